Source: an optimization exercise on an open RTL-to-GDS flow (aim: small area and a short achievable clock period). Production flows keep margins and buffers that such runs may drop.
The RTL was checked by simulation tests, not by an equivalence proof against the original design.
The runs stand in the order in which they began. Some may have run side by side, so a run need not build on the results above it, and the first need not be the original design.
Not every run is shown, and edits may drop behaviour that the tests do not exercise.
No activity file was given, so power comes from the tool's default toggle rates.

## flow/design.v

```verilog
module unified_memory_wbit (
  input  logic we,
  input  logic web,
  input  logic d,
  input  logic q,
  output logic n
);
  assign n = (we & d) | (web & q);
endmodule
module unified_memory_aoi3 (
  input  logic [2:0] s,
  input  logic [2:0] m,
  output logic       y
);
  assign y = !(|(s & m));
endmodule
module unified_memory_rdcol (
  input  logic [255:0] ws,
  input  logic [255:0] m,
  output logic         y
);
  logic [86*3-1:0] s3, m3;
  logic [85:0]     t;      
  assign s3 = {2'b00, ws};
  assign m3 = {2'b00, m};
  for (genvar k = 0; k < 86; k++) begin : g_aoi
    unified_memory_aoi3 u_aoi (.s(s3[3*k +: 3]), .m(m3[3*k +: 3]), .y(t[k]));
  end
  assign y = !(&t);
endmodule
module unified_memory #(
  parameter int DATA_W      = 16,
  parameter int ADDR_W      = 8,
  parameter int WAIT_STATES = 2,
  parameter int PROT_LIMIT  = 64
) (
  input  logic              clk,
  input  logic              reset,
  input  logic              MemRead,
  input  logic              MemWrite,
  input  logic [ADDR_W-1:0] Addr,
  input  logic [DATA_W-1:0] WriteData,
  output logic [DATA_W-1:0] ReadData,
  output logic              MemReady,
  output logic              MemFault,
  output logic              Busy
);
  logic        req;
  logic        s1, s2;           
  logic        wen_q;            
  logic [15:0] lo_q, hi_q;       
  logic [15:0] d_q;              
  logic        wr_q, both_q;     
  logic        fire;
  logic [15:0] rd;
  assign req  = MemRead | MemWrite;
  assign fire = s2 & req;
  always_ff @(posedge clk) begin
    if (!Busy) begin
      lo_q   <= 16'd1 << Addr[3:0];
      hi_q   <= 16'd1 << Addr[7:4];
      d_q    <= WriteData;
      wr_q   <= MemWrite;
      both_q <= MemRead & MemWrite;
    end
  end
  always_ff @(posedge clk) begin
    if (reset) begin
      s1       <= 1'b0;
      s2       <= 1'b0;
      wen_q    <= 1'b0;
      Busy     <= 1'b0;
      MemReady <= 1'b0;
      MemFault <= 1'b0;
      ReadData <= '0;
    end else begin
      s1       <= !Busy & req;
      s2       <= s1 & req;
      wen_q    <= fire & wr_q;
      Busy     <= req & !MemReady;
      MemReady <= fire;
      MemFault <= fire & both_q;
      if (fire && !wr_q) ReadData <= rd;
    end
  end
  logic [15:0]  mem [256];
  logic [255:0] ws, we, web;
  logic [255:0] col [16];
  logic [15:0]  hw;
  assign hw = {16{wen_q}} & hi_q;
  for (genvar w = 0; w < 256; w++) begin : g_word
    assign ws[w]  = hi_q[w/16] & lo_q[w%16];
    assign we[w]  = hw[w/16] & lo_q[w%16];
    assign web[w] = !we[w];
    for (genvar b = 0; b < 16; b++) begin : g_bit
      logic n;
      unified_memory_wbit u_wb (.we(we[w]), .web(web[w]), .d(d_q[b]), .q(mem[w][b]), .n(n));
      always_ff @(posedge clk) mem[w][b] <= n;
      assign col[b][w] = mem[w][b];
    end
  end
  for (genvar b = 0; b < 16; b++) begin : g_col
    unified_memory_rdcol u_rd (.ws(ws), .m(col[b]), .y(rd[b]));
  end
endmodule
```

## flow/run.sh

```bash
#!/bin/bash
# synth_recipe.tcl (not shown) runs the flow's synth.tcl, then flattens the netlist and writes it again
# the make line also repeats each setting of config.mk as NAME=value (left out here)
make -C /OpenROAD-flow-scripts/flow DESIGN_CONFIG=/design/flow/config.mk WORK_HOME=/design/flow/orfs CLKGATE_MAP_FILE= SYNTH_SCRIPT=/design/flow/synth_recipe.tcl finish
```

## flow/config.mk

```make
export PLATFORM = sky130hd
export DESIGN_NAME = unified_memory
export DESIGN_NICKNAME = unified_memory
export VERILOG_FILES = /design/flow/design.v
export SDC_FILE = /design/flow/constraint.sdc
export NUM_CORES = 4
export LEC_CHECK = 0
export CAP_MARGIN = 20
export CORE_MARGIN = 2
export CORE_UTILIZATION = 40
export SETUP_SLACK_MARGIN = 4.7
export SLEW_MARGIN = 20
export SYNTH_HIERARCHICAL = 1
```

## flow/constraint.sdc

```tcl
create_clock -name core_clock -period 8.0 [get_ports {clk}]
set_input_delay 1.6000 -clock core_clock [delete_from_list [all_inputs] [get_ports {clk}]]
set_output_delay 1.6000 -clock core_clock [all_outputs]
set_load 0.01 [all_outputs]
```

==> impl_metrics.csv, run 1 <==
group,metric,value,unit
clocking,clkLatencyLatePin,1.01,ns
floorplanning,ios,47,
power_and_ir_drop,comb_power_share,0.060,
min_path,min-delay-start,"s1",
place,placed_area,149000,sq um
min_path,min_path_cells,1,
synthesis,synthTopCellsByCount,"dfxtp_1, a22o_1, a222oi_1, nand4_1, and2_1",
clocking,cts_buffers,426,
grt,grt_pass1_vias,113000,
synthesis,synth_seq_cells,4168,
setup_path,startpoint_type,"register",
min_path,hold_end,"s2",
routing,viasPerCell,7.07,
place,port-buffer-count,46,
clocking,clk_pin_slew_worst_paths,0.07,ns
sta,slew_headroom,0.0664,
routing,drc,0,
synthesis,synthCells,11100,
floorplanning,dieArea,359000,sq um
floorplanning,fp.dieH,599,um
setup_path,cp-end-kind,"register",
clocking,cts_tree,"built",
setup_path,rr_startpoint,"lo_q[7]",
routing,routed-via-count,119000,
cells_and_area,syn_to_final_growth,17.5,%
synthesis,synth_ff_type,"dfxtp_1",
place,dp_hpwl,336000,um
synthesis,yosys.area.top_type_share,0.582,
setup_path,path_class,"register to register",
sta,fin_setup_tns,0,ns
synthesis,synth_top_area_cell,"dfxtp_1",
job,drv_cap,0,
sta,finalHoldViolCount,0,
sta,layout_min_cycle_time,3.98,ns
grt,overflow,0,
setup_path,r2r_end,"ReadData[3]",
outcome,outcome,"finished clean",
setup_path,r2r_setup_slack,4.02,ns
floorplanning,initial_core_util,0.402,
power_and_ir_drop,p_per_area,273,nW/um^2
floorplanning,die_w,599,um
place,place.gp.congestion,0.938,
power_and_ir_drop,power.internal,34700,uW
clocking,htreeDepth,5,
clocking,clk_path_buf_depth,4,
setup_path,cp.arrival,4.85,ns
synthesis,synthTopCellsByArea,"dfxtp_1, a22o_1, a222oi_1, nand4_1, and2_1",
power_and_ir_drop,p_leak,0.0638,uW
power_and_ir_drop,power_frac_seq,0.485,
setup_path,worst_ep_required_time,8.86,ns
sta,tightestPinTransition,1.40,ns
grt,antenna_found_initial,41,
power_and_ir_drop,switching_share,0.239,
cells_and_area,fin_nets,11800,
sta,fin_crit_sh,0.498,
min_path,hold_path.class,"register to register",
clocking,root_buffer,"clkbuf_16",
grt,grt_pass1_wl,811000,um
grt,grt_usage,0.297,
cells_and_area,drive_above_1_share,0.121,
routing,routed_wirelength,563000,um
floorplanning,placementRows,218,
routing,firstDrtPassIters,14,
place,place_ws,2.87,ns
setup_path,reg2reg_depth,10,
routing,drt_iter0_drc,23700,
power_and_ir_drop,p_clk_frac,0.455,
power_and_ir_drop,ir_drop,0.000190,V
sta,fin_ws,4.02,ns
synthesis,synth.distinct_cells,29,
synthesis,netlist_area,142000,sq um
sta,setup_violations,0,
synthesis,synth_area_per_cell,12.8,sq um
setup_path,cp_max_fo,8,
synthesis,async_flop_share,0,
routing,ant_nets,0,
synthesis,ys_seq_area_frac,0.592,
sta,slew_violations,0,
synthesis,yosysMostFrequentCell,"dfxtp_1",
cells_and_area,fin_area,167000,sq um
routing,wl_per_cell,33.3,um
grt,grt_max_degree,149,
power_and_ir_drop,p_switching,10900,uW
clocking,cts_sinks,4168,
floorplanning,coreArea,353000,sq um
sta,max_freq,251,MHz
sta,finalClockSkew,0.0703,ns
synthesis,ys_warn_count,11,
sta,holdWs,0.440,ns
clocking,holdBufCountCts,0,
synthesis,synth_edf_count,50,
sta,rsz0062_at_grt,"yes",
worst max path at each step:
stage / from / to
after floorplan: d_q[0] / mem[0][0]
after global placement: lo_q[4] / ReadData[12]
after detailed placement: lo_q[1] / ReadData[13]
after CTS: lo_q[7] / ReadData[12]
after global routing: lo_q[13] / ReadData[9]
final: lo_q[7] / ReadData[3]
flip-flops by register name (all words and copies together), names as in the netlist:
signal and count:
MemFault 1, both_q 1, lo_q 16, Busy 1, s1 1, ReadData 16, mem 4096, wr_q 1
d_q 16, hi_q 16, MemReady 1, wen_q 1, s2 1
per-module statistics from Yosys (local to each module, per instance):
| module | flops+latches | copies in the design |
|---|---|---|
| unified_memory_wbit | 0 | 4096 |
| unified_memory | 4168 | 1 |
| unified_memory_aoi3 | 0 | 1376 |
| unified_memory_rdcol | 0 | 16 |
cell type report:
cell class	instances	area, sq um
fillers	31000	186000
well taps	4730	5920
clock buffers	630	12700
repair buffers	321	3070
inverters	257	1370
multi-input cells	6640	57600
diodes	17	42.5
clock inverters	143	1830
flip-flops and latches	4168	84000
kinds of logic (layout without fill, tap and decap cells):
logic type             count (synthesis)  after routing  synth area share
other                                 16             81          0.000424
buffers and inverters                359           1351            0.0119
AND/OR/NAND/NOR                     1078           1088            0.0439
multiplexers                          16             16           0.00113
flip-flops                          4168           4168             0.592
AO/OA/AOI/OAI                       5472           5472             0.350
critical path, cell delays in order, from the launching register on:
cell	delay, ns
edfxtp_1	0.54
buf_12	0.25
and2_4	0.20
a222oi_1	0.80
nand4_1	0.59
nor4_4	0.44
buf_4	0.23
nand4_1	0.14
or4_1	0.44
nand2b_1	0.11
mux2i_1	0.07
per-stage QoR:
stage | std cells | total power, uW | util
after floorplan | 11200 | 23700 | -
after global placement | 16000 | 24900 | 0.423
after detailed placement | 16000 | 25000 | 0.423
after CTS | 16900 | 45500 | 0.470
after global routing | 16900 | 46600 | 0.472
final | 16900 | 45500 | 0.472
power groups by stage:
stage	Sequential [uW]	Combinational, uW	Clock [uW]
after floorplan	22600	1060	0
after global placement	22500	2370	0
after detailed placement	22500	2430	0
after CTS	22100	2600	20900
after global routing	22200	2770	21700
final	22100	2720	20700
per-layer routing:
metal  wire, um  vias to the layer above  share of wire  track usage
met4      32300                       38          0.057        0.153
met2     238000                     8069           0.42        0.433
met1     228000                    60300           0.40        0.410
met3      64400                     1270           0.11       0.0671
li1           -                    49800              -            -
met5        252                        -        0.00045            0
what timing repair did:
action	CTS	global route
resized for setup	563	116
gates cloned	7	4
setup buffers	85	27
setup endpoints to repair	2925	1062
pin swaps	316	94
cell usage in the layout, fill, tap and decap left out, types with 17 or more instances in the layout:
cell,count
buf_12,38
a22o_1,4096
nand2_1,175
buf_4,212
nor4_4,39
and2_1,86
clkbuf_8,98
diode_2,17
bufinv_16,36
clkbuf_16,441
a222oi_1,1376
clkbuf_1,91
nor2_1,19
nand2b_1,40
and2_4,116
inv_1,147
nand2_2,94
buf_6,17
conb_1,64
dfxtp_1,4102
edfxtp_1,50
nand4_1,352
clkinvlp_4,119
nor4_2,17
clkinv_2,73
and2_2,83
clkdlybuf4s50_1,27
==> inputs of run 2 (changes only) <==
--- a/flow/design.v
+++ b/flow/design.v
@@ -6,6 +6,20 @@
   output logic n
 );
   assign n = (we & d) | (web & q);
+endmodule
+module unified_memory_and2 (
+  input  logic a,
+  input  logic b,
+  output logic y
+);
+  assign y = a & b;
+endmodule
+module unified_memory_nand2 (
+  input  logic a,
+  input  logic b,
+  output logic y
+);
+  assign y = !(a & b);
 endmodule
 module unified_memory_aoi3 (
   input  logic [2:0] s,
@@ -17,16 +31,18 @@
 module unified_memory_rdcol (
   input  logic [255:0] ws,
   input  logic [255:0] m,
-  output logic         y
+  output logic [7:0]   yn
 );
-  logic [86*3-1:0] s3, m3;
-  logic [85:0]     t;      
-  assign s3 = {2'b00, ws};
-  assign m3 = {2'b00, m};
-  for (genvar k = 0; k < 86; k++) begin : g_aoi
-    unified_memory_aoi3 u_aoi (.s(s3[3*k +: 3]), .m(m3[3*k +: 3]), .y(t[k]));
+  for (genvar q = 0; q < 8; q++) begin : g_q
+    logic [11*3-1:0] s3, m3;
+    logic [10:0]     t;      
+    assign s3 = {1'b0, ws[32*q +: 32]};
+    assign m3 = {1'b0, m[32*q +: 32]};
+    for (genvar k = 0; k < 11; k++) begin : g_aoi
+      unified_memory_aoi3 u_aoi (.s(s3[3*k +: 3]), .m(m3[3*k +: 3]), .y(t[k]));
+    end
+    assign yn[q] = &t;
   end
-  assign y = !(&t);
 endmodule
 module unified_memory #(
   parameter int DATA_W      = 16,
@@ -47,12 +63,14 @@
 );
   logic        req;
   logic        s1, s2;           
-  logic        wen_q;            
+  logic [15:0] hw_q;             
   logic [15:0] lo_q, hi_q;       
   logic [15:0] d_q;              
   logic        wr_q, both_q;     
   logic        fire;
   logic [15:0] rd;
+  logic [7:0]  rp [16];          
+  logic [7:0]  rq [16];
   assign req  = MemRead | MemWrite;
   assign fire = s2 & req;
   always_ff @(posedge clk) begin
@@ -68,7 +86,7 @@
     if (reset) begin
       s1       <= 1'b0;
       s2       <= 1'b0;
-      wen_q    <= 1'b0;
+      hw_q     <= '0;
       Busy     <= 1'b0;
       MemReady <= 1'b0;
       MemFault <= 1'b0;
@@ -76,7 +94,7 @@
     end else begin
       s1       <= !Busy & req;
       s2       <= s1 & req;
-      wen_q    <= fire & wr_q;
+      hw_q     <= {16{fire & wr_q}} & hi_q;
       Busy     <= req & !MemReady;
       MemReady <= fire;
       MemFault <= fire & both_q;
@@ -86,12 +104,10 @@
   logic [15:0]  mem [256];
   logic [255:0] ws, we, web;
   logic [255:0] col [16];
-  logic [15:0]  hw;
-  assign hw = {16{wen_q}} & hi_q;
   for (genvar w = 0; w < 256; w++) begin : g_word
-    assign ws[w]  = hi_q[w/16] & lo_q[w%16];
-    assign we[w]  = hw[w/16] & lo_q[w%16];
-    assign web[w] = !we[w];
+    assign ws[w] = hi_q[w/16] & lo_q[w%16];
+    unified_memory_and2  u_we  (.a(hw_q[w/16]), .b(lo_q[w%16]), .y(we[w]));
+    unified_memory_nand2 u_web (.a(hw_q[w/16]), .b(lo_q[w%16]), .y(web[w]));
     for (genvar b = 0; b < 16; b++) begin : g_bit
       logic n;
       unified_memory_wbit u_wb (.we(we[w]), .web(web[w]), .d(d_q[b]), .q(mem[w][b]), .n(n));
@@ -100,6 +116,8 @@
     end
   end
   for (genvar b = 0; b < 16; b++) begin : g_col
-    unified_memory_rdcol u_rd (.ws(ws), .m(col[b]), .y(rd[b]));
+    unified_memory_rdcol u_rd (.ws(ws), .m(col[b]), .yn(rq[b]));
+    always_ff @(posedge clk) rp[b] <= rq[b];
+    assign rd[b] = !(&rp[b]);
   end
 endmodule
==> flow/flow/run.sh (new file) <==
#!/bin/bash
# Layout flow: the standard ORFS flow (standard.sh, unchanged synthesis), with
#  - port buffers built from a plain buffer instead of the default delay-cell choice,
#  - the resizer allowed to swap cells across footprints (so port buffers and flops can be
#    resized for timing),
# everything else as in the standard flow. The whole make output goes to make_standard.log;
# each ORFS step writes its own log under orfs/logs/.
set -euo pipefail
bash standard.sh \
  MATCH_CELL_FOOTPRINT=0 \
  "BUFFER_PORTS_ARGS=-buffer_cell sky130_fd_sc_hd__buf_4" \
  finish > make_standard.log 2>&1
test -s out/final.def
==> flow/standard.sh (new file) <==
#!/bin/bash
# synth_recipe.tcl (not shown) runs the flow's synth.tcl, then flattens the netlist and writes it again
# the make line also repeats each setting of config.mk as NAME=value (left out here)
make -C /OpenROAD-flow-scripts/flow DESIGN_CONFIG=/design/flow/config.mk WORK_HOME=/design/flow/orfs CLKGATE_MAP_FILE= SYNTH_SCRIPT=/design/flow/synth_recipe.tcl "${@:-finish}"
--- a/flow/config.mk
+++ b/flow/config.mk
@@ -8,6 +8,6 @@
 export CAP_MARGIN = 20
 export CORE_MARGIN = 2
 export CORE_UTILIZATION = 40
-export SETUP_SLACK_MARGIN = 4.7
+export SETUP_SLACK_MARGIN = 4.9
 export SLEW_MARGIN = 20
 export SYNTH_HIERARCHICAL = 1
removed: flow/run.sh
==> run 2 against run 1 <==
Against the previous run: still clean; via count up 0.47%; fmax rose by 28%; setup slack improved by 0.86 ns; sequential share of layout area is 1.1 points higher; clock power about the same; routed wire length shrank 3.4%; global-route usage shrank 2.1 points; combinational power decreased by 13%.
==> impl_metrics.csv, run 2 <==
group,metric,value,unit
clocking,htreeDepth,5,
sta,rsz0062_at_grt,"yes",
routing,routed-via-count,120000,
floorplanning,die_w,607,um
cells_and_area,top_register,"mem",
cells_and_area,multi_input_area,59500,sq um
floorplanning,initial_core_util,0.402,
clocking,clk_path_buf_depth,4,
clocking,clk_pin_slew_worst_paths,0.06,ns
sta,finalHoldViolCount,0,
setup_path,startpoint_type,"register",
cells_and_area,final_common_cell,"dfxtp_1",
synthesis,synth_area_per_cell,12.9,sq um
place,port-buffer-count,46,
routing,ant_nets,0,
job,drv_cap,0,
cells_and_area,final_cell_mix,"dfxtp_1, a22o_1, a222oi_1",
routing,wl_per_cell,31.5,um
clocking,root_buffer,"clkbuf_16",
sta,holdWs,0.438,ns
grt,grt_pass1_vias,114000,
cells_and_area,fillers,31900,
synthesis,synth_ff_type,"dfxtp_1",
setup_path,cp_max_fo,115,
synthesis,ys_warn_count,14,
floorplanning,dieArea,369000,sq um
synthesis,synth_seq_cells,4311,
sta,tightestPinTransition,1.38,ns
grt,grt_pass1_wl,790000,um
synthesis,yosys.area.top_type_share,0.586,
grt,antenna_found_initial,25,
sta,fin_crit_sh,0.390,
grt,grt_max_degree,149,
synthesis,synthTopCellsByArea,"dfxtp_1, a22o_1, a222oi_1, and2_1, nand4_1",
synthesis,synth_edf_count,50,
setup_path,cp.arrival,4.02,ns
routing,routed_wirelength,544000,um
cells_and_area,regArea,86900,sq um
setup_path,path_class,"register to register",
synthesis,netlist_area,146000,sq um
synthesis,ys_seq_area_frac,0.596,
synthesis,async_flop_share,0,
synthesis,yosysMostFrequentCell,"dfxtp_1",
sta,finalClockSkew,0.0523,ns
sta,slew_headroom,0.0768,
clocking,cts_sinks,4311,
cells_and_area,drive_above_1_share,0.0821,
cells_and_area,largest_register_ff_count,4096,
clocking,cts_tree,"built",
routing,firstDrtPassIters,13,
cells_and_area,top_regs,"mem x4096, rp x128",
sta,setup_violations,0,
synthesis,synthTopCellsByCount,"dfxtp_1, a22o_1, a222oi_1, and2_1, nand4_1",
floorplanning,fp.dieH,607,um
power_and_ir_drop,ir_drop,0.000209,V
outcome,outcome,"finished clean",
sta,slew_violations,0,
routing,drt_iter0_drc,22700,
clocking,clkLatencyLatePin,0.98,ns
floorplanning,coreArea,362000,sq um
clocking,holdBufCountCts,0,
cells_and_area,syn_to_final_growth,15.8,%
floorplanning,placementRows,221,
place,dp_hpwl,328000,um
sta,max_freq,320,MHz
power_and_ir_drop,p_leak,0.0635,uW
grt,grt_usage,0.277,
place,place.gp.congestion,0.920,
floorplanning,ios,47,
routing,viasPerCell,6.96,
synthesis,synth_top_area_cell,"dfxtp_1",
routing,drc,0,
sta,fin_setup_tns,0,ns
synthesis,synthCells,11300,
setup_path,cp-end-kind,"register",
power_and_ir_drop,p_per_area,275,nW/um^2
synthesis,synth.distinct_cells,29,
setup_path,worst_ep_required_time,8.90,ns
clocking,cts_buffers,432,
grt,overflow,0,
min_path,hold_path.class,"register to register",
cells_and_area,fin_nets,12100,
sta,layout_min_cycle_time,3.12,ns
-- run 2: cell count changes in the layout (fill, tap and decap cells not counted), moves of 99 or more --
cell and change:
nor3_2 +128, and2_1 +445, dfxtp_1 +135, clkinvlp_4 -109
inv_1 -147, and2_4 -115, buf_4 -99, conb_1 +192
nand3_1 +128
-- run 2: path summary, 6_finish.rpt --
check                             from         end  slack (ns)  cells past startpoint
worst min-delay path                s1          s2        0.44                      1
worst max register to register  d_q[5]  mem[81][5]        4.88                      3
worst max-delay path            d_q[5]  mem[81][5]        4.88                      3
worst min register to register      s1          s2        0.44                      1
-- run 2: through the flow --
stage          total power [uW]  cells  instance area, sq um  setup WS [ns]   util
2_1_floorplan             24500  11500                147000           3.33      -
3_3_place_gp              25700  16400                154000           4.69  0.424
3_5_place_dp              25800  16400                154000           4.65  0.424
4_1_cts                   46500  17200                169000           4.84  0.465
5_1_grt                   47600  17300                169000           4.87  0.466
6_report                  46400  17300                169000           4.88  0.466
-- run 2: cell families (layout without fill, tap and decap cells) --
group           after synthesis  in the layout  share of synthesized area
other cells                  16            270                   0.000412
flops                      4311           4311                      0.596
compound gates             5537           5537                      0.345
buf+inv                      42            947                    0.00132
simple gates               1399           1399                     0.0571
-- run 2: what timing repair did --
| item | CTS | global route |
|---|---|---|
| setup buffers | 6 | 0 |
| pin swaps | 0 | 2 |
| endpoints found under the setup margin | 18 | 14 |
| gates resized for setup | 56 | 3 |
-- run 2: cell type report --
type                       instances  share of cell area
timing repair buffer             153             0.00911
tap                             4794              0.0356
clock buffer                     633              0.0754
inverter                           1           0.0000297
sequential                      4311               0.515
antenna                           14            0.000208
clock inverter                   160              0.0117
multi-input combinational       7192               0.353
-- run 2: Yosys stat by module (local to each module, per instance) --
module | area (sq um) | flip-flops and latches | times used | cells inside
unified_memory | 89500 | 4311 | 1 | 4761
unified_memory_rdcol | 224 | 0 | 16 | 33
unified_memory_aoi3 | 10.0 | 0 | 1408 | 1
unified_memory_wbit | 8.76 | 0 | 4096 | 1
unified_memory_and2 | 6.26 | 0 | 256 | 1
unified_memory_nand2 | 3.75 | 0 | 256 | 1
-- run 2: worst max-delay path: stages, from the launching register on --
cell and delay [ns]:
edfxtp_1 0.90, buf_12 0.53, buf_4 0.86, a22o_1 0.28
-- run 2: layer usage --
layer	wire, um	vias up	part of all wire	global-route usage
li1	-	50800	-	-
met1	224000	60500	0.41	0.382
met2	235000	7622	0.43	0.412
met3	57000	1150	0.10	0.0569
met4	27500	4	0.051	0.130
met5	31	-	0.000057	0
-- run 2: report_power, final --
group / switching, uW / leakage [uW] / internal [uW]
combinational: 1600 / 0.0211 / 773
clock: 8780 / 0.00727 / 12100
sequential: 676 / 0.0350 / 22400
==> inputs of run 3 (changes only) <==
--- a/flow/design.v
+++ b/flow/design.v
@@ -5,7 +5,7 @@
   input  logic q,
   output logic n
 );
-  assign n = (we & d) | (web & q);
+  assign n = !((d | web) & (q | we));
 endmodule
 module unified_memory_and2 (
   input  logic a,
@@ -71,6 +71,9 @@
   logic [15:0] rd;
   logic [7:0]  rp [16];          
   logic [7:0]  rq [16];
+  logic        tgl;              
+  logic        tgl_rp;           
+  logic [15:0] dx;               
   assign req  = MemRead | MemWrite;
   assign fire = s2 & req;
   always_ff @(posedge clk) begin
@@ -101,6 +104,11 @@
       if (fire && !wr_q) ReadData <= rd;
     end
   end
+  always_ff @(posedge clk) begin
+    tgl    <= !tgl;
+    tgl_rp <= tgl;
+  end
+  assign dx = d_q ^ {16{tgl}};
   logic [15:0]  mem [256];
   logic [255:0] ws, we, web;
   logic [255:0] col [16];
@@ -110,7 +118,7 @@
     unified_memory_nand2 u_web (.a(hw_q[w/16]), .b(lo_q[w%16]), .y(web[w]));
     for (genvar b = 0; b < 16; b++) begin : g_bit
       logic n;
-      unified_memory_wbit u_wb (.we(we[w]), .web(web[w]), .d(d_q[b]), .q(mem[w][b]), .n(n));
+      unified_memory_wbit u_wb (.we(we[w]), .web(web[w]), .d(dx[b]), .q(mem[w][b]), .n(n));
       always_ff @(posedge clk) mem[w][b] <= n;
       assign col[b][w] = mem[w][b];
     end
@@ -118,6 +126,6 @@
   for (genvar b = 0; b < 16; b++) begin : g_col
     unified_memory_rdcol u_rd (.ws(ws), .m(col[b]), .yn(rq[b]));
     always_ff @(posedge clk) rp[b] <= rq[b];
-    assign rd[b] = !(&rp[b]);
+    assign rd[b] = !(&rp[b]) ^ tgl_rp;
   end
 endmodule
--- a/flow/config.mk
+++ b/flow/config.mk
@@ -8,6 +8,8 @@
 export CAP_MARGIN = 20
 export CORE_MARGIN = 2
 export CORE_UTILIZATION = 40
+export CTS_CLUSTER_DIAMETER = 80
+export CTS_CLUSTER_SIZE = 20
 export SETUP_SLACK_MARGIN = 4.9
 export SLEW_MARGIN = 20
 export SYNTH_HIERARCHICAL = 1
==> run 3 against run 2 <==
Against the previous run: core utilization fell by 1.9 points; first-iteration DRC count rose by 1.4%; highest routed layer unchanged; sequential power rose by 2%; clock skew rose by 0.014 ns; largest cell class unchanged; cell area fell by 11%; non-clock buffer count rose by 4.
==> impl_metrics.csv, run 3 <==
group,metric,value,unit
clocking,clk_path_buf_depth,4,
synthesis,synth_seq_cells,4313,
setup_path,cp_num_cells,6,
clocking,htreeDepth,4,
setup_path,cp_common_cell,"buf_4",
cells_and_area,top_register,"mem",
setup_path,crit_slowest_cell,"a222oi_1",
synthesis,synth_top_area_cell,"dfxtp_1",
grt,grt_pass1_wl,739000,um
synthesis,async_flop_share,0,
setup_path,rr_startpoint,"lo_q[7]",
sta,setup_violations,0,
routing,drc,0,
cells_and_area,final_cell_mix,"dfxtp_1, o22ai_1, a222oi_1",
sta,finalHoldViolCount,0,
power_and_ir_drop,ir_drop,0.000185,V
min_path,min_path_cells,1,
synthesis,synthTopCellsByArea,"dfxtp_1, o22ai_1, a222oi_1, and2_1, nand4_1",
floorplanning,placementRows,213,
synthesis,yosysMostFrequentCell,"dfxtp_1",
sta,fin_setup_tns,0,ns
routing,routed_wirelength,505000,um
synthesis,synthCells,11300,
clocking,clk_pin_slew_worst_paths,0.09,ns
grt,top_usage_layer,"met2",
power_and_ir_drop,p_clk_frac,0.319,
min_path,hold_end,"Busy",
synthesis,yosys.area.top_type_share,0.629,
clocking,cts_buffers,241,
floorplanning,fp.dieH,587,um
setup_path,r2r_setup_slack,4.84,ns
setup_path,max_stage_delay,0.64,ns
grt,antenna_found_initial,25,
sta,fin_crit_sh,0.396,
setup_path,crit_family,"simple AND/OR/NAND/NOR gates",
setup_path,cp_max_fo,31,
grt,use_met1,0.379,
cells_and_area,largest_register_ff_count,4096,
place,dp_hpwl,309000,um
place,port-buffer-count,46,
floorplanning,die_w,587,um
synthesis,ys_seq_area_frac,0.640,
sta,slew_violations,0,
cells_and_area,post-route-util,0.447,
setup_path,r2r_end,"rp[12][3]",
synthesis,synth_edf_count,50,
cells_and_area,drive_above_1_share,0.0514,
setup_path,startpoint_type,"register",
synthesis,synth.distinct_cells,29,
synthesis,synth_ff_type,"dfxtp_1",
synthesis,synthTopCellsByCount,"dfxtp_1, o22ai_1, a222oi_1, and2_1, nand4_1",
sta,slew_headroom,0.168,
power_and_ir_drop,p_leak,0.0554,uW
routing,drt_iter0_drc,23000,
synthesis,synth_area_per_cell,12.0,sq um
grt,grt_usage,0.274,
grt,grtUsageMet2,0.408,
clocking,holdBufCountCts,0,
floorplanning,ios,47,
power_and_ir_drop,p_per_area,263,nW/um^2
routing,wl_per_cell,30.6,um
setup_path,cp-end-kind,"register",
setup_path,cp.arrival,4.01,ns
cells_and_area,fin_nets,12000,
cells_and_area,top_regs,"mem x4096, rp x128",
grt,grt_use_met3,0.0547,
setup_path,worst_ep_required_time,8.84,ns
clocking,cts_sinks,4313,
clocking,root_buffer,"clkbuf_16",
sta,layout_min_cycle_time,3.16,ns
clocking,clkLatencyLatePin,0.98,ns
power_and_ir_drop,p_switching,10300,uW
setup_path,crit_buf_inv,2,
setup_path,path_class,"register to register",
setup_path,crit_chain,"buf_4 > buf_4 > and2_1 > a222oi_1 > nand4_1 > nor3_2",
grt,grt_pass1_vias,111000,
sta,finalClockSkew,0.0660,ns
power_and_ir_drop,comb_power_share,0.087,
grt,overflow,0,
cells_and_area,final_common_cell,"dfxtp_1",
job,drv_cap,0,
power_and_ir_drop,power.internal,29300,uW
min_path,hold_path.class,"register to register",
setup_path,reg2reg_depth,6,
routing,firstDrtPassIters,14,
power_and_ir_drop,fin_total_pwr,39600,uW
power_and_ir_drop,power_frac_seq,0.594,
sta,tightestPinTransition,1.25,ns
floorplanning,coreArea,337000,sq um
synthesis,netlist_area,136000,sq um
sta,rsz0062_at_grt,"yes",
power_and_ir_drop,switching_share,0.260,
min_path,min-delay-start,"MemReady",
synthesis,ys_warn_count,14,
grt,grt_max_degree,157,
routing,ant_nets,0,
clocking,cts_tree,"built",
routing,viasPerCell,7.19,
routing,routed-via-count,119000,
place,place.gp.congestion,0.900,
floorplanning,initial_core_util,0.403,
cells_and_area,syn_to_final_growth,11.0,%
outcome,outcome,"finished clean",
floorplanning,dieArea,344000,sq um
sta,max_freq,316,MHz
==> run 3: cell types whose count changed after synthesis, sizes merged, moves of 2 or more <==
| cell | change |
|---|---|
| a22o | -4096 |
| o211ai | +32 |
| nor3 | -2 |
| a21oi | -16 |
| or4 | +16 |
| nor2 | +2 |
| xor2 | +16 |
| o22ai | +4096 |
| clkbuf | +3 |
| inv | +2 |
| dfxtp | +2 |
| a211oi | -16 |
==> run 3: layout make-up <==
class	instances	area [sq um]
sequential	4313	86900
inverter	3	11.3
antenna	11	27.5
tap	4515	5650
fill	30500	187000
timing repair buffer	157	1570
multi-input combinational	7225	49900
clock buffer	273	6270
clock inverter	18	275
==> run 3: per-stage QoR <==
| stage | std cells | area, sq um | hold slack, ns | setup WS, ns |
|---|---|---|---|---|
| 3_5_place_dp | 16200 | 144000 | 0.413 | 4.57 |
| 6_report | 16500 | 151000 | 0.412 | 4.84 |
| 5_1_grt | 16500 | 151000 | 0.431 | 4.82 |
| 4_1_cts | 16500 | 150000 | 0.416 | 4.86 |
| 2_1_floorplan | 11600 | 137000 | 0.375 | 3.76 |
| 3_3_place_gp | 16200 | 144000 | 0.406 | 4.66 |
==> run 3: power by group through the flow <==
stage	combinational (uW)	clock, uW	sequential (uW)
floorplan	1810	0	23700
global placement	3210	0	23900
detailed placement	3290	0	24000
CTS	3310	12800	23500
global route	3540	13600	23600
finish	3440	12600	23500
==> run 3: cells by family (layout without fill, tap and decap cells) <==
family,count (synthesis),in the layout,synth area share
compound gates,5538,5538,0.295
xor+xnor,16,16,0.00103
buf+inv,46,451,0.00154
flops,4313,4313,0.640
other cells,16,267,0.000443
simple gates,1415,1415,0.0622
==> run 3: layer usage <==
metal | wire length, um | part of all wire
met5 | 110 | 0.00022
met4 | 25300 | 0.050
met3 | 55300 | 0.11
met2 | 221000 | 0.44
met1 | 204000 | 0.40
==> run 3: worst max path at each step <==
stage                            start      endpoint  slack (ns)
after floorplan                    tgl    mem[0][10]        3.76
after global placement             tgl    mem[0][15]        4.66
after detailed placement           tgl   mem[22][15]        4.57
after CTS                 ReadData[14]  ReadData[14]        4.86
after global routing          lo_q[14]      rp[3][3]        4.82
final                          lo_q[7]     rp[12][3]        4.84
==> run 3: per-module statistics from Yosys, one instance, submodules excluded <==
module | times used | cells inside | area [sq um]
unified_memory | 1 | 4800 | 89900
unified_memory_aoi3 | 1408 | 1 | 10.0
unified_memory_rdcol | 16 | 33 | 224
unified_memory_wbit | 4096 | 1 | 6.26
unified_memory_nand2 | 256 | 1 | 3.75
unified_memory_and2 | 256 | 1 | 6.26
==> run 3: repair_timing <==
| item | CTS | global route |
|---|---|---|
| cloned | 0 | 0 |
| endpoints found under the setup margin | 762 | 291 |
| resized for setup | 58 | 15 |
| pin swaps | 2 | 11 |
| setup buffers | 4 | 6 |
==> inputs of run 4 (changes only) <==
--- a/flow/design.v
+++ b/flow/design.v
@@ -65,7 +65,7 @@
   logic        s1, s2;           
   logic [15:0] hw_q;             
   logic [15:0] lo_q, hi_q;       
-  logic [15:0] d_q;              
+  logic [15:0] dx_q;             
   logic        wr_q, both_q;     
   logic        fire;
   logic [15:0] rd;
@@ -73,14 +73,12 @@
   logic [7:0]  rq [16];
   logic        tgl;              
   logic        tgl_rp;           
-  logic [15:0] dx;               
   assign req  = MemRead | MemWrite;
   assign fire = s2 & req;
   always_ff @(posedge clk) begin
     if (!Busy) begin
       lo_q   <= 16'd1 << Addr[3:0];
       hi_q   <= 16'd1 << Addr[7:4];
-      d_q    <= WriteData;
       wr_q   <= MemWrite;
       both_q <= MemRead & MemWrite;
     end
@@ -108,7 +106,10 @@
     tgl    <= !tgl;
     tgl_rp <= tgl;
   end
-  assign dx = d_q ^ {16{tgl}};
+  always_ff @(posedge clk) begin
+    if (!Busy) dx_q <= WriteData ^ {16{!tgl}};
+    else       dx_q <= ~dx_q;
+  end
   logic [15:0]  mem [256];
   logic [255:0] ws, we, web;
   logic [255:0] col [16];
@@ -118,7 +119,7 @@
     unified_memory_nand2 u_web (.a(hw_q[w/16]), .b(lo_q[w%16]), .y(web[w]));
     for (genvar b = 0; b < 16; b++) begin : g_bit
       logic n;
-      unified_memory_wbit u_wb (.we(we[w]), .web(web[w]), .d(dx[b]), .q(mem[w][b]), .n(n));
+      unified_memory_wbit u_wb (.we(we[w]), .web(web[w]), .d(dx_q[b]), .q(mem[w][b]), .n(n));
       always_ff @(posedge clk) mem[w][b] <= n;
       assign col[b][w] = mem[w][b];
     end
--- a/flow/flow/run.sh
+++ b/flow/flow/run.sh
@@ -3,11 +3,13 @@
 #  - port buffers built from a plain buffer instead of the default delay-cell choice,
 #  - the resizer allowed to swap cells across footprints (so port buffers and flops can be
 #    resized for timing),
+#  - clock tree sink clusters of up to 25 flip-flops within 90 um, and no dummy clock loads,
 # everything else as in the standard flow. The whole make output goes to make_standard.log;
 # each ORFS step writes its own log under orfs/logs/.
 set -euo pipefail
 bash standard.sh \
   MATCH_CELL_FOOTPRINT=0 \
   "BUFFER_PORTS_ARGS=-buffer_cell sky130_fd_sc_hd__buf_4" \
+  "CTS_ARGS=-sink_clustering_enable -repair_clock_nets -sink_clustering_size 25 -sink_clustering_max_diameter 90 -dont_use_dummy_load" \
   finish > make_standard.log 2>&1
 test -s out/final.def
--- a/flow/config.mk
+++ b/flow/config.mk
@@ -8,8 +8,6 @@
 export CAP_MARGIN = 20
 export CORE_MARGIN = 2
 export CORE_UTILIZATION = 40
-export CTS_CLUSTER_DIAMETER = 80
-export CTS_CLUSTER_SIZE = 20
-export SETUP_SLACK_MARGIN = 4.9
+export SETUP_SLACK_MARGIN = 5.0
 export SLEW_MARGIN = 20
 export SYNTH_HIERARCHICAL = 1
==> run 4 against run 3 <==
Against the previous run: still clean on timing, DRC and antenna; routed wire length is 0.94% higher; critical path depth stayed put; global-route usage is 0.50 points higher; synthesized area hardly changed; clock skew is 0.0049 ns higher; synthesized cell count is 0.32% higher; via count is 0.24% lower; total power is 3.0% lower; clock-buffer cell count is 75 lower.
==> impl_metrics.csv, run 4 <==
group,metric,value,unit
outcome,outcome,"finished clean",
job,drv_cap,0,
sta,max_freq,324,MHz
sta,tightestPinTransition,1.34,ns
synthesis,synthCells,11400,
synthesis,synthTopCellsByArea,"dfxtp_1, o22ai_1, a222oi_1, and2_1, nand4_1",
place,place.gp.congestion,0.919,
cells_and_area,largest_register_ff_count,4096,
cells_and_area,final_cell_mix,"dfxtp_1, o22ai_1, a222oi_1",
routing,firstDrtPassIters,14,
synthesis,synth_edf_count,34,
clocking,clkLatencyLatePin,0.93,ns
setup_path,path_class,"register to register",
sta,slew_headroom,0.105,
cells_and_area,syn_to_final_growth,9.59,%
synthesis,ys_seq_area_frac,0.639,
synthesis,synth.distinct_cells,28,
clocking,root_buffer,"clkbuf_16",
sta,fin_setup_tns,0,ns
floorplanning,placementRows,213,
floorplanning,coreArea,337000,sq um
grt,grt_max_degree,154,
routing,routed_wirelength,510000,um
routing,wl_per_cell,31.0,um
power_and_ir_drop,ir_drop,0.000164,V
floorplanning,die_w,586,um
sta,rsz0062_at_grt,"yes",
synthesis,async_flop_share,0,
cells_and_area,final_common_cell,"dfxtp_1",
sta,setup_violations,0,
grt,grt_pass1_vias,110000,
sta,fin_crit_sh,0.386,
cells_and_area,top_regs,"mem x4096, rp x128",
synthesis,synth_seq_cells,4313,
routing,ant_nets,0,
clocking,clk_path_buf_depth,4,
clocking,htreeDepth,4,
clocking,cts_sinks,4313,
routing,routed-via-count,118000,
synthesis,synth_ff_type,"dfxtp_1",
synthesis,yosysMostFrequentCell,"dfxtp_1",
cells_and_area,fillers,30600,
setup_path,cp-end-kind,"register",
setup_path,cp.arrival,3.90,ns
sta,fin_ws,4.92,ns
synthesis,ys_warn_count,14,
floorplanning,dieArea,344000,sq um
setup_path,startpoint_type,"register",
synthesis,synth_top_area_cell,"dfxtp_1",
place,port-buffer-count,46,
floorplanning,initial_core_util,0.402,
power_and_ir_drop,p_leak,0.0544,uW
synthesis,synth_area_per_cell,11.9,sq um
synthesis,netlist_area,136000,sq um
cells_and_area,drive_above_1_share,0.0456,
place,dp_hpwl,313000,um
clocking,clk_pin_slew_worst_paths,0.10,ns
grt,grt_usage,0.279,
synthesis,yosys.area.top_type_share,0.631,
routing,viasPerCell,7.19,
grt,overflow,0,
grt,grt_pass1_wl,740000,um
cells_and_area,top_register,"mem",
routing,drt_iter0_drc,23700,
clocking,cts_buffers,198,
place,place_ws,4.60,ns
min_path,hold_path.class,"register to register",
grt,antenna_found_initial,30,
cells_and_area,fin_nets,12000,
sta,slew_violations,0,
clocking,cts_tree,"built",
setup_path,cp_max_fo,29,
synthesis,synthTopCellsByCount,"dfxtp_1, o22ai_1, a222oi_1, and2_1, nand4_1",
floorplanning,ios,47,
setup_path,worst_ep_required_time,8.82,ns
sta,layout_min_cycle_time,3.09,ns
sta,finalHoldViolCount,0,
power_and_ir_drop,p_per_area,258,nW/um^2
sta,finalClockSkew,0.0709,ns
routing,drc,0,
floorplanning,fp.dieH,586,um
[run 4: changes by cell type after synthesis, moves of 16 or more]
| cell | before | now |
|---|---|---|
| xor2_1 | 16 | 0 |
| xnor2_1 | 0 | 16 |
| a21oi_1 | 0 | 16 |
| dfxtp_1 | 4263 | 4279 |
| nor2_1 | 37 | 53 |
| edfxtp_1 | 50 | 34 |
[run 4: cell type report]
class | count | area [sq um] | share of cell area
diodes | 18 | 45.0 | 0.000303
clock buffers | 198 | 4950 | 0.0333
inverters | 3 | 11.3 | 0.0000757
multi-input cells | 7257 | 49700 | 0.334
flip-flops and latches | 4313 | 86800 | 0.584
well taps | 4515 | 5650 | 0.0380
repair buffers | 160 | 1520 | 0.0102
[run 4: final timing paths]
kind | startpoint | to | slack [ns] | cells after the start
worst min-delay path | mem[78][6] | mem[78][6] | 0.43 | 1
worst max-delay path | lo_q[9] | rp[12][4] | 4.92 | 6
worst max register to register | lo_q[9] | rp[12][4] | 4.92 | 6
worst min register to register | mem[78][6] | mem[78][6] | 0.43 | 1
[run 4: routing by layer]
metal / wire [um] / global-route usage
met5: 45 / 0
met4: 27400 / 0.136
met3: 55200 / 0.0537
met2: 223000 / 0.418
met1: 204000 / 0.385
[run 4: power breakdown]
group	total, uW	leakage [uW]	switching, uW	internal [uW]
Combinational	3650	0.0156	2620	1030
Sequential	23700	0.0363	1020	22700
Clock	11100	0.00244	6640	4430
[run 4: Yosys stat by module, one instance, submodules excluded]
module	cells inside	flip-flops and latches	times used
unified_memory_nand2	1	0	256
unified_memory_rdcol	33	0	16
unified_memory	4836	4313	1
unified_memory_aoi3	1	0	1408
unified_memory_wbit	1	0	4096
unified_memory_and2	1	0	256
[run 4: cell families after synthesis]
family	after synthesis	synth area share
buffers and inverters	50	0.00148
other	16	0.000443
DFF	4313	0.639
xor gates and xnor gates	16	0.00103
AOI/OAI and AO/OA	5554	0.296
and+or+nand+nor	1431	0.0626
[run 4: timing repair]
item | in CTS | in global routing
setup endpoints to repair | 27 | 38
pin swaps | 6 | 9
resized for setup | 63 | 7
hold buffers | 0 | 0
setup buffers | 4 | 8
[run 4: worst max-delay path, cell delays in order (launching register included)]
cell and delay (ns):
edfxtp_1 0.51, buf_4 0.35, buf_4 0.33, and2_2 0.35, a222oi_1 0.57, nand4_1 0.49
nor3_2 0.29
[run 4: stage by stage]
step           hold slack [ns]  instance area, sq um  cells  total power [uW]  utilization
5_1_grt                  0.446                149000  16500             39500        0.441
4_1_cts                  0.435                149000  16400             38400        0.441
3_3_place_gp             0.409                143000  16200             27500        0.425
6_report                 0.431                149000  16500             38400        0.441
3_5_place_dp             0.426                143000  16200             27600        0.425
2_1_floorplan            0.326                137000  11600             25600            -
==> inputs of run 5 (changes only) <==
--- a/flow/design.v
+++ b/flow/design.v
@@ -6,6 +6,14 @@
   output logic n
 );
   assign n = !((d | web) & (q | we));
+endmodule
+module unified_memory_mux2 (
+  input  logic s,
+  input  logic a,
+  input  logic b,
+  output logic y
+);
+  assign y = s ? a : b;
 endmodule
 module unified_memory_and2 (
   input  logic a,
@@ -65,6 +73,8 @@
   logic        s1, s2;           
   logic [15:0] hw_q;             
   logic [15:0] lo_q, hi_q;       
+  logic [15:0] lo_n, hi_n;
+  logic [15:0] lw_q;             
   logic [15:0] dx_q;             
   logic        wr_q, both_q;     
   logic        fire;
@@ -74,11 +84,18 @@
   logic        tgl;              
   logic        tgl_rp;           
   assign req  = MemRead | MemWrite;
+  for (genvar i = 0; i < 16; i++) begin : g_addr
+    unified_memory_mux2 u_lo (.s(!Busy), .a(Addr[3:0] == 4'(i)), .b(lo_q[i]), .y(lo_n[i]));
+    unified_memory_mux2 u_hi (.s(!Busy), .a(Addr[7:4] == 4'(i)), .b(hi_q[i]), .y(hi_n[i]));
+  end
+  always_ff @(posedge clk) begin
+    lo_q <= lo_n;
+    hi_q <= hi_n;
+    lw_q <= lo_q;
+  end
   assign fire = s2 & req;
   always_ff @(posedge clk) begin
     if (!Busy) begin
-      lo_q   <= 16'd1 << Addr[3:0];
-      hi_q   <= 16'd1 << Addr[7:4];
       wr_q   <= MemWrite;
       both_q <= MemRead & MemWrite;
     end
@@ -115,8 +132,8 @@
   logic [255:0] col [16];
   for (genvar w = 0; w < 256; w++) begin : g_word
     assign ws[w] = hi_q[w/16] & lo_q[w%16];
-    unified_memory_and2  u_we  (.a(hw_q[w/16]), .b(lo_q[w%16]), .y(we[w]));
-    unified_memory_nand2 u_web (.a(hw_q[w/16]), .b(lo_q[w%16]), .y(web[w]));
+    unified_memory_and2  u_we  (.a(hw_q[w/16]), .b(lw_q[w%16]), .y(we[w]));
+    unified_memory_nand2 u_web (.a(hw_q[w/16]), .b(lw_q[w%16]), .y(web[w]));
     for (genvar b = 0; b < 16; b++) begin : g_bit
       logic n;
       unified_memory_wbit u_wb (.we(we[w]), .web(web[w]), .d(dx_q[b]), .q(mem[w][b]), .n(n));
==> run 5 against run 4 <==
Against the previous run: still clean; synthesized area is 0.35% higher; clock skew is 0.0084 ns lower; sequential cell count is 16 higher; fmax shrank 2.0%; total power fell by 9.1%; synthesized cell count increased by 0.42%; combinational power is 52% lower; clock-buffer cell count decreased by 1; hold slack better by 0.0040 ns; die area rose by 0.35%; cell area rose by 0.33%; critical path depth decreased by 5; critical endpoint is now Busy; largest cell class unchanged.
==> impl_metrics.csv, run 5 <==
group,metric,value,unit
setup_path,cp_max_fo,2,
grt,use_met1,0.393,
synthesis,synthTopCellsByArea,"dfxtp_1, o22ai_1, a222oi_1, and2_1, nand4_1",
setup_path,worst_ep_required_time,6.40,ns
floorplanning,fp.dieH,587,um
routing,routed-via-count,120000,
setup_path,cp_num_cells,1,
place,port-buffer-count,46,
grt,grt_max_degree,156,
synthesis,yosys.area.top_type_share,0.636,
routing,drc,0,
cells_and_area,syn_to_final_growth,9.57,%
setup_path,r2r_setup_slack,5.05,ns
sta,holdWs,0.435,ns
synthesis,synth.distinct_cells,29,
setup_path,r2r_end,"rp[0][1]",
routing,viasPerCell,7.27,
sta,setup_violations,0,
cells_and_area,fin_nets,12000,
grt,grtUsageMet2,0.433,
setup_path,rr_startpoint,"lo_q[12]",
setup_path,crit_slowest_cell,"dfxtp_4",
clocking,clkLatencyLatePin,0.96,ns
routing,firstDrtPassIters,13,
synthesis,synth_seq_cells,4329,
grt,overflow,0,
clocking,clk_path_buf_depth,4,
clocking,clk_pin_slew_worst_paths,0.09,ns
sta,finalClockSkew,0.0625,ns
synthesis,ys_warn_count,14,
setup_path,max_stage_delay,0.42,ns
floorplanning,die_w,587,um
place,place.gp.congestion,0.920,
synthesis,async_flop_share,0,
min_path,hold_path.class,"register to register",
clocking,cts_sinks,4329,
synthesis,synth_edf_count,2,
place,dp_hpwl,331000,um
setup_path,path_class,"register to output pin",
cells_and_area,fillers,31200,
floorplanning,coreArea,339000,sq um
sta,fin_setup_tns,0,ns
grt,grt_pass1_vias,111000,
routing,wl_per_cell,32.5,um
synthesis,synth_ff_type,"dfxtp_1",
outcome,outcome,"finished clean",
synthesis,netlist_area,136000,sq um
sta,rsz0062_at_grt,"yes",
cells_and_area,top_regs,"mem x4096, rp x128",
synthesis,synth_area_per_cell,11.9,sq um
setup_path,crit_family,"flip-flops",
sta,slew_headroom,0.153,
synthesis,ys_seq_area_frac,0.637,
setup_path,crit_chain,"buf_8",
clocking,cts_buffers,197,
grt,grt_use_met3,0.0640,
clocking,holdBufCountCts,0,
power_and_ir_drop,p_per_area,234,nW/um^2
cells_and_area,final_cell_mix,"dfxtp_1, o22ai_1, a222oi_1",
power_and_ir_drop,p_leak,0.0557,uW
grt,antenna_found_initial,44,
cells_and_area,drive_above_1_share,0.0496,
synthesis,synthCells,11400,
sta,tightestPinTransition,1.27,ns
routing,routed_wirelength,538000,um
floorplanning,dieArea,345000,sq um
clocking,cts_tree,"built",
synthesis,yosysMostFrequentCell,"dfxtp_1",
sta,layout_min_cycle_time,3.15,ns
routing,drt_iter0_drc,24100,
clocking,htreeDepth,4,
setup_path,reg2reg_depth,5,
synthesis,synth_top_area_cell,"dfxtp_1",
sta,fin_crit_sh,0.394,
cells_and_area,top_register,"mem",
setup_path,startpoint_type,"register",
power_and_ir_drop,ir_drop,0.000171,V
synthesis,synthTopCellsByCount,"dfxtp_1, o22ai_1, a222oi_1, and2_1, nand4_1",
floorplanning,initial_core_util,0.401,
setup_path,worstSetupStartpoint,"Busy",
job,drv_cap,0,
grt,grt_pass1_wl,770000,um
sta,max_freq,318,MHz
floorplanning,ios,47,
sta,slew_violations,0,
grt,top_usage_layer,"met2",
setup_path,cp-end-kind,"output pin",
cells_and_area,final_common_cell,"dfxtp_1",
cells_and_area,largest_register_ff_count,4096,
setup_path,cp.arrival,1.55,ns
setup_path,crit_buf_inv,1,
grt,grt_usage,0.291,
routing,ant_nets,0,
clocking,root_buffer,"clkbuf_16",
sta,finalHoldViolCount,0,
setup_path,cp-endpoint,"Busy",
floorplanning,placementRows,214,
run 5: through the flow:
stage / cell area [sq um] / utilization / worst slack, ns / std cells / total power, uW
after floorplan: 137000 / - / 5.12 / 11700 / 23100
after global placement: 144000 / 0.424 / 4.08 / 16300 / 24200
after detailed placement: 144000 / 0.424 / 4.50 / 16300 / 24200
after CTS: 149000 / 0.439 / 4.81 / 16500 / 35000
after global routing: 149000 / 0.439 / 4.84 / 16500 / 35800
final: 149000 / 0.440 / 4.85 / 16600 / 34900
run 5: per-layer routing:
layer  wire [um]  up-vias  share of wire
met2      235000     8600           0.44
li1            -    50700              -
met4       31000       22          0.058
met3       61900     1296           0.12
met1      210000    59800           0.39
met5         169        -        0.00031
run 5: cells by family after synthesis:
logic type | share of synthesized area
compound gates | 0.295
xor+xnor | 0.00103
buf+inv | 0.00147
flops | 0.637
mux | 0.00353
other cells | 0.000441
simple gates | 0.0624
run 5: worst min-delay path by stage:
stage                            start      endpoint  slack (ns)  cells past startpoint
after CTS                      lo_q[3]       lw_q[3]        0.42                      0
after detailed placement            s1            s2        0.42                      1
final                      mem[74][15]   mem[74][15]        0.44                      1
after floorplan                    tgl        tgl_rp        0.33                      0
after global placement    mem[135][12]  mem[135][12]        0.42                      1
after global routing           lo_q[3]       lw_q[3]        0.43                      0
run 5: area by class of cell:
class,count,area [sq um],area share
sequential,4329,86800,0.582
multi-input combinational,7289,50200,0.336
tap,4536,5680,0.0380
clock buffer,197,4930,0.0330
timing repair buffer,154,1410,0.00943
antenna,64,160,0.00107
inverter,3,12.5,0.0000839
run 5: repair_timing:
action | 4_1_cts | 5_1_grt
endpoints found under the setup margin | 33 | 19
resized for setup | 49 | 1
cloned | 0 | 0
setup buffers | 1 | 1
run 5: where the power goes:
group          leakage, uW  switching [uW]  internal [uW]
logic               0.0168            1440            315
clock network      0.00243            6700           4420
registers           0.0365             379          21700
total               0.0557            8520          26400
run 5: modules after synthesis (local to each module, per instance):
module | flops+latches | cell area, sq um
unified_memory | 4329 | 89800
unified_memory_and2 | 0 | 6.26
unified_memory_aoi3 | 0 | 10.0
unified_memory_mux2 | 0 | 15.0
unified_memory_nand2 | 0 | 3.75
unified_memory_rdcol | 0 | 224
unified_memory_wbit | 0 | 6.26
==> inputs of run 6 (changes only) <==
--- a/flow/design.v
+++ b/flow/design.v
@@ -42,13 +42,12 @@
   output logic [7:0]   yn
 );
   for (genvar q = 0; q < 8; q++) begin : g_q
-    logic [11*3-1:0] s3, m3;
-    logic [10:0]     t;      
-    assign s3 = {1'b0, ws[32*q +: 32]};
-    assign m3 = {1'b0, m[32*q +: 32]};
-    for (genvar k = 0; k < 11; k++) begin : g_aoi
-      unified_memory_aoi3 u_aoi (.s(s3[3*k +: 3]), .m(m3[3*k +: 3]), .y(t[k]));
+    logic [11:0] t;      
+    for (genvar k = 0; k < 10; k++) begin : g_aoi
+      unified_memory_aoi3 u_aoi (.s(ws[32*q+3*k +: 3]), .m(m[32*q+3*k +: 3]), .y(t[k]));
     end
+    unified_memory_nand2 u_n30 (.a(ws[32*q+30]), .b(m[32*q+30]), .y(t[10]));
+    unified_memory_nand2 u_n31 (.a(ws[32*q+31]), .b(m[32*q+31]), .y(t[11]));
     assign yn[q] = &t;
   end
 endmodule
@@ -71,6 +70,7 @@
 );
   logic        req;
   logic        s1, s2;           
+  logic        idle_q;           
   logic [15:0] hw_q;             
   logic [15:0] lo_q, hi_q;       
   logic [15:0] lo_n, hi_n;
@@ -85,8 +85,8 @@
   logic        tgl_rp;           
   assign req  = MemRead | MemWrite;
   for (genvar i = 0; i < 16; i++) begin : g_addr
-    unified_memory_mux2 u_lo (.s(!Busy), .a(Addr[3:0] == 4'(i)), .b(lo_q[i]), .y(lo_n[i]));
-    unified_memory_mux2 u_hi (.s(!Busy), .a(Addr[7:4] == 4'(i)), .b(hi_q[i]), .y(hi_n[i]));
+    unified_memory_mux2 u_lo (.s(idle_q), .a(Addr[3:0] == 4'(i)), .b(lo_q[i]), .y(lo_n[i]));
+    unified_memory_mux2 u_hi (.s(idle_q), .a(Addr[7:4] == 4'(i)), .b(hi_q[i]), .y(hi_n[i]));
   end
   always_ff @(posedge clk) begin
     lo_q <= lo_n;
@@ -95,7 +95,7 @@
   end
   assign fire = s2 & req;
   always_ff @(posedge clk) begin
-    if (!Busy) begin
+    if (idle_q) begin
       wr_q   <= MemWrite;
       both_q <= MemRead & MemWrite;
     end
@@ -103,6 +103,7 @@
   always_ff @(posedge clk) begin
     if (reset) begin
       s1       <= 1'b0;
+      idle_q   <= 1'b1;
       s2       <= 1'b0;
       hw_q     <= '0;
       Busy     <= 1'b0;
@@ -110,7 +111,8 @@
       MemFault <= 1'b0;
       ReadData <= '0;
     end else begin
-      s1       <= !Busy & req;
+      s1       <= idle_q & req;
+      idle_q   <= !(req & !MemReady);
       s2       <= s1 & req;
       hw_q     <= {16{fire & wr_q}} & hi_q;
       Busy     <= req & !MemReady;
@@ -124,8 +126,8 @@
     tgl_rp <= tgl;
   end
   always_ff @(posedge clk) begin
-    if (!Busy) dx_q <= WriteData ^ {16{!tgl}};
-    else       dx_q <= ~dx_q;
+    if (idle_q) dx_q <= WriteData ^ {16{!tgl}};
+    else        dx_q <= ~dx_q;
   end
   logic [15:0]  mem [256];
   logic [255:0] ws, we, web;
==> run 6 against run 5 <==
Against the previous run: sequential share of layout area rose by 0.45 points; largest cell class unchanged; die area fell by 0.13%; sequential cell count rose by 1; critical path type unchanged; combinational power fell by 12%; clock skew rose by 0.049 ns; register-to-register slack barely moved; largest power group unchanged; fmax rose by 4.8%; still clean on timing, DRC and antenna; critical endpoint is now ReadData[5].
==> impl_metrics.csv, run 6 <==
group,metric,value,unit
sta,fin_setup_tns,0,ns
power_and_ir_drop,p_per_area,234,nW/um^2
grt,antenna_found_initial,51,
cells_and_area,layout.cells.non_filler,16500,
setup_path,cp-end-kind,"output pin",
min_path,min_path_cells,1,
routing,routed-via-count,120000,
clocking,cts_buffers,201,
routing,routed_wirelength,529000,um
routing,firstDrtPassIters,10,
grt,grt_pass1_vias,112000,
synthesis,synthTopCellsByArea,"dfxtp_1, o22ai_1, a222oi_1, and2_1, nand4_1",
cells_and_area,drive_above_1_share,0.0502,
grt,grt_max_degree,141,
setup_path,r2r_end,"rp[8][4]",
min_path,hold_path.class,"register to register",
floorplanning,fp.dieH,587,um
routing,drt_iter0_drc,23200,
power_and_ir_drop,fin_total_pwr,34700,uW
sta,slew_headroom,0.197,
setup_path,startpoint_type,"register",
cells_and_area,top_regs,"mem x4096, rp x128",
routing,drc,0,
sta,slew_violations,0,
setup_path,max_stage_delay,0.36,ns
clocking,htreeDepth,4,
synthesis,synth_seq_cells,4330,
routing,viasPerCell,7.29,
setup_path,crit_buf_inv,1,
clocking,clk_path_buf_depth,4,
sta,layout_min_cycle_time,3.01,ns
cells_and_area,fin_nets,11900,
synthesis,ys_warn_count,14,
synthesis,synth_ff_type,"dfxtp_1",
place,place.gp.congestion,0.908,
clocking,cts_tree,"built",
sta,tightestPinTransition,1.20,ns
floorplanning,coreArea,339000,sq um
sta,finalHoldViolCount,0,
outcome,outcome,"finished clean",
synthesis,synth_top_area_cell,"dfxtp_1",
floorplanning,placementRows,214,
clocking,root_buffer,"clkbuf_16",
setup_path,rr_startpoint,"lo_q[11]",
clocking,clkLatencyLatePin,0.95,ns
cells_and_area,largest_register_ff_count,4096,
grt,overflow,0,
cells_and_area,final_cell_mix,"dfxtp_1, o22ai_1, a222oi_1",
place,post-place-cells,16200,
clocking,cts_sinks,4330,
synthesis,synthCells,11500,
setup_path,path_class,"register to output pin",
sta,fin_crit_sh,0.376,
power_and_ir_drop,ir_drop,0.000205,V
setup_path,cp_max_fo,2,
synthesis,yosysMostFrequentCell,"dfxtp_1",
place,dp_hpwl,325000,um
setup_path,crit_family,"flip-flops",
setup_path,crit_slowest_cell,"dfxtp_2",
synthesis,synthTopCellsByCount,"dfxtp_1, o22ai_1, a222oi_1, and2_1, nand2_1",
setup_path,cp.arrival,1.41,ns
floorplanning,initial_core_util,0.401,
setup_path,r2r_setup_slack,5.05,ns
setup_path,worst_ep_required_time,6.40,ns
sta,finalClockSkew,0.112,ns
floorplanning,ios,47,
synthesis,async_flop_share,0,
place,place_ws,4.47,ns
floorplanning,dieArea,345000,sq um
setup_path,reg2reg_depth,5,
job,drv_cap,0,
synthesis,netlist_area,136000,sq um
sta,rsz0062_at_grt,"yes",
synthesis,synth_area_per_cell,11.8,sq um
synthesis,synth_edf_count,2,
sta,fin_ws,4.99,ns
grt,grt_pass1_wl,764000,um
sta,max_freq,333,MHz
routing,ant_nets,0,
floorplanning,die_w,587,um
synthesis,yosys.area.top_type_share,0.637,
min_path,hold_end,"mem[112][3]",
power_and_ir_drop,p_leak,0.0554,uW
place,port-buffer-count,46,
grt,grt_usage,0.287,
setup_path,crit_chain,"buf_6",
routing,wl_per_cell,32.1,um
cells_and_area,syn_to_final_growth,8.91,%
sta,setup_violations,0,
synthesis,synth.distinct_cells,28,
cells_and_area,top_register,"mem",
cells_and_area,final_common_cell,"dfxtp_1",
min_path,min-delay-start,"mem[112][3]",
clocking,clk_pin_slew_worst_paths,0.10,ns
synthesis,ys_seq_area_frac,0.638,
## run 6: changes by cell type after synthesis, sizes merged, moves of 18 or more
cell | previous run | this run
nand2 | 260 | 532
nand3 | 128 | 0
nor2 | 53 | 35
nand4 | 288 | 416
a222oi | 1408 | 1280
## run 6: worst max path at each step
stage | startpoint | end | cells after the start | slack (ns)
detailed placement | MemWrite | ReadData[4] | 4 | 4.47
finish | ReadData[5] | ReadData[5] | 1 | 4.99
CTS | ReadData[9] | ReadData[9] | 1 | 4.94
global placement | MemWrite | ReadData[0] | 4 | 4.47
floorplan | dx_q[0] | dx_q[0] | 1 | 5.13
global route | ReadData[4] | ReadData[4] | 1 | 4.96
## run 6: through the flow
step	area (sq um)	util	hold WS, ns
after floorplan	136000	-	0.326
after global placement	143000	0.421	0.412
after detailed placement	143000	0.421	0.422
after CTS	148000	0.436	0.434
after global routing	148000	0.437	0.445
final	148000	0.437	0.433
## run 6: routing by layer
| layer | part of all wire | track usage | vias up |
|---|---|---|---|
| li1 | - | - | 50500 |
| met1 | 0.39 | 0.385 | 59800 |
| met2 | 0.44 | 0.426 | 8488 |
| met3 | 0.12 | 0.0698 | 1280 |
| met4 | 0.056 | 0.154 | 10 |
| met5 | 0.00012 | 0 | - |
## run 6: layout make-up
cell class              count  area (sq um)
fillers                 31200        191000
well taps                4536          5680
flip-flops and latches   4330         86900
repair buffers            148          1260
multi-input cells        7161         49100
diodes                     83           208
clock buffers             201          5030
inverters                   3          11.3
## run 6: cells by family (layout without fill, tap and decap cells)
group,count (synthesis),after routing,share of synthesized area
flip-flops,4330,4330,0.638
XOR/XNOR,16,16,0.00103
buffers and inverters,49,352,0.00160
AO/OA/AOI/OAI,5426,5426,0.286
AND/OR/NAND/NOR,1687,1687,0.0708
multiplexers,32,32,0.00353
other,0,83,0
## run 6: report_power, final
| group | internal [uW] | switching (uW) |
|---|---|---|
| logic | 265 | 1280 |
| registers | 21700 | 323 |
| clock network | 4500 | 6680 |
## run 6: repair_timing
action | CTS | global route
setup endpoints to repair | 19 | 16
hold buffers | 0 | 0
setup buffers | 1 | 1
resized for setup | 37 | 1
## run 6: per-module statistics from Yosys (local to each module, per instance)
| module | cells | flops+latches | cell area, sq um | times used |
|---|---|---|---|---|
| unified_memory_and2 | 1 | 0 | 6.26 | 256 |
| unified_memory_wbit | 1 | 0 | 6.26 | 4096 |
| unified_memory | 4852 | 4330 | 89900 | 1 |
| unified_memory_nand2 | 1 | 0 | 3.75 | 512 |
| unified_memory_mux2 | 1 | 0 | 15.0 | 32 |
| unified_memory_rdcol | 32 | 0 | 230 | 16 |
| unified_memory_aoi3 | 1 | 0 | 10.0 | 1280 |
==> inputs of run 7 (changes only) <==
--- a/flow/design.v
+++ b/flow/design.v
@@ -5,7 +5,7 @@
   input  logic q,
   output logic n
 );
-  assign n = !((d | web) & (q | we));
+  assign n = (we & d) | (web & q);
 endmodule
 module unified_memory_mux2 (
   input  logic s,
@@ -75,22 +75,23 @@
   logic [15:0] lo_q, hi_q;       
   logic [15:0] lo_n, hi_n;
   logic [15:0] lw_q;             
-  logic [15:0] dx_q;             
+  logic [15:0] d_q;              
+  logic [15:0] d_n;
   logic        wr_q, both_q;     
   logic        fire;
   logic [15:0] rd;
   logic [7:0]  rp [16];          
   logic [7:0]  rq [16];
-  logic        tgl;              
-  logic        tgl_rp;           
   assign req  = MemRead | MemWrite;
   for (genvar i = 0; i < 16; i++) begin : g_addr
     unified_memory_mux2 u_lo (.s(idle_q), .a(Addr[3:0] == 4'(i)), .b(lo_q[i]), .y(lo_n[i]));
     unified_memory_mux2 u_hi (.s(idle_q), .a(Addr[7:4] == 4'(i)), .b(hi_q[i]), .y(hi_n[i]));
+    unified_memory_mux2 u_d  (.s(idle_q), .a(WriteData[i]), .b(d_q[i]), .y(d_n[i]));
   end
   always_ff @(posedge clk) begin
     lo_q <= lo_n;
     hi_q <= hi_n;
+    d_q  <= d_n;
     lw_q <= lo_q;
   end
   assign fire = s2 & req;
@@ -121,14 +122,6 @@
       if (fire && !wr_q) ReadData <= rd;
     end
   end
-  always_ff @(posedge clk) begin
-    tgl    <= !tgl;
-    tgl_rp <= tgl;
-  end
-  always_ff @(posedge clk) begin
-    if (idle_q) dx_q <= WriteData ^ {16{!tgl}};
-    else        dx_q <= ~dx_q;
-  end
   logic [15:0]  mem [256];
   logic [255:0] ws, we, web;
   logic [255:0] col [16];
@@ -138,7 +131,7 @@
     unified_memory_nand2 u_web (.a(hw_q[w/16]), .b(lw_q[w%16]), .y(web[w]));
     for (genvar b = 0; b < 16; b++) begin : g_bit
       logic n;
-      unified_memory_wbit u_wb (.we(we[w]), .web(web[w]), .d(dx_q[b]), .q(mem[w][b]), .n(n));
+      unified_memory_wbit u_wb (.we(we[w]), .web(web[w]), .d(d_q[b]), .q(mem[w][b]), .n(n));
       always_ff @(posedge clk) mem[w][b] <= n;
       assign col[b][w] = mem[w][b];
     end
@@ -146,6 +139,6 @@
   for (genvar b = 0; b < 16; b++) begin : g_col
     unified_memory_rdcol u_rd (.ws(ws), .m(col[b]), .yn(rq[b]));
     always_ff @(posedge clk) rp[b] <= rq[b];
-    assign rd[b] = !(&rp[b]) ^ tgl_rp;
+    assign rd[b] = !(&rp[b]);
   end
 endmodule
==> run 7 against run 6 <==
Against the previous run: still clean; global-route usage fell by 0.47 points; die area rose by 7.3%; cell area rose by 7.0%; sequential share of layout area fell by 3.8 points; routed wire length rose by 5.3%; via count fell by 1.1%; non-clock buffer count fell by 5; setup slack got worse by 0.10 ns; core utilization barely moved; register-to-register slack got worse by 0.12 ns; fmax fell by 3.2%; critical endpoint is now ReadData[1]; largest cell class unchanged.
==> impl_metrics.csv, run 7 <==
group,metric,value,unit
routing,wl_per_cell,33.5,um
clocking,cts_buffers,199,
power_and_ir_drop,p_per_area,218,nW/um^2
sta,rsz0062_at_grt,"yes",
synthesis,ys_warn_count,14,
grt,grt_pass1_vias,111000,
synthesis,synthCells,11500,
cells_and_area,multi_input_area,59100,sq um
setup_path,worst_ep_required_time,6.40,ns
routing,ant_nets,0,
clocking,clk_pin_slew_worst_paths,0.11,ns
cells_and_area,final_common_cell,"dfxtp_1",
synthesis,synthTopCellsByArea,"dfxtp_1, a22o_1, a222oi_1, and2_1, nand4_1",
clocking,cts_sinks,4328,
cells_and_area,largest_register_ff_count,4096,
grt,grt_use_met3,0.0529,
clocking,root_buffer,"clkbuf_16",
place,port-buffer-count,46,
grt,grt_pass1_wl,800000,um
cells_and_area,top_regs,"mem x4096, rp x128",
synthesis,synth.distinct_cells,28,
setup_path,crit_family,"flip-flops",
clocking,cts_tree,"built",
synthesis,yosysMostFrequentCell,"dfxtp_1",
sta,finalHoldViolCount,0,
synthesis,netlist_area,146000,sq um
cells_and_area,final_cell_mix,"dfxtp_1, a22o_1, a222oi_1",
grt,use_met1,0.383,
floorplanning,ios,47,
setup_path,crit_buf_inv,1,
clocking,clkLatencyLatePin,0.96,ns
sta,fin_crit_sh,0.388,
cells_and_area,top_register,"mem",
min_path,hold_path.class,"register to register",
floorplanning,initial_core_util,0.402,
synthesis,synth_edf_count,2,
setup_path,crit_slowest_cell,"dfxtp_4",
cells_and_area,syn_to_final_growth,8.55,%
synthesis,synth_ff_type,"dfxtp_1",
grt,antenna_found_initial,39,
synthesis,ys_seq_area_frac,0.594,
sta,tightestPinTransition,1.24,ns
routing,firstDrtPassIters,10,
routing,viasPerCell,7.14,
routing,routed_wirelength,557000,um
setup_path,cp.arrival,1.51,ns
floorplanning,dieArea,370000,sq um
cells_and_area,drive_above_1_share,0.0516,
setup_path,startpoint_type,"register",
floorplanning,fp.dieH,608,um
floorplanning,placementRows,221,
synthesis,synthTopCellsByCount,"dfxtp_1, a22o_1, a222oi_1, and2_1, nand2_1",
clocking,htreeDepth,4,
outcome,outcome,"finished clean",
cells_and_area,post-route-util,0.437,
sta,fin_setup_tns,0,ns
power_and_ir_drop,ir_drop,0.000187,V
floorplanning,die_w,608,um
cells_and_area,fin_nets,11800,
synthesis,synth_area_per_cell,12.7,sq um
sta,setup_violations,0,
job,drv_cap,0,
power_and_ir_drop,p_leak,0.0573,uW
synthesis,yosys.area.top_type_share,0.593,
sta,finalClockSkew,0.122,ns
routing,routed-via-count,119000,
cells_and_area,regArea,86900,sq um
setup_path,path_class,"register to output pin",
sta,layout_min_cycle_time,3.11,ns
clocking,clk_path_buf_depth,4,
sta,max_freq,322,MHz
setup_path,max_stage_delay,0.45,ns
sta,slew_headroom,0.173,
clocking,holdBufCountCts,0,
synthesis,async_flop_share,0,
setup_path,cp-end-kind,"output pin",
grt,grt_max_degree,151,
place,place.gp.congestion,0.912,
floorplanning,coreArea,363000,sq um
cells_and_area,fillers,32900,
place,dp_hpwl,338000,um
synthesis,synth_seq_cells,4328,
setup_path,cp_max_fo,2,
grt,grt_usage,0.283,
setup_path,crit_chain,"buf_6",
sta,slew_violations,0,
synthesis,synth_top_area_cell,"dfxtp_1",
grt,top_usage_layer,"met2",
routing,drc,0,
grt,grtUsageMet2,0.427,
routing,drt_iter0_drc,21900,
grt,overflow,0,
==> run 7: logic make-up after synthesis <==
logic type / share of synthesized area
compound gates: 0.335
flops: 0.594
simple gates: 0.0647
mux: 0.00494
buf+inv: 0.00133
==> run 7: where the power goes <==
group | internal [uW] | leakage, uW | switching (uW)
Clock | 4460 | 0.00245 | 6840
Combinational | 216 | 0.0200 | 1030
Sequential | 21600 | 0.0349 | 341
Total | 26300 | 0.0573 | 8210
==> run 7: what timing repair did <==
| item | CTS | global route |
|---|---|---|
| gates cloned | 0 | 0 |
| gates resized for setup | 54 | 0 |
| endpoints found under the setup margin | 19 | 19 |
| setup buffers | 6 | 3 |
==> run 7: area by class of cell <==
type	instances	share of cell area
Inverter	1	0.0000237
Sequential cell	4328	0.548
Tap cell	4794	0.0379
Multi-Input combinational cell	7111	0.373
Clock buffer	199	0.0314
Antenna cell	50	0.000790
Timing Repair Buffer	143	0.00860
==> run 7: modules after synthesis, one instance, submodules excluded <==
module | copies in the design | cells inside
unified_memory_wbit | 4096 | 1
unified_memory | 1 | 4777
unified_memory_nand2 | 512 | 1
unified_memory_aoi3 | 1280 | 1
unified_memory_mux2 | 48 | 1
unified_memory_and2 | 256 | 1
unified_memory_rdcol | 16 | 32
==> run 7: through the flow <==
step | cell area (sq um) | power (uW) | setup WS [ns] | hold slack [ns] | cells
6_report | 158000 | 34500 | 4.89 | 0.415 | 16600
2_1_floorplan | 146000 | 22800 | 5.10 | 0.396 | 11500
3_5_place_dp | 153000 | 23700 | 4.84 | 0.394 | 16400
4_1_cts | 158000 | 34600 | 4.87 | 0.406 | 16600
3_3_place_gp | 153000 | 23600 | 4.61 | 0.384 | 16400
5_1_grt | 158000 | 35400 | 4.88 | 0.425 | 16600
==> run 7: path summary, 6_finish.rpt <==
check	startpoint	to	slack, ns	depth (start not counted)
worst max-delay path	ReadData[1]	ReadData[1]	4.89	1
worst min-delay path	lo_q[8]	lw_q[8]	0.41	0
worst max register to register	lo_q[12]	rp[14][0]	4.93	5
worst min register to register	lo_q[8]	lw_q[8]	0.41	0
==> run 7: metal layers <==
metal | vias to the layer above | part of all wire | routed length (um)
met1 | 59900 | 0.40 | 224000
met4 | 24 | 0.056 | 31400
met5 | - | 0.00034 | 191
met2 | 7746 | 0.44 | 245000
met3 | 1167 | 0.10 | 56600
li1 | 49900 | - | -

static timing again, ports no longer ideal:
No port has a modelled driver above. Below, the same layouts with a new extraction and two added sets of constraints.
Step 1 (the two cells are an assumption about what drives the block):
set clk [get_ports {clk}]
set_driving_cell -lib_cell sky130_fd_sc_hd__clkbuf_16 $clk
set_driving_cell -lib_cell sky130_fd_sc_hd__buf_2 [delete_from_list [all_inputs] $clk]
Step 2 adds t to the input delays and takes it off the output delays; t is the mean of the earliest and latest rising clock arrival at the registers after step 1. Input paths then give back, and output paths get back, about the clock's delay inside the block.
Slacks: ideal ports / drivers / drivers and shift; pairs: ideal ports / drivers.
run | t, ns | setup slack, ns | worst slew at a driven data input, ns
run 1 | 1.095 | 4.017 / 4.017 / 4.017 | 0.06
run 2 | 1.063 | 4.879 / 4.782 / 4.500 | 0.26
run 3 | 1.053 | 4.836 / 4.816 / 4.791 | 0.22
run 4 | 1.000 | 4.915 / 4.835 / 4.545 | 0.20
run 5 | 1.029 | 4.851 / 4.748 / 4.493 | 0.23
run 6 | 0.997 | 4.994 / 4.885 / 4.485 | 0.32
run 7 | 1.012 | 4.893 / 4.784 / 4.853 | 0.25
After both steps setup and hold are still met in every run listed. The setup slack of run 6, which loses most, moves by -0.109 ns with the drivers and by -0.509 ns with both steps.
